Source: an optimization exercise on an open RTL-to-GDS flow (aim: small area, a short achievable clock period and few clock cycles per item). Production flows keep margins and buffers that such runs may drop. RTL that was checked went through simulation tests only; none was proved equivalent to the original. The runs stand in the order in which they began. Some may have run side by side, so a run need not build on the results above it, and the first need not be the original design. The series may have gaps, and a smaller design here may also do less where the tests do not look. No functional check of the RTL was part of runs 1 and 3. Power is estimated from default activity; no workload was simulated.

==> flow/design.v <==
package arpc_pkg;
	localparam logic OPC_FRAME  = 1'b0;
	localparam logic OPC_LOOKUP = 1'b1;
	localparam logic [15:0] MIN_FRAME_LEN  = 16'(14 + 28);
	localparam logic [15:0] ETYPE_ARP      = 16'h0806;
	localparam logic [15:0] PTYPE_IPV4     = 16'h0800;
	localparam logic [7:0]  HW_ADDR_LEN    = 8'd6;
	localparam logic [7:0]  PROTO_ADDR_LEN = 8'd4;
	localparam logic [15:0] OPER_REQUEST   = 16'd1;
endpackage
module arpc_cell (
	input  logic        clk,
	input  logic        arst_n,
	input  logic [31:0] key,
	output logic        match,
	output logic        valid,
	output logic [47:0] mac,
	input  logic        wr_en,
	input  logic [31:0] wr_ip,
	input  logic [47:0] wr_mac
);
	logic [31:0] ip_q;
	logic [47:0] mac_q;
	logic        valid_q;
	assign match = valid_q && (ip_q == key);
	assign valid = valid_q;
	assign mac   = mac_q;
	always_ff @(posedge clk or negedge arst_n) begin
		if (!arst_n) begin
			valid_q <= 1'b0;
		end else if (wr_en) begin
			valid_q <= 1'b1;
		end
	end
	always_ff @(posedge clk) begin
		if (wr_en) begin
			ip_q  <= wr_ip;
			mac_q <= wr_mac;
		end
	end
endmodule
module arp_receive_and_cache #(
	parameter int ENTRIES = 32
) (
	input  logic                 clk,
	input  logic                 arst_n,
	input  logic                 cfg_we,
	input  logic [31:0]          cfg_wdata,
	input  logic                 item_valid,
	output logic                 item_ready,
	input  logic                 item_opcode,
	input  logic [15:0]          item_frame_length,
	input  logic [15:0]          item_ethertype,
	input  logic [15:0]          item_proto_type,
	input  logic [7:0]           item_hw_len,
	input  logic [7:0]           item_proto_len,
	input  logic [15:0]          item_arp_oper,
	input  logic [47:0]          item_sender_mac,
	input  logic [31:0]          item_sender_ip,
	input  logic [31:0]          item_tgt_ip,
	input  logic [31:0]          item_query_ip,
	output logic                 result_valid,
	input  logic                 result_ready,
	output logic                 result_consumed,
	output logic                 result_learned,
	output logic                 result_reply_needed,
	output logic [47:0]          result_reply_mac,
	output logic [31:0]          result_reply_ip,
	output logic                 result_hit,
	output logic [47:0]          result_found_mac
);
	logic [31:0] our_ip_q;
	logic        ready_q;
	logic        accept;
	logic        r0_v;
	logic        r0_lookup;
	logic        r0_consumed;
	logic        r0_learn;
	logic        r0_reply;
	logic [31:0] r0_key;
	logic [47:0] r0_mac;
	logic        in_lookup;
	logic        in_consumed;
	logic        in_learn;
	logic        in_reply;
	assign item_ready = ready_q;
	assign accept     = item_valid && ready_q;
	assign in_lookup   = (item_opcode == arpc_pkg::OPC_LOOKUP);
	assign in_consumed = !in_lookup && (item_frame_length >= arpc_pkg::MIN_FRAME_LEN)
		&& (item_ethertype == arpc_pkg::ETYPE_ARP);
	assign in_learn    = in_consumed && (item_proto_type == arpc_pkg::PTYPE_IPV4)
		&& (item_hw_len == arpc_pkg::HW_ADDR_LEN) && (item_proto_len == arpc_pkg::PROTO_ADDR_LEN);
	assign in_reply    = in_learn && (item_arp_oper == arpc_pkg::OPER_REQUEST)
		&& (item_tgt_ip == our_ip_q);
	logic        h_v;
	logic        h_consumed;
	logic        h_learned;
	logic        h_reply;
	logic [47:0] h_reply_mac;
	logic [31:0] h_reply_ip;
	logic        h_hit;
	logic [47:0] h_found_mac;
	logic        s_v;
	logic        s_consumed;
	logic        s_learned;
	logic        s_reply;
	logic        s_hit;
	logic [47:0] s_mac;
	logic [31:0] s_ip;
	logic        pop;
	logic        proc;
	assign pop  = h_v && result_ready;
	assign proc = r0_v && !s_v;
	logic [ENTRIES-1:0]       match;
	logic [ENTRIES-1:0]       valid;
	logic [ENTRIES-1:0]       free;
	logic [ENTRIES-1:0]       wr_en;
	logic [ENTRIES-1:0][47:0] ent_mac;
	logic                     any;
	logic [47:0]              rd_mac;
	for (genvar k = 0; k < ENTRIES; k++) begin : g_ent
		arpc_cell u_cell (
			.clk    (clk),
			.arst_n (arst_n),
			.key    (r0_key),
			.match  (match[k]),
			.valid  (valid[k]),
			.mac    (ent_mac[k]),
			.wr_en  (wr_en[k]),
			.wr_ip  (r0_key),
			.wr_mac (r0_mac)
		);
	end
	always_comb begin
		free[0] = !valid[0] || valid[ENTRIES-1];
		for (int k = 1; k < ENTRIES; k++) begin
			free[k] = valid[k-1] && !valid[k];
		end
	end
	assign any = |match;
	always_comb begin
		for (int k = 0; k < ENTRIES; k++) begin
			wr_en[k] = proc && r0_learn && (match[k] || (!any && free[k]));
		end
	end
	always_comb begin
		rd_mac = '0;
		for (int k = 0; k < ENTRIES; k++) begin
			rd_mac = rd_mac | (ent_mac[k] & {48{match[k]}});
		end
	end
	logic        n_hit;
	logic [47:0] n_mac;
	assign n_hit = r0_lookup && any;
	assign n_mac = r0_lookup ? rd_mac : r0_mac;
	always_ff @(posedge clk or negedge arst_n) begin
		if (!arst_n) begin
			our_ip_q <= '0;
			ready_q  <= 1'b1;
			r0_v     <= 1'b0;
			h_v      <= 1'b0;
			s_v      <= 1'b0;
		end else begin
			if (cfg_we) begin
				our_ip_q <= cfg_wdata;
			end
			r0_v    <= accept || (r0_v && !proc);
			ready_q <= !(accept || (r0_v && !proc)) || !(s_v ? !pop : (proc && h_v && !pop));
			if (pop || !h_v) begin
				h_v <= s_v || proc;
			end
			s_v <= s_v ? !pop : (proc && h_v && !pop);
		end
	end
	always_ff @(posedge clk) begin
		if (ready_q) begin
			r0_lookup   <= in_lookup;
			r0_consumed <= in_consumed;
			r0_learn    <= in_learn;
			r0_reply    <= in_reply;
			r0_key      <= in_lookup ? item_query_ip : item_sender_ip;
			r0_mac      <= item_sender_mac;
		end
		if (pop || !h_v) begin
			if (s_v) begin
				h_consumed  <= s_consumed;
				h_learned   <= s_learned;
				h_reply     <= s_reply;
				h_reply_mac <= s_reply ? s_mac : 48'd0;
				h_reply_ip  <= s_ip;
				h_hit       <= s_hit;
				h_found_mac <= s_hit ? s_mac : 48'd0;
			end else begin
				h_consumed  <= r0_consumed;
				h_learned   <= r0_learn;
				h_reply     <= r0_reply;
				h_reply_mac <= r0_reply ? r0_mac : 48'd0;
				h_reply_ip  <= r0_reply ? r0_key : 32'd0;
				h_hit       <= n_hit;
				h_found_mac <= n_hit ? rd_mac : 48'd0;
			end
		end
		if (!s_v) begin
			s_consumed <= r0_consumed;
			s_learned  <= r0_learn;
			s_reply    <= r0_reply;
			s_hit      <= n_hit;
			s_mac      <= n_mac;
			s_ip       <= r0_reply ? r0_key : 32'd0;
		end
	end
	assign result_valid        = h_v;
	assign result_consumed     = h_consumed;
	assign result_learned      = h_learned;
	assign result_reply_needed = h_reply;
	assign result_reply_mac    = h_reply_mac;
	assign result_reply_ip     = h_reply_ip;
	assign result_hit          = h_hit;
	assign result_found_mac    = h_found_mac;
endmodule
==> flow/run.sh <==
#!/bin/bash
# synth_recipe.tcl (not shown) runs the flow's synth.tcl, then flattens the netlist and writes it again
# the make line also repeats each setting of config.mk as NAME=value (left out here)
make -C /OpenROAD-flow-scripts/flow DESIGN_CONFIG=/design/flow/config.mk WORK_HOME=/design/flow/orfs CLKGATE_MAP_FILE= SYNTH_SCRIPT=/design/flow/synth_recipe.tcl finish
==> flow/config.mk <==
export PLATFORM = sky130hd
export DESIGN_NAME = arp_receive_and_cache
export DESIGN_NICKNAME = arp_receive_and_cache
export VERILOG_FILES = /design/flow/design.v
export SDC_FILE = /design/flow/constraint.sdc
export NUM_CORES = 4
export LEC_CHECK = 0
export CAP_MARGIN = 20
export CORE_MARGIN = 2
export CORE_UTILIZATION = 45
export PLACE_DENSITY = 0.6
export SLEW_MARGIN = 20
==> flow/constraint.sdc <==
create_clock -name core_clock -period 6.0 [get_ports {clk}]
set_input_delay 1.2000 -clock core_clock [delete_from_list [all_inputs] [get_ports {clk}]]
set_output_delay 1.2000 -clock core_clock [all_outputs]
set_load 0.01 [all_outputs]
==> impl_results.md, run 1 <==
* Tmin final at approximately 5.5 ns
* DRC at 0
* Vias at about 76k
* Die Span X at 516 um
* Grt ovf at 0
* Final WL at approximately 430000 um
* Most frequent cells in the layout: 2824 x edfxtp_1, 645 x xor2_1, 619 x nand4_1
* R2R depth at 11
* Largest net degree at the start of global routing at approximately 100
* Layout area overhead at 17.7%
* Share of layout cells above drive strength 1 at roughly 14%
* Post-synth EDFFs at 2824
* Top_reg_cell synth: edfxtp_1
* Post-Syn Area per Cell at 16.5 um^2
* PD cells at just under 400 nW/um^2
* FF-to-FF End: g_ent[19].u_cell.mac_q[34]
* Port Buf Inserts at ~400
* Critical path launch point: r0_key[28]
* CTS Buffer Depth at 4
* Hold Vio Cnt, Final at 0
* CP max FO at 12
* Vias in the first global route at between 70k and 80k
* Setup Skew at 0.0889 ns
* TritonCTS buffer count at about 320
* Clock Sink Count at 2928
* Status: no timing/DRC/antenna violations
* Setup violators final at 0
* Clock root buffer: clkbuf_16
* Clock H-tree levels at 5
* Peak VDD IR at about 0.00027 V
* Unrepaired setup endpoints after global routing: false
* Post-synthesis sequential area ratio at between 70% and 80%
* CP max-delay cell: edfxtp_1
* Final worst setup slack at 0.527 ns
* Placement Setup Slack at roughly 0.75 ns
* Crit start category: register
* Number of hold buffers added after CTS at 0
* CP Class: reg2reg
* Post-DP HPWL at 253000 um
* Mapped cell area at about 120000 um^2
* Family with the most delay on the worst path: compound AO/OA/AOI/OAI gates
* CP required at 6.66 ns
* Crit end category: register
* Worst-Skew Late Latency at between 0.9 and 1 ns
* Die H at 516 um
* First-pass GRT wire length at 584000 um
* Library cells used by synthesis at 60
* Row count at approximately 190
* Slew HR at between 10% and 20%
* Final Cycle Share at between 90 and 100%
* Mapped Cells at about 7.1k
* Worst setup endpoint: g_ent[19].u_cell.mac_q[34]
* Final net count at 8122
* Setup TNS at 0 ns
* Via/cell ratio at roughly 6.6
* Commonest non-fill, non-tap cell in the layout: edfxtp_1
* Critical path depth at 11
* R2R Setup Slk at ~0.53 ns
* Critical R2R Launch: r0_key[28]
* CTS tree: done
* Synthesized flop and latch total at roughly 2.9k
* Critical Path Max Stage Delay at roughly 1.1 ns
* Max Cap Viol at 0
* Static Leak at about 45 nW
* Worst slew pin tran at ~1.3 ns
* Drt first pass iters at 7
* Crit path cell chain: buf_4 -> xor2_1 -> or4_1 -> or4_1 -> nor3b_1 -> buf_4 -> a2111oi_0 -> and4_1 -> nand4b_1 -> a21oi_4 -> buf_4
* Power, Total at ~54 mW
* # fillers at around 21k
* Worst-path clk slew at ~0.06 ns
* Final ANT Viol Nets at 0
* Biggest area consumer among synthesized cells: edfxtp_1
* Most used cell along the critical path: buf_4
* Core Area at 260000 um^2
* Gp weighted congestion at 0.945
* Initial core utilization at a little under half
* Drt first-iter violations at between 10k and 15k
* Mapped Nets at 7410
* Top cells by area, synth: edfxtp_1 72%, xor2_1 4.8%, nand4_1 3.3%
* Initial antenna violation count at 24
* Hold Path Class: in2async
* # IOs at 396
* # Post-CTS Setup Buffers at 0
* Post_cts resized at 0
* Ys Warns at 2
* Async SR Flop Fraction at under 10%
* CP arrival at approximately 6 ns
* GR Util All Layers at a little under a third
* Max frequency at between 0.15 and 0.2 GHz
* Bufs and invs on worst path at 3
* Routed WL per cell at between 30 and 40 um
* Top cell type's share of synthesized area at between 70% and 80%
* Fin. max-slew vios at 0
* Die ar. at approximately 270000 um^2
kinds of logic after synthesis:
| group | synth area share (%) |
|---|---|
| buffers and inverters | 2.40 |
| xor gates and xnor gates | 7.93 |
| DFF | 73.9 |
| muxes | 1.09 |
| and+or+nand+nor | 8.86 |
| AOI/OAI and AO/OA | 5.78 |
worst min path at each step:
stage	slack (ns)	to	cells past startpoint
CTS	0.19	our_ip_q[1]	1
detailed placement	0.46	s_learned	1
floorplan	0.45	s_consumed	1
finish	0.23	our_ip_q[1]	1
global route	0.24	our_ip_q[1]	1
global placement	0.45	s_consumed	1
stage by stage:
step | utilization, % | instance area [um^2] | hold WS (ns) | std cells
after floorplan | - | 118000 | 0.446 | 7148
after global routing | 53.3 | 139000 | 0.237 | 11600
final | 53.4 | 139000 | 0.230 | 11600
after global placement | 49.5 | 129000 | 0.454 | 11000
after detailed placement | 49.6 | 129000 | 0.465 | 11000
after CTS | 53.3 | 139000 | 0.187 | 11600
synthesized netlist by cell type (all sizes together), types with 2 or more instances:
library cell and count:
xor2 645, nand2 97, a22o 297, nand2b 23
buf 265, nor4bb 3, or4 76, nand4 619
o2111ai 123, a21oi 38, edfxtp 2824, nor2b 13
nand4bb 4, nor4 269, nand4b 73, or3 8
or3b 6, and4 47, and4b 5, a21boi 2
nor2 51, a2111oi 8, nand3 67, inv 142
or4b 13, dfrtp 67, dfxtp 36, o21ai 6
clkbuf 144, or2 7, and2 10, a31o 31
nor3 137, xnor2 423, nor3b 18, a22oi 334
nor4b 19, o21a 2, and3 54, mux2 114
nand3b 22
sequential cells by signal, summed over array words and instances (netlist names), 32 cells and up:
name / cells
s_ip: 32
r0_key: 32
g_ent.u_cell.valid_q: 32
h_reply_ip: 32
h_found_mac: 48
g_ent.u_cell.ip_q: 1024
s_mac: 48
our_ip_q: 32
g_ent.u_cell.mac_q: 1536
h_reply_mac: 48
r0_mac: 48
layout make-up:
cell class              instances  area (um^2)  area share [%]
inverters                     142          533           0.384
clock buffers                 402         8430            6.07
repair buffers                804         8420            6.07
clock inverters               134         1240           0.897
diodes                         34         85.1          0.0613
well taps                    3496         4370            3.15
flip-flops and latches       2928        87200            62.8
multi-input cells            3669        28500            20.5
power by group:
group,switching (mW),total [mW],leakage [nW],internal [mW]
sequential,0.877,25.8,26.9,24.9
combinational,6.12,9.00,13.1,2.88
clock,7.88,18.7,4.72,10.9
metal layers:
metal	routed length (um)	part of all wire, %	global-route usage [%]
met1	163000	38	42.5
met4	25000	5.8	15.3
met5	467	0.11	0.919
met2	186000	43	46.6
met3	57100	13	10.7
==> run 2, diff against run 1 <==
--- a/flow/design.v
+++ b/flow/design.v
@@ -71,5 +71,4 @@
 );
 	logic [31:0] our_ip_q;
-	logic        ready_q;
 	logic        accept;
 	logic        r0_v;
@@ -80,11 +79,16 @@
 	logic [31:0] r0_key;
 	logic [47:0] r0_mac;
+	logic [31:0] in_key;
+	logic [ENTRIES-1:0] r0_mc;      
+	logic [ENTRIES-1:0] r0_wsel;    
+	logic               r0_eqw;     
 	logic        in_lookup;
 	logic        in_consumed;
 	logic        in_learn;
 	logic        in_reply;
-	assign item_ready = ready_q;
-	assign accept     = item_valid && ready_q;
+	assign item_ready = !r0_v || proc;
+	assign accept     = item_valid && item_ready;
 	assign in_lookup   = (item_opcode == arpc_pkg::OPC_LOOKUP);
+	assign in_key      = in_lookup ? item_query_ip : item_sender_ip;
 	assign in_consumed = !in_lookup && (item_frame_length >= arpc_pkg::MIN_FRAME_LEN)
 		&& (item_ethertype == arpc_pkg::ETYPE_ARP);
@@ -101,15 +105,7 @@
 	logic        h_hit;
 	logic [47:0] h_found_mac;
-	logic        s_v;
-	logic        s_consumed;
-	logic        s_learned;
-	logic        s_reply;
-	logic        s_hit;
-	logic [47:0] s_mac;
-	logic [31:0] s_ip;
-	logic        pop;
 	logic        proc;
-	assign pop  = h_v && result_ready;
-	assign proc = r0_v && !s_v;
+	assign proc = r0_v && (!h_v || result_ready);
+	logic [ENTRIES-1:0]       cmp;
 	logic [ENTRIES-1:0]       match;
 	logic [ENTRIES-1:0]       valid;
@@ -123,6 +119,6 @@
 			.clk    (clk),
 			.arst_n (arst_n),
-			.key    (r0_key),
-			.match  (match[k]),
+			.key    (in_key),
+			.match  (cmp[k]),
 			.valid  (valid[k]),
 			.mac    (ent_mac[k]),
@@ -138,4 +134,9 @@
 		end
 	end
+	always_comb begin
+		for (int k = 0; k < ENTRIES; k++) begin
+			match[k] = r0_wsel[k] ? r0_eqw : r0_mc[k];
+		end
+	end
 	assign any = |match;
 	always_comb begin
@@ -150,62 +151,43 @@
 		end
 	end
-	logic        n_hit;
-	logic [47:0] n_mac;
+	logic n_hit;
 	assign n_hit = r0_lookup && any;
-	assign n_mac = r0_lookup ? rd_mac : r0_mac;
 	always_ff @(posedge clk or negedge arst_n) begin
 		if (!arst_n) begin
 			our_ip_q <= '0;
-			ready_q  <= 1'b1;
 			r0_v     <= 1'b0;
 			h_v      <= 1'b0;
-			s_v      <= 1'b0;
 		end else begin
 			if (cfg_we) begin
 				our_ip_q <= cfg_wdata;
 			end
-			r0_v    <= accept || (r0_v && !proc);
-			ready_q <= !(accept || (r0_v && !proc)) || !(s_v ? !pop : (proc && h_v && !pop));
-			if (pop || !h_v) begin
-				h_v <= s_v || proc;
+			r0_v <= accept || (r0_v && !proc);
+			if (proc) begin
+				h_v <= 1'b1;
+			end else if (result_ready) begin
+				h_v <= 1'b0;
 			end
-			s_v <= s_v ? !pop : (proc && h_v && !pop);
 		end
 	end
 	always_ff @(posedge clk) begin
-		if (ready_q) begin
+		if (item_ready) begin
 			r0_lookup   <= in_lookup;
 			r0_consumed <= in_consumed;
 			r0_learn    <= in_learn;
 			r0_reply    <= in_reply;
-			r0_key      <= in_lookup ? item_query_ip : item_sender_ip;
+			r0_key      <= in_key;
 			r0_mac      <= item_sender_mac;
-		end
-		if (pop || !h_v) begin
-			if (s_v) begin
-				h_consumed  <= s_consumed;
-				h_learned   <= s_learned;
-				h_reply     <= s_reply;
-				h_reply_mac <= s_reply ? s_mac : 48'd0;
-				h_reply_ip  <= s_ip;
-				h_hit       <= s_hit;
-				h_found_mac <= s_hit ? s_mac : 48'd0;
-			end else begin
-				h_consumed  <= r0_consumed;
-				h_learned   <= r0_learn;
-				h_reply     <= r0_reply;
-				h_reply_mac <= r0_reply ? r0_mac : 48'd0;
-				h_reply_ip  <= r0_reply ? r0_key : 32'd0;
-				h_hit       <= n_hit;
-				h_found_mac <= n_hit ? rd_mac : 48'd0;
-			end
-		end
-		if (!s_v) begin
-			s_consumed <= r0_consumed;
-			s_learned  <= r0_learn;
-			s_reply    <= r0_reply;
-			s_hit      <= n_hit;
-			s_mac      <= n_mac;
-			s_ip       <= r0_reply ? r0_key : 32'd0;
+			r0_mc       <= cmp;
+			r0_wsel     <= wr_en;
+			r0_eqw      <= (in_key == r0_key);
+		end
+		if (proc) begin
+			h_consumed  <= r0_consumed;
+			h_learned   <= r0_learn;
+			h_reply     <= r0_reply;
+			h_reply_mac <= r0_reply ? r0_mac : 48'd0;
+			h_reply_ip  <= r0_reply ? r0_key : 32'd0;
+			h_hit       <= n_hit;
+			h_found_mac <= n_hit ? rd_mac : 48'd0;
 		end
 	end
--- a/flow/config.mk
+++ b/flow/config.mk
@@ -10,3 +10,5 @@
 export CORE_UTILIZATION = 45
 export PLACE_DENSITY = 0.6
+export SETUP_SLACK_MARGIN = 3.0
 export SLEW_MARGIN = 20
+export TNS_END_PERCENT = 5
==> run 2 against run 1 <==
First-iteration DRC count shrank 10%. Via count shrank 12%. Core utilization grew 0.58 points. Sequential share of layout area grew 2.1 points. Fmax grew 70%. Total power shrank 13%. Largest cell class unchanged. Hold slack gained 0.19 ns. Area after synthesis shrank 4.8%. Clock skew grew 0.013 ns. Synthesized cell count shrank 14%. Wire length shrank 9.1%.
==> impl_results.md, run 2 <==
* Die Span X at 504 um (was 516 um)
* # IOs at 396 (unchanged)
* Final Hold Slack at 0.421 ns (was 0.230 ns)
* Vias at 66.9k (was 76.4k)
* Drt first pass iters at 6 (was 7)
* Async SR Flop Fraction at 2.27% (was 2.32%)
* CP required at 6.76 ns (was 6.66 ns)
* PD cells at 347 nW/um^2 (was 386 nW/um^2)
* Final std cells w/o fill at 10.5k (was 11.6k)
* Library cells used by synthesis at 46 (was 60)
* Post-synthesis sequential area ratio at 77.4% (was 73.9%)
* Clock Sink Count at 2907 (was 2928)
* Status: no timing/DRC/antenna violations (unchanged)
* Hold Vio Cnt, Final at 0 (unchanged)
* Synthesized flop and latch total at 2907 (was 2928)
* Clock root buffer: clkbuf_16 (unchanged)
* Top_reg_cell synth: edfxtp_1 (unchanged)
* Crit start category: register (unchanged)
* Commonest non-fill, non-tap cell in the layout: edfxtp_1 (unchanged)
* Top cell type's share of synthesized area at 76.0% (was 71.9%)
* CP max FO at 36 (was 12)
* Post-synth EDFFs at 2841 (was 2824)
* Most common cell in the netlist: edfxtp_1 (unchanged)
* Static Leak at 41.7 nW (was 44.7 nW)
* Hold Path Class: reg2reg (was in2async)
* Grt ovf at 0 (unchanged)
* Final ANT Viol Nets at 0 (unchanged)
* Placement Setup Slack at 1.14 ns (was 0.753 ns)
* Final WL at 392000 um (was 431000 um)
* Worst-path clk slew at 0.06 ns (about the same)
* Initial core utilization at 45.2% (was 45.3%)
* Die ar. at 254000 um^2 (was 266000 um^2)
* First-pass GRT wire length at 522000 um (was 584000 um)
* Setup Skew at 0.102 ns (was 0.0889 ns)
* Max Cap Viol at 0 (unchanged)
* Clock H-tree levels at 5 (unchanged)
* Setup violators final at 0 (unchanged)
* Placed Area at 122000 um^2 (was 129000 um^2)
* Final net count at 7202 (was 8122)
* Top Registers: g_ent.u_cell.mac_q (1536), g_ent.u_cell.ip_q (1024) (unchanged)
* TritonCTS buffer count at 312 (was 315)
* Initial antenna violation count at 17 (was 24)
* R2R Setup Slk at 2.77 ns (was 0.53 ns)
* Post-Syn Area per Cell at 18.2 um^2 (was 16.5 um^2)
* Slew HR at 21.0% (was 11.3%)
* Vias in the first global route at 63.1k (was 72.6k)
* Final Cycle Share at 53.8% (was 91.2%)
* Peak VDD IR at 0.000350 V (was 0.000266 V)
* DRC at 0 (unchanged)
* Worst-Skew Late Latency at 0.99 ns (was 0.98 ns)
* Most frequent cells in the layout: 2841 x edfxtp_1, 1028 x xnor2_1, 388 x clkdlybuf4s50_1 (was 2824 x edfxtp_1, 645 x xor2_1, 619 x nand4_1)
* Worst slew pin tran at 1.19 ns (was 1.33 ns)
* Max reg flops at 1536 (unchanged)
* Final worst setup slack at 2.77 ns (was 0.527 ns)
* Biggest area consumer among synthesized cells: edfxtp_1 (unchanged)
* Port Buf Inserts at 394 (unchanged)
* Gp weighted congestion at 0.858 (was 0.945)
* Post-DP HPWL at 190000 um (was 253000 um)
* Tmin final at 3.23 ns (was 5.47 ns)
* Mapped Nets at 6427 (was 7410)
* Crit end category: register (unchanged)
* CP Class: reg2reg (unchanged)
* Row count at 183 (was 187)
* Top cells by area, synth: edfxtp_1 76%, xnor2_1 8.0%, a221oi_1 2.4% (was edfxtp_1 72%, xor2_1 4.8%, nand4_1 3.3%)
* CTS Buffer Depth at 4 (unchanged)
* Drt first-iter violations at 11.0k (was 12.2k)
* Ys Warns at 2 (unchanged)
* Mapped Cells at 6165 (was 7148)
* Mapped cell area at 112000 um^2 (was 118000 um^2)
* Unrepaired setup endpoints after global routing: true (was false)
* Share of layout cells above drive strength 1 at 13.1% (was 13.8%)
* Largest net degree at the start of global routing at 82 (was 103)
* Post-synth top cells: 2841 x edfxtp_1, 1028 x xnor2_1, 308 x a221oi_1, 308 x a22o_1, 261 x nor4_1 (was 2824 x edfxtp_1, 645 x xor2_1, 619 x nand4_1)
* GR Util All Layers at 30.0% (was 31.8%)
* CP arrival at 3.99 ns (was 6.13 ns)
* CTS tree: done (unchanged)
* Routed WL per cell at 37.3 um (was 37.1 um)
* Die H at 504 um (was 516 um)
* Most flop-heavy register: g_ent.u_cell.mac_q (unchanged)
* Max frequency at 0.310 GHz (was 0.183 GHz)
* Fin. max-slew vios at 0 (unchanged)
* Placed insts at 9815 (was 11.0k)
* Via/cell ratio at 6.37 (was 6.58)
* Layout area overhead at 19.3% (was 17.7%)
* Final Cell Area at 134000 um^2 (was 139000 um^2)
* Core Area at 248000 um^2 (was 260000 um^2)
run 2: cell types whose count changed after synthesis, moves of 97 or more:
cell,previous run,this run
xnor2_1,423,1028
a221oi_1,0,308
a22oi_1,334,152
xor2_1,645,60
inv_1,142,45
nand4_1,619,148
o2111ai_1,123,1
run 2: cell type report:
cell class	instances	area, um^2
Multi-Input combinational cell	2902	24300
Fill cell	19300	114000
Clock inverter	151	1280
Clock buffer	382	8270
Antenna cell	11	27.5
Inverter	45	169
Timing Repair Buffer	772	8860
Sequential cell	2907	87000
Tap cell	3330	4170
run 2: cells by family after synthesis:
logic type	synth area share, %
simple gates	4.19
buf+inv	1.83
compound gates	6.77
xor+xnor	8.49
mux	1.28
flops	77.4
run 2: path summary, 6_finish.rpt:
kind	to	cells after the start	startpoint
min in group asynchronous	our_ip_q[22]	2	arst_n
worst min-delay path	h_consumed	0	r0_consumed
worst max-delay path	h_found_mac[28]	7	r0_eqw
worst min register to register	h_consumed	0	r0_consumed
max in group asynchronous	g_ent[16].u_cell.valid_q	3	arst_n
worst max register to register	h_found_mac[28]	7	r0_eqw
run 2: layer usage:
layer  track usage (%)  wire length [um]  share of wire, %
met5                 0                35            0.0089
met4              9.55             15300               3.9
met3              5.15             45000                11
met2              48.9            185000                47
met1              41.1            146000                37
run 2: stage by stage:
| step | total power, mW | utilization [%] | TNS (ns) |
|---|---|---|---|
| final | 46.5 | 53.9 | 0 |
| after global routing | 47.5 | 53.9 | 0 |
| after CTS | 46.3 | 53.4 | 0 |
| after detailed placement | 28.1 | 48.9 | 0 |
| after global placement | 28.1 | 48.9 | 0 |
| after floorplan | 25.9 | - | -36.60 |
run 2: power by group:
| part | internal, mW | switching (mW) |
|---|---|---|
| combinational | 1.55 | 2.86 |
| sequential | 23.0 | 0.643 |
| clock | 10.7 | 7.73 |
| total | 35.2 | 11.2 |
run 2: worst max-delay path: stages (launching register included):
cell	delay, ns
edfxtp_1	0.56
buf_8	0.40
mux2_4	0.54
buf_6	0.61
a22o_1	0.25
a221oi_1	0.05
nand4_1	0.18
o221a_1	0.36
run 2: repair_timing:
item | 4_1_cts | 5_1_grt
setup buffers | 60 | 42
cloned | 16 | 16
hold endpoints to repair | 3 | 0
hold buffers | 1 | 0
gates resized for setup | 121 | 92
pin swaps | 19 | 7
endpoints found under the setup margin | 2825 | 2770
Testbench counts for the RTL of run 2, summed over its fixed seeds: cycles 2,576, items 2,560.
==> run 3, diff against run 2 <==
--- a/flow/design.v
+++ b/flow/design.v
@@ -80,7 +80,9 @@
 	logic [47:0] r0_mac;
 	logic [31:0] in_key;
-	logic [ENTRIES-1:0] r0_mc;      
+	logic [ENTRIES-1:0] r0_mx;      
 	logic [ENTRIES-1:0] r0_wsel;    
 	logic               r0_eqw;     
+	logic               r0_hitw;    
+	logic [47:0]        r0_pmac;    
 	logic        in_lookup;
 	logic        in_consumed;
@@ -136,8 +138,8 @@
 	always_comb begin
 		for (int k = 0; k < ENTRIES; k++) begin
-			match[k] = r0_wsel[k] ? r0_eqw : r0_mc[k];
-		end
-	end
-	assign any = |match;
+			match[k] = r0_mx[k] || (r0_wsel[k] && r0_eqw);
+		end
+	end
+	assign any = (|r0_mx) || r0_hitw;
 	always_comb begin
 		for (int k = 0; k < ENTRIES; k++) begin
@@ -148,5 +150,8 @@
 		rd_mac = '0;
 		for (int k = 0; k < ENTRIES; k++) begin
-			rd_mac = rd_mac | (ent_mac[k] & {48{match[k]}});
+			rd_mac = rd_mac | (ent_mac[k] & {48{r0_mx[k]}});
+		end
+		if (r0_hitw) begin
+			rd_mac = r0_pmac;
 		end
 	end
@@ -178,7 +183,9 @@
 			r0_key      <= in_key;
 			r0_mac      <= item_sender_mac;
-			r0_mc       <= cmp;
+			r0_mx       <= cmp & ~wr_en;
 			r0_wsel     <= wr_en;
 			r0_eqw      <= (in_key == r0_key);
+			r0_hitw     <= (in_key == r0_key) && proc && r0_learn;
+			r0_pmac     <= r0_mac;
 		end
 		if (proc) begin
@@ -189,5 +196,5 @@
 			h_reply_ip  <= r0_reply ? r0_key : 32'd0;
 			h_hit       <= n_hit;
-			h_found_mac <= n_hit ? rd_mac : 48'd0;
+			h_found_mac <= r0_lookup ? rd_mac : 48'd0;
 		end
 	end
==> run 3 against run 2 <==
Still clean. Critical path depth rose by 5. Sequential share of layout area is 0.25 points lower. Sequential power barely moved. Clock skew is 0.047 ns lower. Area after synthesis is 0.76% higher. Via count grew 1.7%. Wire length is 1.9% higher. Final area rose by 2.1%. Synthesized cell count rose by 1.1%. Global-route usage up 0.28 points. Total power up 1.9%. Largest power group unchanged.
==> impl_results.md, run 3 <==
* CP arrival at 3.88 ns (was 3.99 ns)
* Library cells used by synthesis at 40 (was 46)
* Critical R2R Launch: r0_mx[18] (was r0_eqw)
* Clock root buffer: clkbuf_16 (unchanged)
* Final Cycle Share at 54.4% (was 53.8%)
* Post-Syn Area per Cell at 18.1 um^2 (was 18.2 um^2)
* Top cell type's share of synthesized area at 76.7% (was 76.0%)
* Clock H-tree levels at 5 (unchanged)
* Port Buf Inserts at 394 (unchanged)
* Most flop-heavy register: g_ent.u_cell.mac_q (unchanged)
* Hold Vio Cnt, Final at 0 (unchanged)
* Area of the multi-input gates at 23500 um^2 (was 24300 um^2)
* CTS tree: done (unchanged)
* Crit path cell chain: buf_12 -> nor4_4 -> nand4_1 -> buf_4 -> nor4_4 -> buf_6 -> buf_16 -> buf_12 -> nand2_2 -> o21ai_4 -> buf_12 -> buf_16 (was buf_8 -> mux2_4 -> buf_6 -> a22o_1 -> a221oi_1 -> nand4_1 -> o221a_1)
* Core Area at 251000 um^2 (was 248000 um^2)
* Post-DP HPWL at 190000 um (about the same)
* Initial core utilization at 45.1% (was 45.2%)
* Row count at 184 (was 183)
* Most used cell along the critical path: buf_12
* Gp weighted congestion at 0.808 (was 0.858)
* Top_reg_cell synth: edfxtp_1 (unchanged)
* Initial antenna violation count at 15 (was 17)
* Drt first pass iters at 6 (unchanged)
* Worst-Skew Late Latency at 0.97 ns (was 0.99 ns)
* CP max-delay cell: nor4_4 (was buf_6)
* Slew HR at 25.4% (was 21.0%)
* Layout area overhead at 20.9% (was 19.3%)
* CP Class: reg2reg (unchanged)
* Status: no timing/DRC/antenna violations (unchanged)
* Post-synth EDFFs at 2890 (was 2841)
* Setup Skew at 0.0552 ns (was 0.102 ns)
* Power, Total at 47.3 mW (was 46.5 mW)
* Family with the most delay on the worst path: buffers and inverters (unchanged)
* Die H at 505 um (was 504 um)
* Fin util at 54.6% (was 53.9%)
* Most common cell in the netlist: edfxtp_1 (unchanged)
* Final net count at 7357 (was 7202)
* Critical path launch point: r0_mx[18] (was r0_eqw)
* Top Registers: g_ent.u_cell.mac_q (1536), g_ent.u_cell.ip_q (1024) (unchanged)
* Static Leak at 42.9 nW (was 41.7 nW)
* Mapped cell area at 113000 um^2 (was 112000 um^2)
* Setup violators final at 0 (unchanged)
* Commonest non-fill, non-tap cell in the layout: edfxtp_1 (unchanged)
* Post-synth top cells: 2890 x edfxtp_1, 998 x xnor2_1, 258 x nor4_1 (was 2841 x edfxtp_1, 1028 x xnor2_1, 308 x a221oi_1, 308 x a22o_1, 261 x nor4_1)
* Clock Sink Count at 2956 (was 2907)
* Mapped Nets at 6497 (was 6427)
* Final ANT Viol Nets at 0 (unchanged)
* Async SR Flop Fraction at 2.23% (was 2.27%)
* Vias in the first global route at 64.0k (was 63.1k)
* Ys Warns at 2 (unchanged)
* Tmin final at 3.26 ns (was 3.23 ns)
* Worst-path clk slew at 0.07 ns (was 0.06 ns)
* Register area at 88400 um^2 (was 87000 um^2)
* Placed Area at 123000 um^2 (was 122000 um^2)
* Bufs and invs on worst path at 7 (was 2)
* Via/cell ratio at 6.36 (was 6.37)
* Final Cell Area at 137000 um^2 (was 134000 um^2)
* Synthesized flop and latch total at 2956 (was 2907)
* Number of hold buffers added after CTS at 0 (was 1)
* CTS Buffer Depth at 4 (unchanged)
* Crit end category: register (unchanged)
* First-pass GRT wire length at 532000 um (was 522000 um)
* Routed WL per cell at 37.3 um (about the same)
* Die Span X at 505 um (was 504 um)
* Most frequent cells in the layout: 2890 x edfxtp_1, 998 x xnor2_1, 385 x clkdlybuf4s50_1 (was 2841 x edfxtp_1, 1028 x xnor2_1, 388 x clkdlybuf4s50_1)
* Top cells by area, synth: edfxtp_1 77%, xnor2_1 7.7%, a221oi_1 1.9% (was edfxtp_1 76%, xnor2_1 8.0%, a221oi_1 2.4%)
* DRC at 0 (unchanged)
* Crit start category: register (unchanged)
* Critical Path Max Stage Delay at 0.45 ns (was 0.61 ns)
* Vias at 68.0k (was 66.9k)
* Drt first-iter violations at 10.9k (was 11.0k)
* Max Cap Viol at 0 (unchanged)
* # fillers at 19.3k (unchanged)
* CP max FO at 24 (was 36)
* Hold Path Class: in2async (was reg2reg)
* Final WL at 399000 um (was 392000 um)
* Worst slew pin tran at 1.12 ns (was 1.19 ns)
* Biggest area consumer among synthesized cells: edfxtp_1 (unchanged)
* Max reg flops at 1536 (unchanged)
* Share of layout cells above drive strength 1 at 14.7% (was 13.1%)
* # IOs at 396 (unchanged)
* CP required at 6.62 ns (was 6.76 ns)
* Peak VDD IR at 0.000361 V (was 0.000350 V)
* Mapped Cells at 6235 (was 6165)
* Die ar. at 255000 um^2 (was 254000 um^2)
* Largest net degree at the start of global routing at 75 (was 82)
* Grt ovf at 0 (unchanged)
* GR Util All Layers at 30.3% (was 30.0%)
* Max frequency at 0.306 GHz (was 0.310 GHz)
* Unrepaired setup endpoints after global routing: true (unchanged)
* TritonCTS buffer count at 323 (was 312)
* Post-synthesis sequential area ratio at 78.2% (was 77.4%)
* PD cells at 346 nW/um^2 (was 347 nW/um^2)
* Fin. max-slew vios at 0 (unchanged)
==> run 3: cell count changes after synthesis, moves of 66 or more <==
cell,previous run,this run
buf_2,85,10
a21oi_1,34,129
nand3_1,97,163
clkbuf_1,107,183
a221oi_1,308,240
a22o_1,308,240
==> run 3: cell type report <==
type	count	area share (%)
diodes	13	0.0238
clock buffers	417	6.35
clock inverters	145	1.02
inverters	35	0.0960
multi-input cells	2934	17.1
flip-flops and latches	2956	64.7
well taps	3348	3.06
repair buffers	845	7.65
==> run 3: per-stage QoR <==
stage / hold WS (ns) / instances / setup TNS, ns / setup slack (ns)
6_report: 0.128 / 10700 / 0 / 2.74
5_1_grt: 0.134 / 10700 / 0 / 2.76
4_1_cts: 0.102 / 10600 / 0 / 2.77
3_5_place_dp: 0.421 / 9944 / 0 / 1.15
3_3_place_gp: 0.402 / 9940 / 0 / 1.15
2_1_floorplan: 0.400 / 6235 / -709.51 / -1.74
==> run 3: worst register-to-register path: cells and delay by family (launching register included) <==
family,cells,cell delay (ns)
compound gates,1,0.22
simple gates,4,0.89
buf+inv,7,1.41
flops,1,0.44
==> run 3: final timing paths <==
| check | slack, ns | cells past startpoint | end |
|---|---|---|---|
| setup / recovery | 2.74 | 12 | g_ent[18].u_cell.mac_q[37] |
| hold / removal | 0.13 | 1 | our_ip_q[9] |
| setup reg to reg | 2.74 | 12 | g_ent[18].u_cell.mac_q[37] |
| hold reg to reg | 0.42 | 0 | h_consumed |
| max in group asynchronous | 4.41 | 2 | g_ent[23].u_cell.valid_q |
| min in group core_clock | 0.42 | 0 | h_consumed |
==> run 3: cells by family after synthesis <==
kind of cell | after synthesis | synth area share (%)
and+or+nand+nor | 849 | 4.46
xor gates and xnor gates | 1088 | 8.42
DFF | 2956 | 78.2
buffers and inverters | 345 | 1.64
AOI/OAI and AO/OA | 933 | 6.37
muxes | 64 | 0.955
==> run 3: layer usage <==
metal	vias to the layer above	part of all wire (%)	GRT usage, %
met2	4902	47	48.9
met4	2	4.2	10.1
met3	895	12	5.67
met5	-	0.0043	0
met1	35700	37	41.4
li1	26500	-	-
==> run 3: timing repair <==
item | in CTS | in global routing
setup buffers | 84 | 28
pin swaps | 23 | 10
cloned | 26 | 21
gates resized for setup | 109 | 54
setup endpoints to repair | 2942 | 2745
==> run 3: power by group <==
part	switching [mW]	leakage (nW)	total, mW	internal, mW
clock	7.99	4.90	19.3	11.3
sequential	0.490	27.2	23.9	23.4
combinational	2.74	10.8	4.13	1.38
total	11.2	42.9	47.3	36.1
==> run 4, diff against run 3 <==
--- a/flow/design.v
+++ b/flow/design.v
@@ -72,4 +72,12 @@
 	logic [31:0] our_ip_q;
 	logic        accept;
+	logic        ld_r0;
+	logic        ri_v;
+	logic        ri_lookup;
+	logic        ri_consumed;
+	logic        ri_learn;
+	logic        ri_reply;
+	logic [31:0] ri_key;
+	logic [47:0] ri_mac;
 	logic        r0_v;
 	logic        r0_lookup;
@@ -89,5 +97,6 @@
 	logic        in_learn;
 	logic        in_reply;
-	assign item_ready = !r0_v || proc;
+	assign ld_r0      = !r0_v || proc;
+	assign item_ready = !ri_v || ld_r0;
 	assign accept     = item_valid && item_ready;
 	assign in_lookup   = (item_opcode == arpc_pkg::OPC_LOOKUP);
@@ -121,5 +130,5 @@
 			.clk    (clk),
 			.arst_n (arst_n),
-			.key    (in_key),
+			.key    (ri_key),
 			.match  (cmp[k]),
 			.valid  (valid[k]),
@@ -161,4 +170,5 @@
 		if (!arst_n) begin
 			our_ip_q <= '0;
+			ri_v     <= 1'b0;
 			r0_v     <= 1'b0;
 			h_v      <= 1'b0;
@@ -167,5 +177,6 @@
 				our_ip_q <= cfg_wdata;
 			end
-			r0_v <= accept || (r0_v && !proc);
+			ri_v <= accept || (ri_v && !ld_r0);
+			r0_v <= (ri_v && ld_r0) || (r0_v && !proc);
 			if (proc) begin
 				h_v <= 1'b1;
@@ -177,14 +188,22 @@
 	always_ff @(posedge clk) begin
 		if (item_ready) begin
-			r0_lookup   <= in_lookup;
-			r0_consumed <= in_consumed;
-			r0_learn    <= in_learn;
-			r0_reply    <= in_reply;
-			r0_key      <= in_key;
-			r0_mac      <= item_sender_mac;
+			ri_lookup   <= in_lookup;
+			ri_consumed <= in_consumed;
+			ri_learn    <= in_learn;
+			ri_reply    <= in_reply;
+			ri_key      <= in_key;
+			ri_mac      <= item_sender_mac;
+		end
+		if (ld_r0) begin
+			r0_lookup   <= ri_lookup;
+			r0_consumed <= ri_consumed;
+			r0_learn    <= ri_learn;
+			r0_reply    <= ri_reply;
+			r0_key      <= ri_key;
+			r0_mac      <= ri_mac;
 			r0_mx       <= cmp & ~wr_en;
 			r0_wsel     <= wr_en;
-			r0_eqw      <= (in_key == r0_key);
-			r0_hitw     <= (in_key == r0_key) && proc && r0_learn;
+			r0_eqw      <= (ri_key == r0_key);
+			r0_hitw     <= (ri_key == r0_key) && proc && r0_learn;
 			r0_pmac     <= r0_mac;
 		end
--- a/flow/config.mk
+++ b/flow/config.mk
@@ -10,5 +10,5 @@
 export CORE_UTILIZATION = 45
 export PLACE_DENSITY = 0.6
-export SETUP_SLACK_MARGIN = 3.0
+export SETUP_SLACK_MARGIN = 3.3
 export SLEW_MARGIN = 20
 export TNS_END_PERCENT = 5
==> run 4 against run 3 <==
Still clean on timing, DRC and antenna. First-iteration DRC count increased by 6.5%. Global-route usage increased by 0.16 points. Final cell count increased by 0.50%. Total power increased by 5.2%. Setup slack improved by 0.028 ns. Critical endpoint is now h_found_mac[25]. Highest routed layer unchanged.
==> impl_results.md, run 4 <==
* Biggest area consumer among synthesized cells: edfxtp_1 (unchanged)
* Status: no timing/DRC/antenna violations (unchanged)
* Final WL at 411000 um (was 399000 um)
* CP max-delay cell: a21oi_1 (was nor4_4)
* Critical Path Max Stage Delay at 0.72 ns (was 0.45 ns)
* Post-synthesis sequential area ratio at 79.1% (was 78.2%)
* Synthesized flop and latch total at 3041 (was 2956)
* Initial antenna violation count at 29 (was 15)
* CTS tree: done (unchanged)
* Pint at 37.2 mW (was 36.1 mW)
* Gp weighted congestion at 0.789 (was 0.808)
* Fin. max-slew vios at 0 (unchanged)
* Setup TNS at 0 ns (unchanged)
* Max frequency at 0.309 GHz (was 0.306 GHz)
* Most used cell along the critical path: buf_4 (was buf_12)
* CP arrival at 3.87 ns (was 3.88 ns)
* Top Registers: g_ent.u_cell.mac_q (1536), g_ent.u_cell.ip_q (1024) (unchanged)
* Family with the most delay on the worst path: buffers and inverters (unchanged)
* Worst-path clk slew at 0.06 ns (was 0.07 ns)
* First-pass GRT wire length at 540000 um (was 532000 um)
* Peak VDD IR at 0.000349 V (was 0.000361 V)
* Slew HR at 24.0% (was 25.4%)
* DR top layer: met5 (unchanged)
* Post-synth top cells: 2974 x edfxtp_1, 948 x xor2_1, 240 x a221oi_1, 240 x a22o_1, 237 x nor4_1 (was 2890 x edfxtp_1, 998 x xnor2_1, 258 x nor4_1)
* Setup Skew at 0.0730 ns (was 0.0552 ns)
* Setup violators final at 0 (unchanged)
* Commonest non-fill, non-tap cell in the layout: edfxtp_1 (unchanged)
* DRC at 0 (unchanged)
* Top cells by area, synth: edfxtp_1 78%, xor2_1 7.2%, a221oi_1 1.8% (was edfxtp_1 77%, xnor2_1 7.7%, a221oi_1 1.9%)
* Final Hold Slack at 0.128 ns (about the same)
* WL met3 at 50600 um (was 47600 um)
* Mapped Cells at 6364 (was 6235)
* Mapped Nets at 6626 (was 6497)
* Worst-Skew Late Latency at 0.96 ns (was 0.97 ns)
* Post-synthesis adder-cell area fraction at 0% (unchanged)
* Drt first pass iters at 6 (unchanged)
* Grt ovf at 0 (unchanged)
* CP Class: reg2reg (unchanged)
* Die H at 510 um (was 505 um)
* Clk network pwr share at 38.0% (was 40.8%)
* Post-synth EDFFs at 2974 (was 2890)
* Unrepaired setup endpoints after global routing: true (unchanged)
* CP required at 6.64 ns (was 6.62 ns)
* Mapped cell area at 115000 um^2 (was 113000 um^2)
* Max reg flops at 1536 (unchanged)
* Die Span X at 510 um (was 505 um)
* Crit end category: register (unchanged)
* Crit start category: register (unchanged)
* Most common cell in the netlist: edfxtp_1 (unchanged)
* # IOs at 396 (unchanged)
* Top_reg_cell synth: edfxtp_1 (unchanged)
* Most frequent cells in the layout: 2974 x edfxtp_1, 948 x xor2_1, 347 x clkbuf_16 (was 2890 x edfxtp_1, 998 x xnor2_1, 385 x clkdlybuf4s50_1)
* Multiplexer share of the synthesized area at 0.627% (was 0.955%)
* Metal2 WL at 191000 um (was 187000 um)
* Tmin final at 3.24 ns (was 3.26 ns)
* Largest net degree at the start of global routing at 115 (was 75)
* Vias at 69.4k (was 68.0k)
* Async SR Flop Fraction at 2.20% (was 2.23%)
* Final net count at 7401 (was 7357)
* TritonCTS buffer count at 316 (was 323)
* Post-Syn Area per Cell at 18.1 um^2 (about the same)
* Layout area overhead at 19.8% (was 20.9%)
* Initial core utilization at 45.2% (was 45.1%)
* Bufs and invs on worst path at 2 (was 7)
* Final Cycle Share at 53.9% (was 54.4%)
* Comb power frac at 11.1% (was 8.7%)
* Routed WL per cell at 38.3 um (was 37.3 um)
* Simple-Gate Fraction of Synth Area at 4.08% (was 4.46%)
* Clock Sink Count at 3041 (was 2956)
* Post-DP HPWL at 197000 um (was 190000 um)
* GR Util All Layers at 30.4% (was 30.3%)
* Drt first-iter violations at 11.6k (was 10.9k)
* Sw Pwr at 12.6 mW (was 11.2 mW)
* Largest family of logic cells by synthesized area: XOR/XNOR gates (unchanged)
* Port Buf Inserts at 394 (unchanged)
* XOR/XNOR Fraction of Synth Area at 8.24% (was 8.42%)
* Hold Vio Cnt, Final at 0 (unchanged)
* Top cell type's share of synthesized area at 77.7% (was 76.7%)
* CTS Buffer Depth at 4 (unchanged)
* Row count at 185 (was 184)
* Clock H-tree levels at 5 (unchanged)
* Via/cell ratio at 6.46 (was 6.36)
* Library cells used by synthesis at 42 (was 40)
* Most flop-heavy register: g_ent.u_cell.mac_q (unchanged)
* Sw frac at 25.3% (was 23.7%)
* Hold Path Class: in2async (unchanged)
* Reg power frac at 51.0% (was 50.5%)
* Clock root buffer: clkbuf_16 (unchanged)
* Compound-Gate Fraction of Synth Area at 6.64% (was 6.37%)
* Share of layout cells above drive strength 1 at 12.9% (was 14.7%)
* Vias in the first global route at 65.1k (was 64.0k)
* Worst slew pin tran at 1.14 ns (was 1.12 ns)
* Core Area at 254000 um^2 (was 251000 um^2)
* Crit path cell chain: buf_4 -> buf_4 -> a22o_1 -> a221oi_1 -> nand4_1 -> nor3_1 -> a21oi_1 (was buf_12 -> nor4_4 -> nand4_1 -> buf_4 -> nor4_4 -> buf_6 -> buf_16 -> buf_12 -> nand2_2 -> o21ai_4 -> buf_12 -> buf_16)
* Static Leak at 45.1 nW (was 42.9 nW)
* Final ANT Viol Nets at 0 (unchanged)
* CP max FO at 30 (was 24)
* Die ar. at 260000 um^2 (was 255000 um^2)
* Max Cap Viol at 0 (unchanged)
* DRT met1 WL at 149000 um (was 148000 um)
* PD cells at 362 nW/um^2 (was 346 nW/um^2)
* Ys Warns at 2 (unchanged)
## run 4: power by group through the flow
stage | logic, mW | clock network, mW | registers, mW
finish | 5.51 | 18.9 | 25.4
global route | 5.63 | 19.7 | 25.4
CTS | 5.20 | 19.0 | 25.4
detailed placement | 5.03 | 0 | 25.9
global placement | 4.96 | 0 | 25.9
floorplan | 2.10 | 0 | 25.9
## run 4: cells by family (layout without fill, tap and decap cells)
logic type | after synthesis | in the layout
mux | 64 | 64
compound gates | 974 | 975
simple gates | 844 | 844
buf+inv | 359 | 1358
xor+xnor | 1082 | 1082
other cells | 0 | 16
flops | 3041 | 3041
## run 4: metrics by stage
stage | utilization, % | std cells | cell area, um^2 | setup WS [ns] | total power, mW
floorplan | - | 6364 | 115000 | -1.64 | 28.0
global placement | 49.1 | 10000 | 125000 | 1.02 | 30.8
detailed placement | 49.1 | 10000 | 125000 | 1.02 | 30.9
CTS | 53.6 | 10700 | 136000 | 2.91 | 49.6
global route | 54.2 | 10700 | 138000 | 2.88 | 50.8
finish | 54.2 | 10700 | 138000 | 2.76 | 49.8
## run 4: area by class of cell
cell class              instances  area, um^2
fillers                     19800      116000
inverters                      13        48.8
flip-flops and latches       3041       91000
multi-input cells            2965       23100
clock inverters               144        1280
diodes                         16        40.0
clock buffers                 399        8420
repair buffers                802        9630
well taps                    3366        4210
## run 4: final timing paths
path	slack, ns	end	cells after the start	startpoint
min	0.13	our_ip_q[0]	1	arst_n
max	2.76	h_found_mac[25]	7	r0_mx[7]
max reg2reg	2.76	h_found_mac[25]	7	r0_mx[7]
min reg2reg	0.42	r0_mac[3]	0	ri_mac[3]
min in group core_clock	0.42	r0_mac[3]	0	ri_mac[3]
max in group asynchronous	4.63	g_ent[18].u_cell.valid_q	2	arst_n
## run 4: what timing repair did
action	in CTS	in global routing
endpoints found under the hold margin	0	0
hold buffers	0	0
cloned	31	31
setup buffers	46	21
setup endpoints to repair	2823	2778
pin swaps	17	12
gates resized for setup	150	99
## run 4: worst register-to-register path: stages (launching register included)
cell and delay (ns):
edfxtp_1 0.45, buf_4 0.48, buf_4 0.73, a22o_1 0.28, a221oi_1 0.05, nand4_1 0.17, nor3_1 0.08, a21oi_1 0.72
## run 4: metal layers
layer / vias up / track usage, %
met5: - / 0
met4: 10 / 12.6
met3: 1057 / 5.91
met2: 5208 / 48.7
met1: 36200 / 41.0
li1: 26900 / -
Testbench counts for the RTL of run 4, summed over its fixed seeds: cycles 2,584, items 2,560.
==> run 5, diff against run 4 <==
--- a/flow/config.mk
+++ b/flow/config.mk
@@ -8,6 +8,8 @@
 export CAP_MARGIN = 20
 export CORE_MARGIN = 2
-export CORE_UTILIZATION = 45
-export PLACE_DENSITY = 0.6
+export CORE_UTILIZATION = 50
+export CTS_CLUSTER_DIAMETER = 100
+export CTS_CLUSTER_SIZE = 24
+export PLACE_DENSITY = 0.65
 export SETUP_SLACK_MARGIN = 3.3
 export SLEW_MARGIN = 20
==> run 5 against run 4 <==
Still clean. Clock skew shrank 0.035 ns. Setup slack improved by 0.059 ns. Via count is 1.5% lower. Non-clock buffer count increased by 40. Combinational power decreased by 1%. Hold slack better by 0.051 ns. Count of clock-buffer cells in the layout is 215 lower. Synthesized cell count is the same. Sequential power hardly changed. Global-route usage up 1.6 points.
==> impl_results.md, run 5 <==
* Vias at 68.4k (was 69.4k)
* Vias in the first global route at 63.7k (was 65.1k)
* Mapped Nets at 6626 (unchanged)
* Gp weighted congestion at 0.867 (was 0.789)
* Tmin final at 3.18 ns (was 3.24 ns)
* CP arrival at 3.72 ns (was 3.87 ns)
* Biggest area consumer among synthesized cells: edfxtp_1 (unchanged)
* Final Hold Slack at 0.179 ns (was 0.128 ns)
* Critical R2R Launch: r0_hitw (was r0_mx[7])
* Slew HR at 25.4% (was 24.0%)
* R2R Setup Slk at 2.82 ns (was 2.76 ns)
* Top_reg_cell synth: edfxtp_1 (unchanged)
* Top cell type's share of synthesized area at 77.7% (unchanged)
* Core Area at 229000 um^2 (was 254000 um^2)
* Final Cycle Share at 52.9% (was 53.9%)
* Post-DP HPWL at 188000 um (was 197000 um)
* Post-synth top cells: 2974 x edfxtp_1, 948 x xor2_1, 240 x a221oi_1, 240 x a22o_1, 237 x nor4_1 (unchanged)
* Setup Skew at 0.0379 ns (was 0.0730 ns)
* Mapped Cells at 6364 (unchanged)
* # fillers at 17.0k (was 19.8k)
* Top cells by area, synth: edfxtp_1 78%, xor2_1 7.2%, a221oi_1 1.8% (unchanged)
* Die H at 484 um (was 510 um)
* Hold Vio Cnt, Final at 0 (unchanged)
* Drt first-iter violations at 12.9k (was 11.6k)
* CP Class: reg2reg (unchanged)
* Ys Warns at 2 (unchanged)
* Commonest non-fill, non-tap cell in the layout: edfxtp_1 (unchanged)
* Worst-path clk slew at 0.10 ns (was 0.06 ns)
* Final std cells w/o fill at 10.1k (was 10.7k)
* Post-synth EDFFs at 2974 (unchanged)
* CTS Buffer Depth at 3 (was 4)
* Critical path launch point: r0_hitw (was r0_mx[7])
* Clock H-tree levels at 4 (was 5)
* CP required at 6.54 ns (was 6.64 ns)
* Pint at 30.8 mW (was 37.2 mW)
* Die ar. at 234000 um^2 (was 260000 um^2)
* Crit start category: register (unchanged)
* Peak VDD IR at 0.000321 V (was 0.000349 V)
* Most common cell in the netlist: edfxtp_1 (unchanged)
* Largest net degree at the start of global routing at 94 (was 115)
* Unrepaired setup endpoints after global routing: true (unchanged)
* Most frequent cells in the layout: 2974 x edfxtp_1, 948 x xor2_1, 306 x clkdlybuf4s50_1 (was 2974 x edfxtp_1, 948 x xor2_1, 347 x clkbuf_16)
* Post-Syn Area per Cell at 18.1 um^2 (unchanged)
* Sw frac at 26.5% (was 25.3%)
* Initial antenna violation count at 26 (was 29)
* First-pass GRT wire length at 517000 um (was 540000 um)
* Library cells used by synthesis at 42 (unchanged)
* Fin. max-slew vios at 0 (unchanged)
* Die Span X at 484 um (was 510 um)
* Clock Sink Count at 3041 (unchanged)
* GR Util All Layers at 32.1% (was 30.4%)
* Drt first pass iters at 8 (was 6)
* Post-synthesis sequential area ratio at 79.1% (unchanged)
* Top Registers: g_ent.u_cell.mac_q (1536), g_ent.u_cell.ip_q (1024) (unchanged)
* Comb power frac at 13.0% (was 11.1%)
* Number of hold buffers added after CTS at 0 (unchanged)
* Mapped cell area at 115000 um^2 (unchanged)
* Most flop-heavy register: g_ent.u_cell.mac_q (unchanged)
* Initial core utilization at 50.2% (was 45.2%)
* Setup violators final at 0 (unchanged)
* CTS tree: done (unchanged)
* Routed WL per cell at 39.4 um (was 38.3 um)
* Status: no timing/DRC/antenna violations (unchanged)
* Static Leak at 42.7 nW (was 45.1 nW)
* PD cells at 317 nW/um^2 (was 362 nW/um^2)
* Register area at 91000 um^2 (about the same)
* Grt ovf at 0 (unchanged)
* CP max FO at 28 (was 30)
* DRC at 0 (unchanged)
* Max reg flops at 1536 (unchanged)
* Max Cap Viol at 0 (unchanged)
* Final ANT Viol Nets at 0 (unchanged)
* TritonCTS buffer count at 145 (was 316)
* Reg power frac at 60.6% (was 51.0%)
* Max frequency at 0.315 GHz (was 0.309 GHz)
* Final net count at 7271 (was 7401)
* Port Buf Inserts at 394 (unchanged)
* Async SR Flop Fraction at 2.20% (unchanged)
* Worst slew pin tran at 1.12 ns (was 1.14 ns)
* Sw Pwr at 11.1 mW (was 12.6 mW)
* Clock root buffer: clkbuf_16 (unchanged)
* # IOs at 396 (unchanged)
* Area of the multi-input gates at 23300 um^2 (was 23100 um^2)
* Synthesized flop and latch total at 3041 (unchanged)
* Share of layout cells above drive strength 1 at 10.9% (was 12.9%)
* Hold Path Class: in2async (unchanged)
* Via/cell ratio at 6.77 (was 6.46)
* Placed insts at 9679 (was 10.0k)
* Row count at 176 (was 185)
* Clk network pwr share at 26.4% (was 38.0%)
* Layout area overhead at 15.1% (was 19.8%)
* Final WL at 398000 um (was 411000 um)
* Worst-Skew Late Latency at 0.85 ns (was 0.96 ns)
* Crit end category: register (unchanged)
run 5: cell counts after synthesis:
No cell type changed its count.
run 5: logic make-up after synthesis:
logic type                synth area share [%]
DFF                                       79.1
xor gates and xnor gates                  8.24
AOI/OAI and AO/OA                         6.64
and+or+nand+nor                           4.08
buffers and inverters                     1.30
muxes                                    0.627
run 5: critical path, stage by stage, from the launching register on:
cell      delay [ns]
edfxtp_1        0.45
buf_12          0.16
buf_4           0.23
inv_2           0.54
buf_4           0.58
o21ai_0         0.23
a21oi_1         0.62
run 5: routing by layer:
metal	up-vias	routed length [um]	GRT usage [%]
li1	26400	-	-
met1	35100	136000	43.1
met2	5699	184000	51.5
met3	1063	56300	6.11
met4	18	21200	13.4
met5	-	151	0
run 5: per-stage QoR:
step                      instance area [um^2]  util, %  total power [mW]  setup slack (ns)  TNS (ns)
after floorplan                         115000        -              28.0             -1.64  -1955.00
after global placement                  124000     54.2              30.7              1.25         0
after detailed placement                124000     54.2              30.8              1.25         0
after CTS                               130000     56.8              41.6              3.04         0
after global routing                    132000     57.7              42.8              2.99         0
final                                   132000     57.7              41.9              2.82         0
run 5: final cells by class:
class / instances / share of cell area [%]
flip-flops and latches: 3041 / 68.7
well taps: 3026 / 2.86
clock inverters: 13 / 0.139
clock buffers: 184 / 2.88
diodes: 9 / 0.0170
repair buffers: 842 / 7.74
multi-input cells: 2966 / 17.6
inverters: 13 / 0.0369
run 5: path summary, 6_finish.rpt:
check | end | cells after the start
hold / removal | our_ip_q[0] | 1
setup / recovery | h_found_mac[0] | 6
min in group core_clock | r0_mac[1] | 0
max in group asynchronous | g_ent[25].u_cell.valid_q | 2
hold reg to reg | r0_mac[1] | 0
setup reg to reg | h_found_mac[0] | 6
run 5: repair_timing:
item                       4_1_cts  5_1_grt
setup buffers                   66       54
pin swaps                       21       21
gates cloned                    26       48
gates resized for setup        214      159
setup endpoints to repair     2816     2764
run 5: power groups by stage:
stage / logic, mW / registers [mW] / clock network, mW
2_1_floorplan: 2.10 / 25.9 / 0
3_3_place_gp: 4.81 / 25.9 / 0
3_5_place_dp: 4.88 / 26.0 / 0
4_1_cts: 5.07 / 25.4 / 11.1
5_1_grt: 5.53 / 25.5 / 11.8
6_report: 5.45 / 25.4 / 11.1
==> run 6, diff against run 5 <==
--- a/flow/design.v
+++ b/flow/design.v
@@ -88,9 +88,6 @@
 	logic [47:0] r0_mac;
 	logic [31:0] in_key;
-	logic [ENTRIES-1:0] r0_mx;      
-	logic [ENTRIES-1:0] r0_wsel;    
-	logic               r0_eqw;     
-	logic               r0_hitw;    
-	logic [47:0]        r0_pmac;    
+	logic [ENTRIES-1:0] r0_match;   
+	logic               ri_eqw;     
 	logic        in_lookup;
 	logic        in_consumed;
@@ -119,5 +116,4 @@
 	assign proc = r0_v && (!h_v || result_ready);
 	logic [ENTRIES-1:0]       cmp;
-	logic [ENTRIES-1:0]       match;
 	logic [ENTRIES-1:0]       valid;
 	logic [ENTRIES-1:0]       free;
@@ -145,13 +141,8 @@
 		end
 	end
+	assign any = |r0_match;
 	always_comb begin
 		for (int k = 0; k < ENTRIES; k++) begin
-			match[k] = r0_mx[k] || (r0_wsel[k] && r0_eqw);
-		end
-	end
-	assign any = (|r0_mx) || r0_hitw;
-	always_comb begin
-		for (int k = 0; k < ENTRIES; k++) begin
-			wr_en[k] = proc && r0_learn && (match[k] || (!any && free[k]));
+			wr_en[k] = proc && r0_learn && (r0_match[k] || (!any && free[k]));
 		end
 	end
@@ -159,10 +150,8 @@
 		rd_mac = '0;
 		for (int k = 0; k < ENTRIES; k++) begin
-			rd_mac = rd_mac | (ent_mac[k] & {48{r0_mx[k]}});
-		end
-		if (r0_hitw) begin
-			rd_mac = r0_pmac;
-		end
-	end
+			rd_mac = rd_mac | (ent_mac[k] & {48{r0_match[k]}});
+		end
+	end
+	assign ri_eqw = (ri_key == r0_key);
 	logic n_hit;
 	assign n_hit = r0_lookup && any;
@@ -202,9 +191,7 @@
 			r0_key      <= ri_key;
 			r0_mac      <= ri_mac;
-			r0_mx       <= cmp & ~wr_en;
-			r0_wsel     <= wr_en;
-			r0_eqw      <= (ri_key == r0_key);
-			r0_hitw     <= (ri_key == r0_key) && proc && r0_learn;
-			r0_pmac     <= r0_mac;
+			for (int k = 0; k < ENTRIES; k++) begin
+				r0_match[k] <= wr_en[k] ? ri_eqw : cmp[k];
+			end
 		end
 		if (proc) begin
==> run 6 against run 5 <==
Final area shrank 2.1%. Largest cell class unchanged. Clock power is essentially flat. Global-route usage grew 1.1 points. First-iteration DRC count shrank 7.3%. Wire length shrank 1.6%. Setup slack gained 0.012 ns. Critical path type unchanged. Sequential share of layout area shrank 0.42 points. Synthesized cell count shrank 4.2%. Count of clock-buffer cells in the layout grew 8. Critical endpoint is now g_ent[20].u_cell.ip_q[8].
==> impl_results.md, run 6 <==
* Biggest area consumer among synthesized cells: edfxtp_1 (unchanged)
* Post-synth EDFFs at 2892 (was 2974)
* Sw Pwr at 11.1 mW (about the same)
* Row count at 173 (was 176)
* CP max FO at 19 (was 28)
* Die Span X at 478 um (was 484 um)
* Most common cell in the netlist: edfxtp_1 (unchanged)
* Initial core utilization at 50.4% (was 50.2%)
* Power, Total at 41.3 mW (was 41.9 mW)
* Clock H-tree levels at 4 (unchanged)
* CP Class: reg2reg (unchanged)
* Pint at 30.2 mW (was 30.8 mW)
* Worst slew pin tran at 1.17 ns (was 1.12 ns)
* Via/cell ratio at 6.83 (was 6.77)
* Final Cell Area at 130000 um^2 (was 132000 um^2)
* Most frequent cells in the layout: 2892 x edfxtp_1, 900 x xnor2_1, 389 x clkdlybuf4s50_1 (was 2974 x edfxtp_1, 948 x xor2_1, 306 x clkdlybuf4s50_1)
* Layout area overhead at 15.5% (was 15.1%)
* Commonest non-fill, non-tap cell in the layout: edfxtp_1 (unchanged)
* Die H at 478 um (was 484 um)
* Reg power frac at 59.6% (was 60.6%)
* Status: no timing/DRC/antenna violations (unchanged)
* Slew HR at 21.9% (was 25.4%)
* Number of hold buffers added after CTS at 0 (unchanged)
* Fin. max-slew vios at 0 (unchanged)
* Final worst setup slack at 2.84 ns (was 2.82 ns)
* Mapped Nets at 6357 (was 6626)
* # IOs at 396 (unchanged)
* Post-synthesis sequential area ratio at 78.9% (was 79.1%)
* DRC at 0 (unchanged)
* Routed WL per cell at 39.9 um (was 39.4 um)
* Peak VDD IR at 0.000308 V (was 0.000321 V)
* Hold Vio Cnt, Final at 0 (unchanged)
* Area of the multi-input gates at 23400 um^2 (was 23300 um^2)
* Drt first-iter violations at 11.9k (was 12.9k)
* Post-Syn Area per Cell at 18.4 um^2 (was 18.1 um^2)
* Vias in the first global route at 63.0k (was 63.7k)
* Post-DP HPWL at 182000 um (was 188000 um)
* Drt first pass iters at 6 (was 8)
* Clk network pwr share at 27.0% (was 26.4%)
* Vias at 67.1k (was 68.4k)
* First-pass GRT wire length at 521000 um (was 517000 um)
* Final ANT Viol Nets at 0 (unchanged)
* Die ar. at 228000 um^2 (was 234000 um^2)
* CTS Buffer Depth at 3 (unchanged)
* Final net count at 7035 (was 7271)
* Mapped cell area at 112000 um^2 (was 115000 um^2)
* CP required at 6.50 ns (was 6.54 ns)
* Top cells by area, synth: edfxtp_1 77%, xnor2_1 7.0%, a22oi_1 2.6% (was edfxtp_1 78%, xor2_1 7.2%, a221oi_1 1.8%)
* Register area at 88500 um^2 (was 91000 um^2)
* Crit end category: register (unchanged)
* Mapped Cells at 6095 (was 6364)
* Comb power frac at 13.4% (was 13.0%)
* Clock Sink Count at 2959 (was 3041)
* Ys Warns at 2 (unchanged)
* Max reg flops at 1536 (unchanged)
* Worst-Skew Late Latency at 0.88 ns (was 0.85 ns)
* Placement Setup Slack at 1.25 ns (about the same)
* Sw frac at 26.9% (was 26.5%)
* Final WL at 392000 um (was 398000 um)
* Post-synth top cells: 2892 x edfxtp_1, 900 x xnor2_1, 384 x a22oi_1 (was 2974 x edfxtp_1, 948 x xor2_1, 240 x a221oi_1, 240 x a22o_1, 237 x nor4_1)
* Async SR Flop Fraction at 2.26% (was 2.20%)
* Initial antenna violation count at 17 (was 26)
* GR Util All Layers at 33.2% (was 32.1%)
* Top cell type's share of synthesized area at 77.4% (was 77.7%)
* Top Registers: g_ent.u_cell.mac_q (1536), g_ent.u_cell.ip_q (1024) (unchanged)
* Clock root buffer: clkbuf_16 (unchanged)
* TritonCTS buffer count at 144 (was 145)
* Max frequency at 0.316 GHz (was 0.315 GHz)
* Library cells used by synthesis at 50 (was 42)
* R2R depth at 9 (was 6)
* Unrepaired setup endpoints after global routing: true (unchanged)
* Share of layout cells above drive strength 1 at 11.3% (was 10.9%)
* CP arrival at 3.66 ns (was 3.72 ns)
* Static Leak at 40.1 nW (was 42.7 nW)
* Grt ovf at 0 (unchanged)
* Hold Path Class: in2async (unchanged)
* Largest net degree at the start of global routing at 133 (was 94)
* PD cells at 319 nW/um^2 (was 317 nW/um^2)
* Most flop-heavy register: g_ent.u_cell.mac_q (unchanged)
* # fillers at 16.4k (was 17.0k)
* Top_reg_cell synth: edfxtp_1 (unchanged)
* Placed Area at 121000 um^2 (was 124000 um^2)
* Final Cycle Share at 52.7% (was 52.9%)
* Setup TNS at 0 ns (unchanged)
* Port Buf Inserts at 394 (unchanged)
* Gp weighted congestion at 0.823 (was 0.867)
* CTS tree: done (unchanged)
* Crit start category: register (unchanged)
* Synthesized flop and latch total at 2959 (was 3041)
* Setup Skew at 0.0518 ns (was 0.0379 ns)
* Worst-path clk slew at 0.10 ns (about the same)
* Tmin final at 3.16 ns (was 3.18 ns)
* Setup violators final at 0 (unchanged)
* Max Cap Viol at 0 (unchanged)
* Core Area at 223000 um^2 (was 229000 um^2)
run 6: worst paths after layout:
path	startpoint	end	slack, ns
min in group core_clock	ri_mac[29]	r0_mac[29]	0.41
min	arst_n	our_ip_q[25]	0.39
max in group asynchronous	arst_n	r0_v	5.01
max reg2reg	r0_match[11]	g_ent[20].u_cell.ip_q[8]	2.84
min reg2reg	ri_mac[29]	r0_mac[29]	0.41
max	r0_match[11]	g_ent[20].u_cell.ip_q[8]	2.84
run 6: timing repair:
item,CTS,global route
cloned,63,28
setup endpoints to repair,2763,2724
gates resized for setup,129,71
pin swaps,33,10
setup buffers,95,48
hold endpoints to repair,0,0
run 6: routing by layer:
| metal | share of wire (%) | global-route usage (%) | wire [um] |
|---|---|---|---|
| met5 | 0.011 | 0 | 45 |
| met2 | 46 | 52.1 | 179000 |
| met4 | 5.5 | 14.8 | 21500 |
| met3 | 14 | 7.80 | 54100 |
| met1 | 35 | 44.4 | 136000 |
run 6: power by group through the flow:
stage                     Sequential, mW  Clock [mW]  Combinational [mW]
after floorplan                     24.9           0                2.15
after global placement              24.9           0                4.76
after detailed placement            25.0           0                4.82
after CTS                           24.6        11.2                5.18
after global routing                24.7        11.8                5.60
final                               24.6        11.1                5.54
run 6: kinds of logic after synthesis:
group                  count (synthesis)  synth area share, %
flip-flops                          2959                 78.9
XOR/XNOR                            1083                 8.45
AO/OA/AOI/OAI                        887                 6.58
AND/OR/NAND/NOR                      683                 3.72
buffers and inverters                387                 1.44
multiplexers                          96                0.928
run 6: final cells by class:
class                   instances  share of cell area [%]
repair inverters                2                  0.0116
clock inverters                17                   0.207
well taps                    2975                    2.87
multi-input cells            2800                    18.1
clock buffers                 192                    3.00
flip-flops and latches       2959                    68.3
diodes                         13                  0.0251
inverters                      39                   0.139
repair buffers                827                    7.38
run 6: per-stage QoR:
stage / cells / hold slack (ns) / utilization, %
2_1_floorplan: 6095 / 0.400 / -
5_1_grt: 9812 / 0.413 / 58.2
3_3_place_gp: 9352 / 0.402 / 54.3
6_report: 9824 / 0.391 / 58.2
4_1_cts: 9720 / 0.408 / 57.4
3_5_place_dp: 9353 / 0.405 / 54.3
run 6: worst max-delay path, cell delays in order (launching register included):
cell and delay, ns:
edfxtp_1 0.44, buf_12 0.16, nor4_4 0.46, nand4_1 0.18, buf_6 0.18, nor3_4 0.17
buf_12 0.19, buf_12 0.16, buf_16 0.19, a32o_4 0.63
Testbench counts for the RTL of run 6, summed over its fixed seeds: cycles 2,584, items 2,560.
==> run 7, diff against run 6 <==
--- a/flow/design.v
+++ b/flow/design.v
@@ -89,4 +89,5 @@
 	logic [31:0] in_key;
 	logic [ENTRIES-1:0] r0_match;   
+	logic [ENTRIES-1:0] r0_rsel;    
 	logic               ri_eqw;     
 	logic        in_lookup;
@@ -150,5 +151,5 @@
 		rd_mac = '0;
 		for (int k = 0; k < ENTRIES; k++) begin
-			rd_mac = rd_mac | (ent_mac[k] & {48{r0_match[k]}});
+			rd_mac = rd_mac | (ent_mac[k] & {48{r0_rsel[k]}});
 		end
 	end
@@ -193,4 +194,5 @@
 			for (int k = 0; k < ENTRIES; k++) begin
 				r0_match[k] <= wr_en[k] ? ri_eqw : cmp[k];
+				r0_rsel[k]  <= (wr_en[k] ? ri_eqw : cmp[k]) && ri_lookup;
 			end
 		end
@@ -202,5 +204,5 @@
 			h_reply_ip  <= r0_reply ? r0_key : 32'd0;
 			h_hit       <= n_hit;
-			h_found_mac <= r0_lookup ? rd_mac : 48'd0;
+			h_found_mac <= rd_mac;
 		end
 	end
--- a/flow/config.mk
+++ b/flow/config.mk
@@ -8,9 +8,9 @@
 export CAP_MARGIN = 20
 export CORE_MARGIN = 2
-export CORE_UTILIZATION = 50
+export CORE_UTILIZATION = 55
 export CTS_CLUSTER_DIAMETER = 100
 export CTS_CLUSTER_SIZE = 24
-export PLACE_DENSITY = 0.65
-export SETUP_SLACK_MARGIN = 3.3
+export PLACE_DENSITY = 0.7
+export SETUP_SLACK_MARGIN = 3.4
 export SLEW_MARGIN = 20
 export TNS_END_PERCENT = 5
==> run 7 against run 6 <==
Register-to-register slack better by 0.08 ns. Die area decreased by 7.9%. Sequential share of layout area up 0.067 points. Non-clock buffer count grew 22. Final cell count down 1.8%. Sequential power hardly changed. Total power shrank 1.2%. Final area increased by 0.99%. Critical path type is now in2out. Count of clock-buffer cells in the layout rose by 14. Critical path depth fell by 5. Highest routed layer unchanged.
==> impl_results.md, run 7 <==
* Most common cell in the netlist: edfxtp_1 (unchanged)
* Die H at 459 um (was 478 um)
* Post-synth EDFFs at 2924 (was 2892)
* Static Leak at 41.3 nW (was 40.1 nW)
* Commonest non-fill, non-tap cell in the layout: edfxtp_1 (unchanged)
* Most frequent cells in the layout: 2924 x edfxtp_1, 903 x xnor2_1, 576 x a22oi_1 (was 2892 x edfxtp_1, 900 x xnor2_1, 389 x clkdlybuf4s50_1)
* Hold Vio Cnt, Final at 0 (unchanged)
* Routed WL per cell at 38.0 um (was 39.9 um)
* Peak VDD IR at 0.000376 V (was 0.000308 V)
* CP Class: in2out (was reg2reg)
* Placed insts at 9166 (was 9353)
* TritonCTS buffer count at 144 (unchanged)
* Port Buf Inserts at 394 (unchanged)
* FF-to-FF End: g_ent[17].u_cell.mac_q[47] (was g_ent[20].u_cell.ip_q[8])
* Simple-Gate Fraction of Synth Area at 4.54% (was 3.72%)
* PD cells at 312 nW/um^2 (was 319 nW/um^2)
* Largest net degree at the start of global routing at 109 (was 133)
* Core Area at 205000 um^2 (was 223000 um^2)
* CP max FO at 3 (was 19)
* Crit start category: input pin (was register)
* Mapped cell area at 114000 um^2 (was 112000 um^2)
* Mapped Nets at 6466 (was 6357)
* Number of hold buffers added after CTS at 0 (unchanged)
* Max Cap Viol at 0 (unchanged)
* Setup Skew at 0.0448 ns (was 0.0518 ns)
* Post-Syn Area per Cell at 18.3 um^2 (was 18.4 um^2)
* Fin util at 63.8% (was 58.2%)
* Clk network pwr share at 27.1% (was 27.0%)
* Worst slew pin tran at 1.26 ns (was 1.17 ns)
* Post-synth top cells: 2924 x edfxtp_1, 903 x xnor2_1, 576 x a22oi_1 (was 2892 x edfxtp_1, 900 x xnor2_1, 384 x a22oi_1)
* Clock Sink Count at 2991 (was 2959)
* CTS tree: done (unchanged)
* DRC at 0 (unchanged)
* Post-synthesis sequential area ratio at 78.7% (was 78.9%)
* Reg power frac at 60.6% (was 59.6%)
* Max reg flops at 1536 (unchanged)
* Gp weighted congestion at 0.793 (was 0.823)
* Sw Pwr at 10.5 mW (was 11.1 mW)
* Tmin final at 3.12 ns (was 3.16 ns)
* Top cells by area, synth: edfxtp_1 77%, xnor2_1 7.0%, a22oi_1 3.8% (was edfxtp_1 77%, xnor2_1 7.0%, a22oi_1 2.6%)
* Worst-path clk slew at 0.10 ns (about the same)
* Hold Path Class: in2async (unchanged)
* R2R depth at 9 (unchanged)
* Largest family of logic cells by synthesized area: XOR/XNOR gates (unchanged)
* Drt first pass iters at 6 (unchanged)
* Grt ovf at 0 (unchanged)
* First-pass GRT wire length at 494000 um (was 521000 um)
* Final std cells w/o fill at 9649 (was 9824)
* Final net count at 7141 (was 7035)
* Compound-Gate Fraction of Synth Area at 6.06% (was 6.58%)
* Slew HR at 15.7% (was 21.9%)
* Library cells used by synthesis at 39 (was 50)
* Share of layout cells above drive strength 1 at 11.1% (was 11.3%)
* GR Util All Layers at 34.1% (was 33.2%)
* Synthesized flop and latch total at 2991 (was 2959)
* Drt first-iter violations at 12.0k (was 11.9k)
* Setup violators final at 0 (unchanged)
* Top cell type's share of synthesized area at 77.3% (was 77.4%)
* Layout area overhead at 15.2% (was 15.5%)
* Comb power frac at 12.3% (was 13.4%)
* Max frequency at 0.320 GHz (was 0.316 GHz)
* Ys Warns at 2 (unchanged)
* Fin. max-slew vios at 0 (unchanged)
* Biggest area consumer among synthesized cells: edfxtp_1 (unchanged)
* R2R Setup Slk at 2.92 ns (was 2.84 ns)
* Unrepaired setup endpoints after global routing: true (unchanged)
* XOR/XNOR Fraction of Synth Area at 8.37% (was 8.45%)
* Mapped Cells at 6204 (was 6095)
* Sw frac at 25.7% (was 26.9%)
* Placement Setup Slack at 1.61 ns (was 1.25 ns)
* Final ANT Viol Nets at 0 (unchanged)
* Initial core utilization at 55.4% (was 50.4%)
* Critical R2R Launch: r0_match[8] (was r0_match[11])
* Placed Area at 122000 um^2 (was 121000 um^2)
* Critical path launch point: result_ready (was r0_match[11])
* Status: no timing/DRC/antenna violations (unchanged)
* Final WL at 367000 um (was 392000 um)
* Async SR Flop Fraction at 2.24% (was 2.26%)
* CP required at 4.80 ns (was 6.50 ns)
* Vias in the first global route at 62.6k (was 63.0k)
* # IOs at 396 (unchanged)
* Multiplexer share of the synthesized area at 0.916% (was 0.928%)
* Vias at 65.9k (was 67.1k)
* CTS Buffer Depth at 3 (unchanged)
* Most flop-heavy register: g_ent.u_cell.mac_q (unchanged)
* Die ar. at 210000 um^2 (was 228000 um^2)
* Top Registers: g_ent.u_cell.mac_q (1536), g_ent.u_cell.ip_q (1024) (unchanged)
* Final worst setup slack at 2.88 ns (was 2.84 ns)
* Die Span X at 459 um (was 478 um)
* Crit end category: output pin (was register)
* Post-DP HPWL at 163000 um (was 182000 um)
* Clock root buffer: clkbuf_16 (unchanged)
* Setup TNS at 0 ns (unchanged)
* Final Cell Area at 131000 um^2 (was 130000 um^2)
* CP arrival at 1.92 ns (was 3.66 ns)
* Top_reg_cell synth: edfxtp_1 (unchanged)
* Via/cell ratio at 6.82 (was 6.83)
* Post-synthesis adder-cell area fraction at 0% (unchanged)
* Final Cycle Share at 52.0% (was 52.7%)
* Initial antenna violation count at 18 (was 17)
* Worst-Skew Late Latency at 0.87 ns (was 0.88 ns)
* Clock H-tree levels at 4 (unchanged)
* Pint at 30.3 mW (was 30.2 mW)
* Row count at 166 (was 173)
==> run 7: cell types whose count changed after synthesis, sizes merged, moves of 33 or more <==
cell and change:
a22oi +192, a221oi -96, a22o -96, nand3 +94, clkbuf -55, o31a -48
or4 +48, nand4 -47, and2 +33
==> run 7: worst max-delay path: stages <==
cell      delay, ns
buf_6          0.10
nand4b_1       0.26
buf_12         0.21
buf_6          0.13
==> run 7: logic make-up after synthesis <==
family | count (synthesis)
DFF | 2991
muxes | 96
xor gates and xnor gates | 1086
AOI/OAI and AO/OA | 807
and+or+nand+nor | 868
buffers and inverters | 356
==> run 7: what timing repair did <==
action / in CTS / in global routing
resized for setup: 179 / 59
setup buffers: 134 / 29
gates cloned: 65 / 20
pin swaps: 36 / 10
endpoints found under the setup margin: 2931 / 2887
==> run 7: power groups by stage <==
stage / clock network (mW) / registers (mW) / logic (mW)
global placement: 0 / 25.2 / 4.37
finish: 11.1 / 24.7 / 5.03
CTS: 11.1 / 24.8 / 4.76
detailed placement: 0 / 25.3 / 4.45
global route: 11.7 / 24.8 / 5.11
floorplan: 0 / 25.2 / 2.16
==> run 7: area by class of cell <==
class	count	area, um^2
multi-input combinational	2858	22800
tap	2688	3360
fill	13700	74100
antenna	6	15.0
clock inverter	16	233
timing repair buffer	849	11000
inverter	35	134
sequential	2991	89500
clock buffer	206	3880
==> run 7: metal layers <==
layer	vias to the layer above	global-route usage, %	part of all wire, %
met4	8	14.6	5.4
met2	5358	53.8	46
li1	25700	-	-
met3	939	7.45	14
met1	33800	46.1	34
met5	-	0	0.025
==> run 7: through the flow <==
step,power (mW),hold WS [ns]
after floorplan,27.3,0.400
after global routing,41.7,0.176
after CTS,40.6,0.167
after global placement,29.6,0.402
after detailed placement,29.7,0.405
final,40.8,0.200
==> run 7: worst max-delay path by stage <==
stage / endpoint / slack (ns) / depth (start not counted)
detailed placement: h_reply_ip[22] / 1.61 / 6
finish: item_ready / 2.88 / 4
floorplan: r0_rsel[11] / -0.17 / 7
global placement: g_ent[4].u_cell.mac_q[28] / 1.66 / 7
global route: item_ready / 2.87 / 4
CTS: item_ready / 2.89 / 4
Testbench counts for the RTL of run 7, summed over its fixed seeds: cycles 2,584, items 2,560.
==> run 8, diff against run 7 <==
--- a/flow/design.v
+++ b/flow/design.v
@@ -73,4 +73,9 @@
 	logic        accept;
 	logic        ld_r0;
+	logic        ri_take;
+	logic        room_q;    
+	logic        ri_v_d;
+	logic        r0_v_d;
+	logic        h_v_d;
 	logic        ri_v;
 	logic        ri_lookup;
@@ -96,6 +101,7 @@
 	logic        in_reply;
 	assign ld_r0      = !r0_v || proc;
-	assign item_ready = !ri_v || ld_r0;
-	assign accept     = item_valid && item_ready;
+	assign ri_take    = !ri_v || ld_r0;
+	assign accept     = item_valid && ri_take;
+	assign item_ready = room_q || result_ready;
 	assign in_lookup   = (item_opcode == arpc_pkg::OPC_LOOKUP);
 	assign in_key      = in_lookup ? item_query_ip : item_sender_ip;
@@ -157,8 +163,12 @@
 	logic n_hit;
 	assign n_hit = r0_lookup && any;
+	assign ri_v_d = accept || (ri_v && !ld_r0);
+	assign r0_v_d = (ri_v && ld_r0) || (r0_v && !proc);
+	assign h_v_d  = proc || (h_v && !result_ready);
 	always_ff @(posedge clk or negedge arst_n) begin
 		if (!arst_n) begin
 			our_ip_q <= '0;
 			ri_v     <= 1'b0;
+			room_q   <= 1'b1;
 			r0_v     <= 1'b0;
 			h_v      <= 1'b0;
@@ -167,15 +177,12 @@
 				our_ip_q <= cfg_wdata;
 			end
-			ri_v <= accept || (ri_v && !ld_r0);
-			r0_v <= (ri_v && ld_r0) || (r0_v && !proc);
-			if (proc) begin
-				h_v <= 1'b1;
-			end else if (result_ready) begin
-				h_v <= 1'b0;
-			end
+			ri_v   <= ri_v_d;
+			r0_v   <= r0_v_d;
+			h_v    <= h_v_d;
+			room_q <= !(ri_v_d && r0_v_d && h_v_d);
 		end
 	end
 	always_ff @(posedge clk) begin
-		if (item_ready) begin
+		if (ri_take) begin
 			ri_lookup   <= in_lookup;
 			ri_consumed <= in_consumed;
--- a/flow/config.mk
+++ b/flow/config.mk
@@ -8,9 +8,9 @@
 export CAP_MARGIN = 20
 export CORE_MARGIN = 2
-export CORE_UTILIZATION = 55
+export CORE_UTILIZATION = 50
 export CTS_CLUSTER_DIAMETER = 100
 export CTS_CLUSTER_SIZE = 24
-export PLACE_DENSITY = 0.7
-export SETUP_SLACK_MARGIN = 3.4
+export PLACE_DENSITY = 0.65
+export SETUP_SLACK_MARGIN = 3.3
 export SLEW_MARGIN = 20
 export TNS_END_PERCENT = 5
==> run 8 against run 7 <==
Sequential cell count is 1 higher. Final area decreased by 0.19%. Final cell count grew 3.0%. Clock power about the same. Synthesized cell count barely moved. Setup slack lost 0.091 ns. Total power grew 0.29%. Still clean.
==> impl_results.md, run 8 <==
* Area of the multi-input gates at 22800 um^2 (about the same)
* CTS Buffer Depth at 3 (unchanged)
* Mapped cell area at 114000 um^2 (about the same)
* Placement Setup Slack at 1.58 ns (was 1.61 ns)
* Top cells by area, synth: edfxtp_1 77%, xnor2_1 7.0%, a22oi_1 3.8% (unchanged)
* PD cells at 313 nW/um^2 (was 312 nW/um^2)
* Crit start category: register (was input pin)
* Biggest area consumer among synthesized cells: edfxtp_1 (unchanged)
* Critical R2R Launch: r0_match[16] (was r0_match[8])
* GR Util All Layers at 31.4% (was 34.1%)
* # IOs at 396 (unchanged)
* Crit end category: register (was output pin)
* Unrepaired setup endpoints after global routing: true (unchanged)
* Vias at 65.4k (was 65.9k)
* Final WL at 373000 um (was 367000 um)
* DRC at 0 (unchanged)
* Library cells used by synthesis at 39 (unchanged)
* Post-Syn Area per Cell at 18.3 um^2 (about the same)
* Static Leak at 41.0 nW (was 41.3 nW)
* Placed Area at 122000 um^2 (about the same)
* Register area at 89500 um^2 (about the same)
* Die H at 481 um (was 459 um)
* Final worst setup slack at 2.79 ns (was 2.88 ns)
* Async SR Flop Fraction at 2.27% (was 2.24%)
* Max frequency at 0.311 GHz (was 0.320 GHz)
* Ys Warns at 2 (unchanged)
* Most common cell in the netlist: edfxtp_1 (unchanged)
* Sw frac at 25.7% (about the same)
* Setup Skew at 0.0487 ns (was 0.0448 ns)
* Sw Pwr at 10.5 mW (about the same)
* Top cell type's share of synthesized area at 77.2% (was 77.3%)
* CP Class: reg2reg (was in2out)
* Final Cycle Share at 53.5% (was 52.0%)
* Drt first-iter violations at 11.2k (was 12.0k)
* Drt first pass iters at 6 (unchanged)
* Post-synth top cells: 2924 x edfxtp_1, 902 x xnor2_1, 576 x a22oi_1 (was 2924 x edfxtp_1, 903 x xnor2_1, 576 x a22oi_1)
* Initial core utilization at 50.2% (was 55.4%)
* Most flop-heavy register: g_ent.u_cell.mac_q (unchanged)
* # fillers at 16.7k (was 13.7k)
* Worst-Skew Late Latency at 0.87 ns (about the same)
* Clock Sink Count at 2992 (was 2991)
* Fin. max-slew vios at 0 (unchanged)
* Initial antenna violation count at 26 (was 18)
* Number of hold buffers added after CTS at 0 (unchanged)
* Tmin final at 3.21 ns (was 3.12 ns)
* Mapped Nets at 6469 (was 6466)
* Setup violators final at 0 (unchanged)
* Post-synth EDFFs at 2924 (unchanged)
* Max Cap Viol at 0 (unchanged)
* Die Span X at 481 um (was 459 um)
* Via/cell ratio at 6.58 (was 6.82)
* Final net count at 7118 (was 7141)
* Core Area at 227000 um^2 (was 205000 um^2)
* Pint at 30.4 mW (was 30.3 mW)
* First-pass GRT wire length at 498000 um (was 494000 um)
* Routed WL per cell at 37.5 um (was 38.0 um)
* Hold Path Class: in2async (unchanged)
* Setup TNS at 0 ns (unchanged)
* CP arrival at 3.69 ns (was 1.92 ns)
* CP required at 6.48 ns (was 4.80 ns)
* Vias in the first global route at 61.7k (was 62.6k)
* Mapped Cells at 6207 (was 6204)
* Status: no timing/DRC/antenna violations (unchanged)
* CP max FO at 49 (was 3)
* Final ANT Viol Nets at 0 (unchanged)
* Comb power frac at 12.2% (was 12.3%)
* Worst slew pin tran at 1.19 ns (was 1.26 ns)
* Row count at 175 (was 166)
* CTS tree: done (unchanged)
* Slew HR at 20.7% (was 15.7%)
* Synthesized flop and latch total at 2992 (was 2991)
* Top_reg_cell synth: edfxtp_1 (unchanged)
* Port Buf Inserts at 394 (unchanged)
* TritonCTS buffer count at 145 (was 144)
* Reg power frac at 60.5% (was 60.6%)
* Share of layout cells above drive strength 1 at 10.9% (was 11.1%)
* Gp weighted congestion at 0.808 (was 0.793)
* Final Cell Area at 131000 um^2 (about the same)
* Post-DP HPWL at 169000 um (was 163000 um)
* Post-synthesis sequential area ratio at 78.7% (about the same)
* Critical path launch point: r0_match[16] (was result_ready)
* Most frequent cells in the layout: 2924 x edfxtp_1, 902 x xnor2_1, 576 x a22oi_1 (was 2924 x edfxtp_1, 903 x xnor2_1, 576 x a22oi_1)
* Hold Vio Cnt, Final at 0 (unchanged)
* Worst-path clk slew at 0.10 ns (about the same)
* Grt ovf at 0 (unchanged)
* Layout area overhead at 14.9% (was 15.2%)
* Final Hold Slack at 0.248 ns (was 0.200 ns)
* Clock root buffer: clkbuf_16 (unchanged)
* Top Registers: g_ent.u_cell.mac_q (1536), g_ent.u_cell.ip_q (1024) (unchanged)
* Max reg flops at 1536 (unchanged)
* Clk network pwr share at 27.4% (was 27.1%)
* Peak VDD IR at 0.000212 V (was 0.000376 V)
* Commonest non-fill, non-tap cell in the layout: edfxtp_1 (unchanged)
* Die ar. at 231000 um^2 (was 210000 um^2)
* Clock H-tree levels at 4 (unchanged)
* R2R Setup Slk at 2.79 ns (was 2.92 ns)
* Largest net degree at the start of global routing at 68 (was 109)
## run 8: what timing repair did
item | CTS | global route
pin swaps | 18 | 6
cloned | 57 | 29
setup buffers | 95 | 36
gates resized for setup | 136 | 66
setup endpoints to repair | 2924 | 2856
## run 8: logic make-up (layout without fill, tap and decap cells)
logic type / after synthesis / after routing / share of synthesized area [%]
flops: 2992 / 2992 / 78.7
xor+xnor: 1087 / 1087 / 8.38
simple gates: 872 / 873 / 4.55
compound gates: 805 / 805 / 6.05
buf+inv: 355 / 1067 / 1.36
mux: 96 / 96 / 0.916
other cells: 0 / 11 / 0
## run 8: final timing paths
| check | end | depth (start not counted) |
|---|---|---|
| setup / recovery | g_ent[15].u_cell.mac_q[12] | 8 |
| hold / removal | our_ip_q[9] | 1 |
| setup reg to reg | g_ent[15].u_cell.mac_q[12] | 8 |
| hold reg to reg | r0_mac[31] | 0 |
| max in group asynchronous | g_ent[7].u_cell.valid_q | 2 |
| min in group core_clock | r0_mac[31] | 0 |
## run 8: area by class of cell
type                            instances  area share [%]
Inverter                               34          0.0996
Antenna cell                           11          0.0211
Clock inverter                         21           0.200
Clock buffer                          190            3.00
Sequential cell                      2992            68.5
Timing Repair Buffer                  822            7.84
Multi-Input combinational cell       2861            17.4
Tap cell                             3009            2.88
## run 8: layer usage
| layer | global-route usage (%) | routed length, um | share of wire [%] |
|---|---|---|---|
| met4 | 12.7 | 19000 | 5.1 |
| met1 | 42.6 | 133000 | 36 |
| met3 | 5.63 | 47800 | 13 |
| met2 | 50.4 | 173000 | 46 |
| met5 | 0 | 99 | 0.027 |
## run 8: critical path, cell delays in order, from the launching register on
cell and delay [ns]:
edfxtp_1 0.47, nor4_1 0.33, nand4_1 0.18, buf_6 0.17, or2_4 0.25, buf_4 0.18
buf_16 0.17, o41ai_4 0.43, buf_12 0.35
## run 8: power groups by stage
stage               clock network, mW  registers, mW  logic [mW]
floorplan                           0           25.2        2.16
global route                     12.0           24.8        5.08
CTS                              11.3           24.7        4.80
finish                           11.2           24.7        4.99
global placement                    0           25.2        4.47
detailed placement                  0           25.3        4.52
## run 8: stage by stage
step                total power, mW  utilization [%]  std cells
finish                         40.9             57.6       9940
global route                   41.9             57.6       9930
CTS                            40.8             57.1       9861
detailed placement             29.8             53.9       9498
global placement               29.7             53.9       9498
floorplan                      27.3                -       6207
Testbench counts for the RTL of run 8, summed over its fixed seeds: cycles 2,584, items 2,560.
==> run 9, diff against run 8 <==
--- a/flow/design.v
+++ b/flow/design.v
@@ -125,5 +125,11 @@
 	logic [ENTRIES-1:0]       valid;
 	logic [ENTRIES-1:0]       free;
-	logic [ENTRIES-1:0]       wr_en;
+	logic [ENTRIES-1:0]       wr_en;      
+	logic [ENTRIES-1:0]       vnext;
+	logic [ENTRIES-1:0]       pw_sel;
+	logic [31:0]              pw_ip;
+	logic [47:0]              pw_mac;
+	logic                     ri_eqp;     
+	logic                     r0_hitp;    
 	logic [ENTRIES-1:0][47:0] ent_mac;
 	logic                     any;
@@ -137,13 +143,14 @@
 			.valid  (valid[k]),
 			.mac    (ent_mac[k]),
-			.wr_en  (wr_en[k]),
-			.wr_ip  (r0_key),
-			.wr_mac (r0_mac)
+			.wr_en  (pw_sel[k]),
+			.wr_ip  (pw_ip),
+			.wr_mac (pw_mac)
 		);
 	end
+	assign vnext = valid | pw_sel;
 	always_comb begin
-		free[0] = !valid[0] || valid[ENTRIES-1];
+		free[0] = !vnext[0] || vnext[ENTRIES-1];
 		for (int k = 1; k < ENTRIES; k++) begin
-			free[k] = valid[k-1] && !valid[k];
+			free[k] = vnext[k-1] && !vnext[k];
 		end
 	end
@@ -159,6 +166,10 @@
 			rd_mac = rd_mac | (ent_mac[k] & {48{r0_rsel[k]}});
 		end
+		if (r0_hitp) begin
+			rd_mac = pw_mac;
+		end
 	end
 	assign ri_eqw = (ri_key == r0_key);
+	assign ri_eqp = (ri_key == pw_ip);
 	logic n_hit;
 	assign n_hit = r0_lookup && any;
@@ -173,5 +184,7 @@
 			r0_v     <= 1'b0;
 			h_v      <= 1'b0;
+			pw_sel   <= '0;
 		end else begin
+			pw_sel <= wr_en;
 			if (cfg_we) begin
 				our_ip_q <= cfg_wdata;
@@ -200,7 +213,12 @@
 			r0_mac      <= ri_mac;
 			for (int k = 0; k < ENTRIES; k++) begin
-				r0_match[k] <= wr_en[k] ? ri_eqw : cmp[k];
-				r0_rsel[k]  <= (wr_en[k] ? ri_eqw : cmp[k]) && ri_lookup;
+				r0_match[k] <= wr_en[k] ? ri_eqw : (pw_sel[k] ? ri_eqp : cmp[k]);
+				r0_rsel[k]  <= !wr_en[k] && (pw_sel[k] ? ri_eqp : cmp[k]) && ri_lookup;
 			end
+			r0_hitp <= ri_eqw && proc && r0_learn && ri_lookup;
+		end
+		if (proc) begin
+			pw_ip  <= r0_key;
+			pw_mac <= r0_mac;
 		end
 		if (proc) begin
--- a/flow/config.mk
+++ b/flow/config.mk
@@ -8,9 +8,9 @@
 export CAP_MARGIN = 20
 export CORE_MARGIN = 2
-export CORE_UTILIZATION = 50
+export CORE_UTILIZATION = 55
 export CTS_CLUSTER_DIAMETER = 100
 export CTS_CLUSTER_SIZE = 24
-export PLACE_DENSITY = 0.65
-export SETUP_SLACK_MARGIN = 3.3
+export PLACE_DENSITY = 0.7
+export SETUP_SLACK_MARGIN = 3.4
 export SLEW_MARGIN = 20
 export TNS_END_PERCENT = 5
==> run 9 against run 8 <==
Clock skew fell by 0.0046 ns. Core utilization rose by 3.6 points. Final area rose by 0.27%. Register-to-register slack improved by 0.38 ns. Sequential share of layout area rose by 2.4 points. Fmax rose by 13%. Sequential cell count rose by 113. Still clean on timing, DRC and antenna. First-iteration DRC count fell by 0.45%. Hold slack improved by 0.11 ns.
==> impl_results.md, run 9 <==
* Post-synthesis sequential area ratio at 78.5% (was 78.7%)
* Ys Warns at 2 (unchanged)
* Port Buf Inserts at 394 (unchanged)
* Multiplexer share of the synthesized area at 0.610% (was 0.916%)
* Post-synth top cells: 3005 x edfxtp_1, 964 x xnor2_1, 374 x nand4_1 (was 2924 x edfxtp_1, 902 x xnor2_1, 576 x a22oi_1)
* Mapped Nets at 6791 (was 6469)
* Post-synthesis adder-cell area fraction at 0% (unchanged)
* Post-DP HPWL at 186000 um (was 169000 um)
* # fillers at 15.3k (was 16.7k)
* Simple-Gate Fraction of Synth Area at 4.35% (was 4.55%)
* Via/cell ratio at 6.85 (was 6.58)
* Vias at 67.8k (was 65.4k)
* Clk network pwr share at 26.9% (was 27.4%)
* Top Registers: g_ent.u_cell.mac_q (1536), g_ent.u_cell.ip_q (1024) (unchanged)
* R2R depth at 6 (was 8)
* CP Class: in2out (was reg2reg)
* Async SR Flop Fraction at 3.22% (was 2.27%)
* Slew HR at 20.5% (was 20.7%)
* PD cells at 321 nW/um^2 (was 313 nW/um^2)
* Gp weighted congestion at 0.847 (was 0.808)
* CTS Buffer Depth at 3 (unchanged)
* Worst-path clk slew at 0.10 ns (about the same)
* Fin. max-slew vios at 0 (unchanged)
* Status: no timing/DRC/antenna violations (unchanged)
* Drt first pass iters at 7 (was 6)
* TritonCTS buffer count at 148 (was 145)
* Tmin final at 2.84 ns (was 3.21 ns)
* DRC at 0 (unchanged)
* Top cells by area, synth: edfxtp_1 76%, xnor2_1 7.1%, dfrtp_1 2.1% (was edfxtp_1 77%, xnor2_1 7.0%, a22oi_1 3.8%)
* CP required at 4.80 ns (was 6.48 ns)
* CP max FO at 3 (was 49)
* Crit start category: input pin (was register)
* Final WL at 364000 um (was 373000 um)
* Most common cell in the netlist: edfxtp_1 (unchanged)
* Row count at 170 (was 175)
* Most flop-heavy register: g_ent.u_cell.mac_q (unchanged)
* CTS tree: done (unchanged)
* Hold Path Class: in2async (unchanged)
* Final ANT Viol Nets at 0 (unchanged)
* Post-synth EDFFs at 3005 (was 2924)
* XOR/XNOR Fraction of Synth Area at 8.30% (was 8.38%)
* Peak VDD IR at 0.000355 V (was 0.000212 V)
* Worst slew pin tran at 1.19 ns (about the same)
* Post-Syn Area per Cell at 18.1 um^2 (was 18.3 um^2)
* Worst-Skew Late Latency at 0.87 ns (about the same)
* Core Area at 214000 um^2 (was 227000 um^2)
* Setup TNS at 0 ns (unchanged)
* Hold Vio Cnt, Final at 0 (unchanged)
* Top cell type's share of synthesized area at 76.4% (was 77.2%)
* First-pass GRT wire length at 497000 um (was 498000 um)
* # IOs at 396 (unchanged)
* Crit end category: output pin (was register)
* Final net count at 7244 (was 7118)
* Clock H-tree levels at 4 (unchanged)
* Synthesized flop and latch total at 3105 (was 2992)
* Commonest non-fill, non-tap cell in the layout: edfxtp_1 (unchanged)
* Clock root buffer: clkbuf_16 (unchanged)
* Initial core utilization at 55.2% (was 50.2%)
* Drt first-iter violations at 11.2k (about the same)
* Max frequency at 0.352 GHz (was 0.311 GHz)
* Compound-Gate Fraction of Synth Area at 6.56% (was 6.05%)
* Mapped cell area at 118000 um^2 (was 114000 um^2)
* Static Leak at 40.5 nW (was 41.0 nW)
* Largest net degree at the start of global routing at 106 (was 68)
* Sw Pwr at 10.7 mW (was 10.5 mW)
* Setup Skew at 0.0441 ns (was 0.0487 ns)
* GR Util All Layers at 32.9% (was 31.4%)
* Die Span X at 467 um (was 481 um)
* Power, Total at 42.0 mW (was 40.9 mW)
* Vias in the first global route at 64.6k (was 61.7k)
* Comb power frac at 11.3% (was 12.2%)
* Clock Sink Count at 3105 (was 2992)
* Critical R2R Launch: r0_rsel[18] (was r0_match[16])
* Die H at 467 um (was 481 um)
* CP arrival at 1.64 ns (was 3.69 ns)
* Most frequent cells in the layout: 3005 x edfxtp_1, 964 x xnor2_1, 374 x nand4_1 (was 2924 x edfxtp_1, 902 x xnor2_1, 576 x a22oi_1)
* Reg power frac at 61.8% (was 60.5%)
* R2R Setup Slk at 3.17 ns (was 2.79 ns)
* Pint at 31.3 mW (was 30.4 mW)
* Final Cycle Share at 47.3% (was 53.5%)
* Initial antenna violation count at 18 (was 26)
* FF-to-FF End: h_found_mac[36] (was g_ent[15].u_cell.mac_q[12])
* Die ar. at 218000 um^2 (was 231000 um^2)
* Biggest area consumer among synthesized cells: edfxtp_1 (unchanged)
* Max Cap Viol at 0 (unchanged)
* Top_reg_cell synth: edfxtp_1 (unchanged)
* Mapped Cells at 6529 (was 6207)
* Share of layout cells above drive strength 1 at 8.68% (was 10.9%)
* Max reg flops at 1536 (unchanged)
* Grt ovf at 0 (unchanged)
* Layout area overhead at 10.9% (was 14.9%)
* Routed WL per cell at 36.8 um (was 37.5 um)
* Library cells used by synthesis at 43 (was 39)
* Sw frac at 25.4% (was 25.7%)
* Number of hold buffers added after CTS at 0 (unchanged)
* Setup violators final at 0 (unchanged)
* Unrepaired setup endpoints after global routing: true (unchanged)
* Largest family of logic cells by synthesized area: XOR/XNOR gates (unchanged)
==> run 9: critical path, stage by stage <==
cell,delay (ns)
buf_6,0.10
or2_4,0.22
buf_6,0.12
==> run 9: worst max path at each step <==
stage,slack (ns),start,to,depth (start not counted)
after floorplan,2.00,result_ready,r0_match[10],6
after global placement,2.21,result_ready,ri_mac[29],4
after detailed placement,2.18,result_ready,ri_mac[29],4
after CTS,3.15,h_found_mac[19],result_found_mac[19],1
after global routing,3.14,h_found_mac[19],result_found_mac[19],1
final,3.16,result_ready,item_ready,3
==> run 9: layout make-up <==
cell class	instances	area, um^2	share of cell area (%)
diodes	6	15.0	0.0115
clock buffers	208	4010	3.06
clock inverters	13	176	0.135
inverters	114	428	0.327
multi-input cells	2966	23500	18.0
flip-flops and latches	3105	92900	70.9
well taps	2838	3550	2.71
repair buffers	647	6380	4.87
==> run 9: stage by stage <==
| stage | area, um^2 | std cells | setup WS [ns] | util (%) | hold WS [ns] |
|---|---|---|---|---|---|
| after floorplan | 118000 | 6529 | 2.00 | - | 0.400 |
| after global placement | 126000 | 9631 | 2.21 | 58.9 | 0.402 |
| after detailed placement | 126000 | 9632 | 2.18 | 58.9 | 0.405 |
| after CTS | 131000 | 9881 | 3.15 | 61.1 | 0.330 |
| after global routing | 131000 | 9892 | 3.14 | 61.2 | 0.378 |
| final | 131000 | 9897 | 3.16 | 61.2 | 0.360 |
==> run 9: per-layer routing <==
| metal | up-vias | track usage, % | routed length [um] |
|---|---|---|---|
| met5 | - | 0 | 27 |
| met2 | 5446 | 51.8 | 168000 |
| met3 | 1005 | 6.42 | 48700 |
| met4 | 4 | 13.7 | 19100 |
| li1 | 26600 | - | - |
| met1 | 34700 | 45.2 | 128000 |
==> run 9: kinds of logic after synthesis <==
kind of cell	Yosys count
xor+xnor	1120
buf+inv	458
simple gates	833
compound gates	949
flops	3105
mux	64
==> run 9: power by group through the flow <==
stage | Combinational (mW) | Clock, mW | Sequential (mW)
after floorplan | 2.17 | 0 | 26.3
after global placement | 4.47 | 0 | 26.4
after detailed placement | 4.53 | 0 | 26.5
after CTS | 4.61 | 11.4 | 25.9
after global routing | 4.87 | 12.0 | 26.0
final | 4.75 | 11.3 | 26.0
==> run 9: repair_timing <==
| action | CTS | global route |
|---|---|---|
| pin swaps | 9 | 3 |
| gates cloned | 2 | 2 |
| gates resized for setup | 236 | 47 |
| endpoints found under the setup margin | 333 | 224 |
| setup buffers | 26 | 7 |
Testbench counts for the RTL of run 9, summed over its fixed seeds: cycles 2,584, items 2,560.
==> run 10, diff against run 9 <==
--- a/flow/config.mk
+++ b/flow/config.mk
@@ -8,8 +8,8 @@
 export CAP_MARGIN = 20
 export CORE_MARGIN = 2
-export CORE_UTILIZATION = 55
+export CORE_UTILIZATION = 60
 export CTS_CLUSTER_DIAMETER = 100
 export CTS_CLUSTER_SIZE = 24
-export PLACE_DENSITY = 0.7
+export PLACE_DENSITY = 0.75
 export SETUP_SLACK_MARGIN = 3.4
 export SLEW_MARGIN = 20
==> run 10 against run 9 <==
Still clean on timing, DRC and antenna. Clock power hardly changed. Critical path type is now reg2reg. Sequential power hardly changed. Largest power group unchanged. Clock skew is 0.0048 ns lower. Sequential share of layout area is 0.10 points lower. Critical endpoint is now h_found_mac[5]. Sequential cell count stayed put. Synthesized cell count stayed put. Area after synthesis stayed put. Fmax is 3.9% lower. Via count is 0.68% higher. Highest routed layer unchanged. Count of clock-buffer cells in the layout is 2 lower. Final area is 0.14% higher.
==> impl_results.md, run 10 <==
* Status: no timing/DRC/antenna violations (unchanged)
* CTS Buffer Depth at 3 (unchanged)
* Mapped Nets at 6791 (unchanged)
* Port Buf Inserts at 394 (unchanged)
* Setup TNS at 0 ns (unchanged)
* Tmin final at 2.95 ns (was 2.84 ns)
* Power, Total at 42.1 mW (was 42.0 mW)
* Slew HR at 20.9% (was 20.5%)
* Largest net degree at the start of global routing at 106 (unchanged)
* Met1 usage in global routing at 47.7% (was 45.2%)
* Row count at 162 (was 170)
* Unrepaired setup endpoints after global routing: true (unchanged)
* CP required at 6.55 ns (was 4.80 ns)
* Die Span X at 448 um (was 467 um)
* Post-synthesis sequential area ratio at 78.5% (unchanged)
* Worst-Skew Late Latency at 0.89 ns (was 0.87 ns)
* CP arrival at 3.51 ns (was 1.64 ns)
* Bufs and invs on worst path at 2 (unchanged)
* R2R Setup Slk at 3.05 ns (was 3.17 ns)
* Static Leak at 40.7 nW (was 40.5 nW)
* Most used cell along the critical path: buf_4 (was buf_6)
* Top Registers: g_ent.u_cell.mac_q (1536), g_ent.u_cell.ip_q (1024) (unchanged)
* Crit path cell chain: buf_4 -> buf_4 -> a22o_1 -> a221oi_1 -> nand4_1 -> nor3_1 -> a21oi_1 (was buf_6 -> or2_4 -> buf_6)
* Most frequent cells in the layout: 3005 x edfxtp_1, 961 x xnor2_1, 374 x nand4_1 (was 3005 x edfxtp_1, 964 x xnor2_1, 374 x nand4_1)
* Vias at 68.3k (was 67.8k)
* Hold Vio Cnt, Final at 0 (unchanged)
* Drt first-iter violations at 11.4k (was 11.2k)
* Met3 Usage GRT at 8.86% (was 6.42%)
* GRT Max-Usage Layer: met2 (unchanged)
* First-pass GRT wire length at 494000 um (was 497000 um)
* Initial core utilization at 60.5% (was 55.2%)
* CTS tree: done (unchanged)
* Final net count at 7282 (was 7244)
* Post-synth EDFFs at 3005 (unchanged)
* Crit start category: register (was input pin)
* Most common cell in the netlist: edfxtp_1 (unchanged)
* Clock root buffer: clkbuf_16 (unchanged)
* Family with the most delay on the worst path: buffers and inverters (unchanged)
* CP max-delay cell: a21oi_1 (was or2_4)
* Setup Skew at 0.0393 ns (was 0.0441 ns)
* Routed WL per cell at 37.3 um (was 36.8 um)
* Crit end category: register (was output pin)
* Critical Path Max Stage Delay at 0.67 ns (was 0.22 ns)
* Die H at 448 um (was 467 um)
* Max Cap Viol at 0 (unchanged)
* Worst slew pin tran at 1.19 ns (about the same)
* Final Cycle Share at 49.2% (was 47.3%)
* FF-to-FF End: h_found_mac[5] (was h_found_mac[36])
* Ys Warns at 2 (unchanged)
* # fillers at 12.6k (was 15.3k)
* Top cells by area, synth: edfxtp_1 76%, xnor2_1 7.1%, dfrtp_1 2.1% (unchanged)
* Critical R2R Launch: r0_rsel[0] (was r0_rsel[18])
* Core Area at 195000 um^2 (was 214000 um^2)
* R2R depth at 7 (was 6)
* CP Class: reg2reg (was in2out)
* Final WL at 363000 um (was 364000 um)
* Initial antenna violation count at 17 (was 18)
* Setup violators final at 0 (unchanged)
* Routing usage on met2 at 55.6% (was 51.8%)
* Die ar. at 200000 um^2 (was 218000 um^2)
* Mapped cell area at 118000 um^2 (unchanged)
* Via/cell ratio at 7.01 (was 6.85)
* Peak VDD IR at 0.000277 V (was 0.000355 V)
* Grt ovf at 0 (unchanged)
* Clock Sink Count at 3105 (unchanged)
* Final ANT Viol Nets at 0 (unchanged)
* TritonCTS buffer count at 148 (unchanged)
* Post-synth top cells: 3005 x edfxtp_1, 964 x xnor2_1, 374 x nand4_1 (unchanged)
* Gp weighted congestion at 0.893 (was 0.847)
* Share of layout cells above drive strength 1 at 9.35% (was 8.68%)
* PD cells at 321 nW/um^2 (about the same)
* Clock H-tree levels at 4 (unchanged)
* # IOs at 396 (unchanged)
* Top_reg_cell synth: edfxtp_1 (unchanged)
* Hold Path Class: in2async (unchanged)
* Critical path launch point: r0_rsel[0] (was result_ready)
* Fin. max-slew vios at 0 (unchanged)
* Synthesized flop and latch total at 3105 (unchanged)
* GR Util All Layers at 35.7% (was 32.9%)
* Drt first pass iters at 6 (was 7)
* Commonest non-fill, non-tap cell in the layout: edfxtp_1 (unchanged)
* CP max FO at 28 (was 3)
* Max reg flops at 1536 (unchanged)
* Layout area overhead at 11.0% (was 10.9%)
* Most flop-heavy register: g_ent.u_cell.mac_q (unchanged)
* DRC at 0 (unchanged)
* Final Hold Slack at 0.295 ns (was 0.360 ns)
* Library cells used by synthesis at 43 (unchanged)
* Worst-path clk slew at 0.09 ns (was 0.10 ns)
* Max frequency at 0.339 GHz (was 0.352 GHz)
* Async SR Flop Fraction at 3.22% (unchanged)
* Mapped Cells at 6529 (unchanged)
* Post-Syn Area per Cell at 18.1 um^2 (unchanged)
* Top cell type's share of synthesized area at 76.4% (unchanged)
* Vias in the first global route at 66.0k (was 64.6k)
* Post-DP HPWL at 189000 um (was 186000 um)
* Biggest area consumer among synthesized cells: edfxtp_1 (unchanged)
==> run 10: report_power, final <==
| part | internal (mW) | switching (mW) | leakage, nW |
|---|---|---|---|
| combinational | 1.58 | 3.20 | 10.0 |
| sequential | 25.1 | 0.922 | 28.7 |
| clock | 4.71 | 6.59 | 2.03 |
| total | 31.4 | 10.7 | 40.7 |
==> run 10: per-stage QoR <==
stage | cells | worst slack, ns | instance area [um^2] | utilization [%]
2_1_floorplan | 6529 | 2.00 | 118000 | -
3_3_place_gp | 9431 | 2.27 | 126000 | 64.5
3_5_place_dp | 9431 | 2.22 | 126000 | 64.5
4_1_cts | 9691 | 3.17 | 131000 | 66.9
5_1_grt | 9719 | 3.16 | 131000 | 67.2
6_report | 9733 | 3.05 | 131000 | 67.2
==> run 10: cell families after synthesis <==
kind of cell | count (synthesis) | share of synthesized area [%]
flops | 3105 | 78.5
compound gates | 949 | 6.56
mux | 64 | 0.610
buf+inv | 458 | 1.67
xor+xnor | 1120 | 8.30
simple gates | 833 | 4.35
==> run 10: worst register-to-register path: stages (launching register included) <==
cell      delay [ns]
edfxtp_1        0.33
buf_4           0.43
buf_4           0.68
a22o_1          0.27
a221oi_1        0.05
nand4_1         0.14
nor3_1          0.07
a21oi_1         0.68
==> run 10: cell type report <==
cell class / count / area [um^2] / area share (%)
multi-input combinational: 2966 / 23600 / 18.0
inverter: 114 / 428 / 0.326
tap: 2624 / 3280 / 2.50
clock inverter: 17 / 284 / 0.217
sequential: 3105 / 92900 / 70.8
clock buffer: 206 / 3960 / 3.02
antenna: 16 / 40.0 / 0.0305
timing repair buffer: 685 / 6690 / 5.10
==> run 10: routing by layer <==
| layer | vias up | share of wire [%] |
|---|---|---|
| met4 | 10 | 6.1 |
| met3 | 1222 | 15 |
| met1 | 34300 | 33 |
| li1 | 26700 | - |
| met2 | 6019 | 46 |
| met5 | - | 0.020 |
==> run 10: what timing repair did <==
item                       in CTS  in global routing
resized for setup             252                 49
setup buffers                  32                 19
cloned                          5                  5
hold buffers                    0                  0
pin swaps                       8                  8
setup endpoints to repair     397                264
==> run 10: worst max path at each step <==
stage,end,slack [ns],cells after the start
finish,h_found_mac[5],3.05,7
global route,item_ready,3.16,3
CTS,item_ready,3.17,3
detailed placement,r0_mac[45],2.22,4
global placement,r0_mac[23],2.27,4
floorplan,r0_match[10],2.00,6

port drivers added, routing unchanged:
No port has a modelled driver above. Below, the same layouts with a new extraction and two added sets of constraints.
Step 1 (the two cells are an assumption about what drives the block):
set clk [get_ports {clk}]
set_driving_cell -lib_cell sky130_fd_sc_hd__clkbuf_16 $clk
set_driving_cell -lib_cell sky130_fd_sc_hd__buf_2 [delete_from_list [all_inputs] $clk]
Step 2, shift: input delay + t, output delay - t, t = (earliest + latest rising clock arrival at the registers) / 2. This alone moves slack from input paths to output paths.
Slacks: ideal ports / drivers / drivers and shift; pairs: ideal ports / drivers.
run	t, ns	setup slack, ns	worst setup path after step 2	slew at the worst register clock pin (ns)	pins driven straight from the clock port
run 1	1.044	0.527 / 0.527 / 0.527	register to register	0.07 / 0.07	1
run 2	1.040	2.775 / 2.775 / 1.894	input to register	0.06 / 0.06	1
run 3	1.036	2.737 / 2.737 / 1.933	input to register	0.07 / 0.07	1
run 4	1.021	2.764 / 2.764 / 1.983	input to register	0.07 / 0.07	1
run 5	0.933	2.824 / 2.824 / 2.271	input to register	0.10 / 0.10	1
run 6	0.948	2.836 / 2.756 / 1.993	input to register	0.11 / 0.11	1
run 7	0.946	2.879 / 2.830 / 2.191	input to register	0.10 / 0.10	1
run 8	0.951	2.788 / 2.788 / 2.317	input to register	0.10 / 0.10	1
run 9	0.948	3.163 / 3.070 / 2.544	input to register	0.10 / 0.10	1
run 10	0.958	3.047 / 3.047 / 2.420	input to register	0.10 / 0.10	1
After both steps every run listed still meets setup and hold. The setup slack of run 2, which loses most, moves by 0.000 ns with the drivers and by -0.881 ns with both steps.
